Source: an optimization exercise on an open RTL-to-GDS flow (aim: small area). Production flows keep margins and buffers that such runs may drop.
At most, simulation tests tie the RTL to the original design; equivalence was not proved.
Order is by start time. A run may have started before the one above it ended, and the first run may already hold edits.
The series may have gaps, and a smaller design here may also do less where the tests do not look.
Function not checked in runs 4, 7 and 8: the RTL went through the layout flow alone.
No activity file was given, so power comes from the tool's default toggle rates.

## design/flow/config.mk

```make
export PLATFORM = sky130hd
export DESIGN_NAME = regbank_top
export DESIGN_NICKNAME = regbank_top
export VERILOG_FILES = /design/flow/design.v
export SDC_FILE = /design/flow/constraint.sdc
export NUM_CORES = 4
export LEC_CHECK = 0
export CAP_MARGIN = 20
export CORE_MARGIN = 2
export CORE_UTILIZATION = 40
export SLEW_MARGIN = 20
```

## design/flow/constraint.sdc

```tcl
create_clock -name core_clock -period 5.0 [get_ports {s_axi_aclk}]
set_input_delay 1.0000 -clock core_clock [delete_from_list [all_inputs] [get_ports {s_axi_aclk}]]
set_output_delay 1.0000 -clock core_clock [all_outputs]
set_load 0.01 [all_outputs]
```

## design/flow/design.v

```verilog
package regbank_pkg;
    localparam int MAX_PAIRS  = 16;
    localparam int REG_IDX_W  = $clog2(MAX_PAIRS) + 1;   
    localparam int ADDR_LSB   = 2;
    localparam int ADDR_WIDTH = REG_IDX_W + ADDR_LSB;
    localparam int DATA_WIDTH = 32;
    localparam int STRB_WIDTH = DATA_WIDTH / 8;
    typedef logic [ADDR_WIDTH-1:0] addr_t;
    typedef logic [DATA_WIDTH-1:0] data_t;
    typedef logic [STRB_WIDTH-1:0] strb_t;
    typedef logic [1:0]            resp_t;
    localparam resp_t RESP_OKAY = 2'b00;
    typedef enum logic {
        KIND_STATUS = 1'b0,
        KIND_CTRL   = 1'b1
    } reg_kind_e;
    typedef struct packed {
        logic [REG_IDX_W-2:0] pair;
        reg_kind_e            kind;
    } reg_fields_t;
    typedef union packed {
        logic [REG_IDX_W-1:0] raw;
        reg_fields_t          fld;
    } reg_idx_u;
endpackage
module axi_write_decode (
    input  logic                  s_axi_aclk,
    input  logic                  s_axi_aresetn,
    input  regbank_pkg::addr_t    awaddr,
    input  logic                  awvalid,
    output logic                  awready,
    input  regbank_pkg::data_t    wdata,
    input  regbank_pkg::strb_t    wstrb,
    input  logic                  wvalid,
    output logic                  wready,
    output logic                  bvalid,
    input  logic                  bready,
    output logic                  wr_en,
    output regbank_pkg::reg_idx_u wr_idx,
    output regbank_pkg::data_t    wr_data,
    output regbank_pkg::strb_t    wr_strb
);
    regbank_pkg::addr_t aw_buf;
    regbank_pkg::data_t w_buf_data;
    regbank_pkg::strb_t w_buf_strb;
    regbank_pkg::addr_t waddr;
    logic aw_pending;
    logic w_pending;
    logic b_stall;
    assign aw_pending = awvalid || !awready;
    assign w_pending  = wvalid || !wready;
    assign b_stall    = bvalid && !bready;
    assign wr_en = aw_pending && w_pending && !b_stall;
    always_ff @(posedge s_axi_aclk)
    begin
        if (!s_axi_aresetn)
            awready <= 1'b1;
        else if (b_stall)
            awready <= !aw_pending;   
        else if (w_pending)
            awready <= 1'b1;
        else
            awready <= awready && !awvalid;
    end
    always_ff @(posedge s_axi_aclk)
    begin
        if (!s_axi_aresetn)
            wready <= 1'b1;
        else if (b_stall)
            wready <= !w_pending;
        else if (aw_pending)
            wready <= 1'b1;
        else
            wready <= wready && !wvalid;
    end
    always_ff @(posedge s_axi_aclk)
    begin
        if (awready)
            aw_buf <= awaddr;
    end
    always_ff @(posedge s_axi_aclk)
    begin
        if (wready)
        begin
            w_buf_data <= wdata;
            w_buf_strb <= wstrb;
        end
    end
    assign waddr   = awready ? awaddr : aw_buf;
    assign wr_idx  = waddr[regbank_pkg::ADDR_WIDTH-1:regbank_pkg::ADDR_LSB];
    assign wr_data = wready ? wdata : w_buf_data;
    assign wr_strb = wready ? wstrb : w_buf_strb;
    always_ff @(posedge s_axi_aclk)
    begin
        if (!s_axi_aresetn)
            bvalid <= 1'b0;
        else if (wr_en)
            bvalid <= 1'b1;
        else if (bready)
            bvalid <= 1'b0;
    end
endmodule
module status_sync #(
    parameter int NUM_PAIRS   = 8,
    parameter int SYNC_STAGES = 2
) (
    input  logic               s_axi_aclk,
    input  logic               s_axi_aresetn,
    input  regbank_pkg::data_t [NUM_PAIRS-1:0] status_in,
    output regbank_pkg::data_t [NUM_PAIRS-1:0] status_q
);
    (* ASYNC_REG = "TRUE" *) regbank_pkg::data_t [NUM_PAIRS-1:0][SYNC_STAGES-1:0] sync_q;
    always_ff @(posedge s_axi_aclk)
    begin
        if (!s_axi_aresetn)
        begin
            for (int p = 0; p < NUM_PAIRS; p++)
                for (int s = 0; s < SYNC_STAGES; s++)
                    sync_q[p][s] <= '0;
        end
        else
        begin
            for (int p = 0; p < NUM_PAIRS; p++)
            begin
                sync_q[p][0] <= status_in[p];   
                for (int s = 1; s < SYNC_STAGES; s++)
                    sync_q[p][s] <= sync_q[p][s-1];
            end
        end
    end
    always_comb
    begin
        for (int p = 0; p < NUM_PAIRS; p++)
            status_q[p] = sync_q[p][SYNC_STAGES-1];
    end
endmodule
module reg_file #(
    parameter int NUM_PAIRS   = 8,
    parameter int SYNC_STAGES = 2
) (
    input  logic                  s_axi_aclk,
    input  logic                  s_axi_aresetn,
    input  logic                  wr_en,
    input  regbank_pkg::reg_idx_u wr_idx,
    input  regbank_pkg::data_t    wr_data,
    input  regbank_pkg::strb_t    wr_strb,
    input  regbank_pkg::reg_idx_u rd_idx,
    output regbank_pkg::data_t    rd_word,
    input  regbank_pkg::data_t [NUM_PAIRS-1:0] status_in,
    output regbank_pkg::data_t [NUM_PAIRS-1:0] ctrl_out
);
    regbank_pkg::data_t [NUM_PAIRS-1:0] ctrl_q;
    regbank_pkg::data_t [NUM_PAIRS-1:0] sync_out;
    regbank_pkg::data_t [NUM_PAIRS-1:0] status_r;
    logic wr_ctrl;
    logic rd_in_range;
    status_sync #(
        .NUM_PAIRS   (NUM_PAIRS),
        .SYNC_STAGES (SYNC_STAGES)
    ) u_status_sync (
        .s_axi_aclk    (s_axi_aclk),
        .s_axi_aresetn (s_axi_aresetn),
        .status_in     (status_in),
        .status_q      (sync_out)
    );
    assign wr_ctrl = wr_en && (wr_idx.fld.kind == regbank_pkg::KIND_CTRL)
                     && (int'(wr_idx.fld.pair) < NUM_PAIRS);
    always_ff @(posedge s_axi_aclk)
    begin
        if (!s_axi_aresetn)
        begin
            for (int p = 0; p < NUM_PAIRS; p++)
            begin
                ctrl_q[p]   <= '0;
                status_r[p] <= '0;
            end
        end
        else
        begin
            for (int p = 0; p < NUM_PAIRS; p++)
            begin
                status_r[p] <= sync_out[p];
                if (wr_ctrl && int'(wr_idx.fld.pair) == p)
                begin
                    for (int b = 0; b < regbank_pkg::STRB_WIDTH; b++)
                    begin
                        if (wr_strb[b])
                            ctrl_q[p][8*b +: 8] <= wr_data[8*b +: 8];
                    end
                end
            end
        end
    end
    assign ctrl_out = ctrl_q;
    assign rd_in_range = int'(rd_idx.raw) < 2 * NUM_PAIRS;
    always_comb
    begin
        rd_word = '0;
        if (rd_in_range)
        begin
            for (int p = 0; p < NUM_PAIRS; p++)
            begin
                if (int'(rd_idx.fld.pair) == p)
                begin
                    if (rd_idx.fld.kind == regbank_pkg::KIND_CTRL)
                        rd_word = ctrl_q[p];
                    else
                        rd_word = status_r[p];
                end
            end
        end
    end
endmodule
module axi_read_result (
    input  logic                  s_axi_aclk,
    input  logic                  s_axi_aresetn,
    input  regbank_pkg::addr_t    araddr,
    input  logic                  arvalid,
    output logic                  arready,
    output logic                  rvalid,
    input  logic                  rready,
    output regbank_pkg::data_t    rdata,
    output regbank_pkg::reg_idx_u rd_idx,
    input  regbank_pkg::data_t    rd_word
);
    regbank_pkg::addr_t ar_buf;
    regbank_pkg::addr_t raddr;
    logic rd_pending;
    logic r_stall;
    assign rd_pending = arvalid || !arready;   
    assign r_stall    = rvalid && !rready;
    always_ff @(posedge s_axi_aclk)
    begin
        if (!s_axi_aresetn)
            rvalid <= 1'b0;
        else if (r_stall)
            rvalid <= 1'b1;
        else
            rvalid <= rd_pending;
    end
    always_ff @(posedge s_axi_aclk)
    begin
        if (!s_axi_aresetn)
            arready <= 1'b1;
        else if (r_stall)
            arready <= !rd_pending;
        else
            arready <= 1'b1;
    end
    always_ff @(posedge s_axi_aclk)
    begin
        if (arready)
            ar_buf <= araddr;
    end
    assign raddr  = arready ? araddr : ar_buf;
    assign rd_idx = raddr[regbank_pkg::ADDR_WIDTH-1:regbank_pkg::ADDR_LSB];
    always_ff @(posedge s_axi_aclk)
    begin
        if (!s_axi_aresetn)
            rdata <= '0;
        else if (!r_stall && rd_pending)
            rdata <= rd_word;
    end
endmodule
module regbank_top #(
    parameter int NUM_PAIRS   = 8,
    parameter int SYNC_STAGES = 2
) (
    input  logic               s_axi_aclk,
    input  logic               s_axi_aresetn,
    input  regbank_pkg::addr_t s_axi_awaddr,
    input  logic               s_axi_awvalid,
    output logic               s_axi_awready,
    input  regbank_pkg::data_t s_axi_wdata,
    input  regbank_pkg::strb_t s_axi_wstrb,
    input  logic               s_axi_wvalid,
    output logic               s_axi_wready,
    output regbank_pkg::resp_t s_axi_bresp,
    output logic               s_axi_bvalid,
    input  logic               s_axi_bready,
    input  regbank_pkg::addr_t s_axi_araddr,
    input  logic               s_axi_arvalid,
    output logic               s_axi_arready,
    output regbank_pkg::data_t s_axi_rdata,
    output regbank_pkg::resp_t s_axi_rresp,
    output logic               s_axi_rvalid,
    input  logic               s_axi_rready,
    input  logic [NUM_PAIRS*regbank_pkg::DATA_WIDTH-1:0] status_in,   
    output logic [NUM_PAIRS*regbank_pkg::DATA_WIDTH-1:0] ctrl_out
);
    logic                  wr_en;
    regbank_pkg::reg_idx_u wr_idx;
    regbank_pkg::data_t    wr_data;
    regbank_pkg::strb_t    wr_strb;
    regbank_pkg::reg_idx_u rd_idx;
    regbank_pkg::data_t    rd_word;
    assign s_axi_bresp = regbank_pkg::RESP_OKAY;
    assign s_axi_rresp = regbank_pkg::RESP_OKAY;
    axi_write_decode u_write (
        .s_axi_aclk    (s_axi_aclk),
        .s_axi_aresetn (s_axi_aresetn),
        .awaddr        (s_axi_awaddr),
        .awvalid       (s_axi_awvalid),
        .awready       (s_axi_awready),
        .wdata         (s_axi_wdata),
        .wstrb         (s_axi_wstrb),
        .wvalid        (s_axi_wvalid),
        .wready        (s_axi_wready),
        .bvalid        (s_axi_bvalid),
        .bready        (s_axi_bready),
        .wr_en         (wr_en),
        .wr_idx        (wr_idx),
        .wr_data       (wr_data),
        .wr_strb       (wr_strb)
    );
    reg_file #(
        .NUM_PAIRS   (NUM_PAIRS),
        .SYNC_STAGES (SYNC_STAGES)
    ) u_reg_file (
        .s_axi_aclk    (s_axi_aclk),
        .s_axi_aresetn (s_axi_aresetn),
        .wr_en         (wr_en),
        .wr_idx        (wr_idx),
        .wr_data       (wr_data),
        .wr_strb       (wr_strb),
        .rd_idx        (rd_idx),
        .rd_word       (rd_word),
        .status_in     (status_in),
        .ctrl_out      (ctrl_out)
    );
    axi_read_result u_read (
        .s_axi_aclk    (s_axi_aclk),
        .s_axi_aresetn (s_axi_aresetn),
        .araddr        (s_axi_araddr),
        .arvalid       (s_axi_arvalid),
        .arready       (s_axi_arready),
        .rvalid        (s_axi_rvalid),
        .rready        (s_axi_rready),
        .rdata         (s_axi_rdata),
        .rd_idx        (rd_idx),
        .rd_word       (rd_word)
    );
endmodule
```

## design/flow/run.sh

```bash
#!/bin/bash
# synth_recipe.tcl (not shown) runs the flow's synth.tcl, then flattens the netlist and writes it again
# the make line also repeats each setting of config.mk as NAME=value (left out here)
make -C /OpenROAD-flow-scripts/flow DESIGN_CONFIG=/design/flow/config.mk WORK_HOME=/design/flow/orfs CLKGATE_MAP_FILE= SYNTH_SCRIPT=/design/flow/synth_recipe.tcl finish
```

==> results.cfg, run 1 <==
[sta]
setup_viol_count_final = 0
clock_skew_ns = 0.0261
grt_setup_unrepaired = no
slew_headroom_pct = 17.5
worst_slack_ns = 1.30
fmax_ghz = 0.270
finalHoldViolCount = 0
hold_ws_ns = 0.420
worst_pin_slew_ns = 1.21
final_max_slew_viol_count = 0
fin_crit_sh_pct = 74.1
min_period_ns = 3.70
setup_tns_ns = 0

[worst_setup_path]
startpoint_type = flip-flop
crit_chain = nand2b_1 > o22ai_1 > nand2_1 > buf_4 > a21oi_1 > a2111oi_0 > a211oi_1
worst_ep_required_time_ns = 5.52
cp_max_fo = 21
cp_slowest_cell = a2111oi_0
worstPathArrival_ns = 4.22
critPathMaxStageDelay_ns = 0.96
critPathKind = reg2reg
end_kind = flip-flop
regToRegStartpoint = u_read.arready$_SDFF_PN1_
r2r-end = u_read.rdata[31]$_SDFFE_PN0P_
rrSetupSlack_ns = 1.30
r2r_cells = 7

[drt]
detail-route-antenna-nets = 0
viasPerCell = 4.97
drc = 0
drt_iter0_markers = 1779
wirelength_um = 126000
drt_pass1_iterations = 5
dr_total_vias = 26300
wire_per_inst_um = 23.9

[global_routing]
grt_max_degree = 280
grt_pass1_wl_um = 178000
antenna_found_initial = 29
grt_overflow_total = 0
grt_pass1_vias = 25000
grt_usage_pct = 26.2

[layout]
areaGrowthSynthToFinish_pct = 29.8
fin_cells = 5288
layout_common_cells = dfxtp_1, and2_1, clkdlybuf4s50_1
final_common_cell = dfxtp_1
drive_gt1_share_pct = 9.24
nets = 4310

[power_and_ir_drop]
vdd_drop_max_mv = 0.272
p_total_w = 0.0192
powerDensity_mw_per_mm2 = 403
p_leak_nw = 17.7

[logic_synthesis]
synth_edf_count = 0
synth_flop_cell = dfxtp_1
yosys_warnings = 4
synth.ff_latch_count = 1107
seq_area_frac_synth_pct = 60.4
syn_area_per_cell_um2 = 10.6
yosysUniqueCellTypes = 46
syn_area_mm2 = 0.0367
postSynth.asyncResetShare_pct = 0
postSynthCellCount = 3453

[clock_network]
postCtsSetupBuffers = 0
cts.clk_slew.worst_paths_ns = 0.06
cts_buffers = 113
clock_path_buffers = 3
clk_latency_ns = 0.70
cts_tree = done
cts.sinks = 1107
clock-root-buffer = clkbuf_16
htree_num_levels = 3
ctsResizeCount = 0
hold_buffers = 0

[die]
die_x_um = 307
num_rows = 111
die_h_um = 307
die_area_mm2 = 0.0942
start_util_pct = 40.2
io_pins = 610
coreArea_mm2 = 0.0912

[placed_design]
dp_cells = 5068
pre_cts_ws_ns = 0.935
portBuffers = 601
place.gp.congestion = 0.917
dp_hpwl_um = 93000

[status]
status = finished clean

[worst_hold_path]
holdPathEnd = u_reg_file.status_r[150]$_SDFF_PN0_
hp-start = u_reg_file.u_status_sync.sync_q[310]$_SDFF_PN0_
hold_class = reg2reg
hold_depth = 1

[run]
maxCapViolations = 0
==> power by group <==
part | leakage [nW] | switching (W) | internal, W
combinational | 6.69 | 0.000670 | 0.000531
sequential | 9.07 | 0.000100 | 0.00912
clock | 1.91 | 0.00355 | 0.00520
total | 17.7 | 0.00432 | 0.0148
==> cells in the mapped netlist (33+ instances only) <==
| cell type | number | area [um^2] |
|---|---|---|
| buf_4 | 33 | 248 |
| nand2_1 | 288 | 1080 |
| nor2_1 | 268 | 1010 |
| mux4_2 | 42 | 946 |
| clkbuf_1 | 150 | 563 |
| a211oi_1 | 277 | 2080 |
| nand3_1 | 38 | 190 |
| and2_1 | 769 | 4810 |
| inv_1 | 38 | 143 |
| mux2i_1 | 77 | 771 |
| a21oi_1 | 77 | 385 |
| dfxtp_1 | 1107 | 22200 |
| a31oi_1 | 54 | 338 |
==> critical path, delay by kind of cell (launching register included) <==
kind                   cells  cell delay (ns)
buffers and inverters      1             0.32
flip-flops                 1             0.87
AO/OA/AOI/OAI              4             1.40
AND/OR/NAND/NOR            2             0.91
==> cells by family after synthesis <==
group                  count (synthesis)  share of synthesized area (%)
AND/OR/NAND/NOR                     1433                           21.0
AO/OA/AOI/OAI                        508                           9.92
flip-flops                          1107                           60.4
other                                  1                         0.0102
buffers and inverters                275                           3.68
multiplexers                         129                           5.02
==> worst max path at each step <==
stage | endpoint | slack (ns) | startpoint
floorplan | u_read.rdata[10]$_SDFFE_PN0P_ | 2.58 | s_axi_araddr[2]
global placement | u_read.rdata[23]$_SDFFE_PN0P_ | 0.91 | s_axi_araddr[4]
detailed placement | u_read.rdata[23]$_SDFFE_PN0P_ | 0.93 | s_axi_araddr[4]
CTS | u_read.rdata[23]$_SDFFE_PN0P_ | 1.43 | u_read.arready$_SDFF_PN1_
global route | u_read.rdata[23]$_SDFFE_PN0P_ | 1.19 | u_read.arready$_SDFF_PN1_
finish | u_read.rdata[31]$_SDFFE_PN0P_ | 1.30 | u_read.arready$_SDFF_PN1_
==> registers in the layout, summed over array words and instances (netlist names) <==
name	count
u_read.ar_buf	5
u_read.arready	1
u_read.rdata	32
u_read.rvalid	1
u_reg_file.ctrl_q	256
u_reg_file.status_r	256
u_reg_file.u_status_sync.sync_q	512
u_write.aw_buf	5
u_write.awready	1
u_write.bvalid	1
u_write.w_buf_data	32
u_write.w_buf_strb	4
u_write.wready	1
==> cell type report <==
class,instances,area (um^2)
fillers,8304,43600
well taps,1186,1480
multi-input cells,2074,13300
flip-flops and latches,1107,22200
clock inverters,51,638
clock buffers,159,3280
diodes,10,25.0
repair buffers,662,6570
inverters,39,156
==> metrics by stage <==
stage                     area [um^2]  utilization, %
after floorplan                 36700               -
after global placement          43700            47.8
final                           47600            52.2
after detailed placement        43700            47.8
after CTS                       47600            52.1
after global routing            47600            52.2
==> per-layer routing <==
layer / global-route usage [%] / vias up / wire (um)
li1: - / 12600 / -
met1: 32.5 / 12600 / 52500
met2: 43.1 / 833 / 59300
met3: 7.28 / 183 / 9650
met4: 10.4 / 26 / 4600
met5: 0 / - / 168
==> run 2, diff against run 1 <==
==> design/flow/design.v (replaced) <==
package regbank_pkg;
    localparam int MAX_PAIRS  = 16;
    localparam int REG_IDX_W  = $clog2(MAX_PAIRS) + 1;   
    localparam int ADDR_LSB   = 2;
    localparam int ADDR_WIDTH = REG_IDX_W + ADDR_LSB;
    localparam int DATA_WIDTH = 32;
    localparam int STRB_WIDTH = DATA_WIDTH / 8;
    typedef logic [ADDR_WIDTH-1:0] addr_t;
    typedef logic [DATA_WIDTH-1:0] data_t;
    typedef logic [STRB_WIDTH-1:0] strb_t;
    typedef logic [1:0]            resp_t;
    localparam resp_t RESP_OKAY = 2'b00;
    typedef enum logic {
        KIND_STATUS = 1'b0,
        KIND_CTRL   = 1'b1
    } reg_kind_e;
    typedef struct packed {
        logic [REG_IDX_W-2:0] pair;
        reg_kind_e            kind;
    } reg_fields_t;
    typedef union packed {
        logic [REG_IDX_W-1:0] raw;
        reg_fields_t          fld;
    } reg_idx_u;
endpackage
module regbank_top #(
    parameter int NUM_PAIRS   = 8,
    parameter int SYNC_STAGES = 2
) (
    input  logic               s_axi_aclk,
    input  logic               s_axi_aresetn,
    input  regbank_pkg::addr_t s_axi_awaddr,
    input  logic               s_axi_awvalid,
    output logic               s_axi_awready,
    input  regbank_pkg::data_t s_axi_wdata,
    input  regbank_pkg::strb_t s_axi_wstrb,
    input  logic               s_axi_wvalid,
    output logic               s_axi_wready,
    output regbank_pkg::resp_t s_axi_bresp,
    output logic               s_axi_bvalid,
    input  logic               s_axi_bready,
    input  regbank_pkg::addr_t s_axi_araddr,
    input  logic               s_axi_arvalid,
    output logic               s_axi_arready,
    output regbank_pkg::data_t s_axi_rdata,
    output regbank_pkg::resp_t s_axi_rresp,
    output logic               s_axi_rvalid,
    input  logic               s_axi_rready,
    input  logic [NUM_PAIRS*regbank_pkg::DATA_WIDTH-1:0] status_in,   
    output logic [NUM_PAIRS*regbank_pkg::DATA_WIDTH-1:0] ctrl_out
);
    localparam int IW = regbank_pkg::REG_IDX_W;    
    localparam int LSB = regbank_pkg::ADDR_LSB;
    localparam int DW = regbank_pkg::DATA_WIDTH;
    localparam int SW = regbank_pkg::STRB_WIDTH;
    assign s_axi_bresp = regbank_pkg::RESP_OKAY;
    assign s_axi_rresp = regbank_pkg::RESP_OKAY;
    logic          aw_pending, w_pending, b_stall, wr_en;
    logic [IW-1:0] aw_buf, waddr;
    logic [DW-1:0] w_buf_data, wr_data;
    logic [SW-1:0] w_buf_strb, wr_strb;
    assign aw_pending = s_axi_awvalid || !s_axi_awready;
    assign w_pending  = s_axi_wvalid || !s_axi_wready;
    assign b_stall    = s_axi_bvalid && !s_axi_bready;
    assign wr_en      = aw_pending && w_pending && !b_stall;
    always_ff @(posedge s_axi_aclk)
    begin
        if (!s_axi_aresetn)
            s_axi_awready <= 1'b1;
        else if (b_stall)
            s_axi_awready <= !aw_pending;
        else if (w_pending)
            s_axi_awready <= 1'b1;
        else
            s_axi_awready <= s_axi_awready && !s_axi_awvalid;
    end
    always_ff @(posedge s_axi_aclk)
    begin
        if (!s_axi_aresetn)
            s_axi_wready <= 1'b1;
        else if (b_stall)
            s_axi_wready <= !w_pending;
        else if (aw_pending)
            s_axi_wready <= 1'b1;
        else
            s_axi_wready <= s_axi_wready && !s_axi_wvalid;
    end
    always_ff @(posedge s_axi_aclk)
    begin
        if (!s_axi_aresetn)
            s_axi_bvalid <= 1'b0;
        else if (wr_en)
            s_axi_bvalid <= 1'b1;
        else if (s_axi_bready)
            s_axi_bvalid <= 1'b0;
    end
    assign waddr   = s_axi_awready ? s_axi_awaddr[LSB +: IW] : aw_buf;
    assign wr_data = s_axi_wready ? s_axi_wdata : w_buf_data;
    assign wr_strb = s_axi_wready ? s_axi_wstrb : w_buf_strb;
    always_ff @(posedge s_axi_aclk)
    begin
        aw_buf     <= waddr;
        w_buf_data <= wr_data;
        w_buf_strb <= wr_strb;
    end
    logic [NUM_PAIRS-1:0][DW-1:0] ctrl_q;
    logic wr_ctrl;
    assign wr_ctrl = wr_en && waddr[0] && !waddr[IW-1];
    logic [DW-1:0] ctrl_d;
    assign ctrl_d = wr_data & {DW{s_axi_aresetn}};
    always_ff @(posedge s_axi_aclk)
    begin
        for (int p = 0; p < NUM_PAIRS; p++)
            for (int b = 0; b < SW; b++)
                if (!s_axi_aresetn || (wr_ctrl && waddr[IW-2:1] == p && wr_strb[b]))
                    ctrl_q[p][8*b +: 8] <= ctrl_d[8*b +: 8];
    end
    assign ctrl_out = ctrl_q;
    (* ASYNC_REG = "TRUE" *) logic [NUM_PAIRS*DW-1:0] sync1, sync2;
    logic [NUM_PAIRS-1:0][DW-1:0] status_r;
    logic [2:0] run_hist;    
    logic       status_ok;
    always_ff @(posedge s_axi_aclk)
    begin
        sync1    <= status_in;
        sync2    <= sync1;
        status_r <= sync2;
        run_hist <= {run_hist[1:0], s_axi_aresetn};
    end
    assign status_ok = &run_hist;
    logic          rd_pending, r_stall;
    logic [IW-1:0] ar_buf, raddr;
    logic [DW-1:0] rd_word;
    assign rd_pending = s_axi_arvalid || !s_axi_arready;
    assign r_stall    = s_axi_rvalid && !s_axi_rready;
    always_ff @(posedge s_axi_aclk)
    begin
        if (!s_axi_aresetn)
            s_axi_rvalid <= 1'b0;
        else if (r_stall)
            s_axi_rvalid <= 1'b1;
        else
            s_axi_rvalid <= rd_pending;
    end
    always_ff @(posedge s_axi_aclk)
    begin
        if (!s_axi_aresetn)
            s_axi_arready <= 1'b1;
        else if (r_stall)
            s_axi_arready <= !rd_pending;
        else
            s_axi_arready <= 1'b1;
    end
    assign raddr = s_axi_arready ? s_axi_araddr[LSB +: IW] : ar_buf;
    always_ff @(posedge s_axi_aclk)
        ar_buf <= raddr;
    logic [NUM_PAIRS-1:0] sel_c, sel_s;
    logic                 sel_h;
    always_comb
    begin
        for (int p = 0; p < NUM_PAIRS; p++)
        begin
            sel_c[p] = !r_stall && !raddr[IW-1] && raddr[IW-2:1] == p && raddr[0];
            sel_s[p] = !r_stall && !raddr[IW-1] && raddr[IW-2:1] == p && !raddr[0] && status_ok;
        end
        sel_h = r_stall;
        rd_word = {DW{sel_h}} & s_axi_rdata;
        for (int p = 0; p < NUM_PAIRS; p++)
            rd_word = rd_word | ({DW{sel_c[p]}} & ctrl_q[p]) | ({DW{sel_s[p]}} & status_r[p]);
    end
    always_ff @(posedge s_axi_aclk)
        s_axi_rdata <= rd_word;
endmodule
==> run 2 against run 1 <==
Still clean on timing, DRC and antenna. Maximum frequency decreased by 2.1%. Sequential cell count rose by 3. Worst setup slack worse by 0.080 ns. Die area decreased by 19%. Critical path depth grew 1. Design area down 14%. Utilization up 3.3 points. Total power grew 2.0%. Critical endpoint is now s_axi_rdata[8]$_DFF_P_. Largest power group unchanged.
==> results.cfg, run 2 <==
[status]
status = finished clean

[layout]
final_common_cell = dfxtp_1
nets = 2893
drive_gt1_share_pct = 12.5
fin_cells = 3648
fin_util_pct = 55.4
areaGrowthSynthToFinish_pct = 37.8
layout_common_cells = dfxtp_1, clkdlybuf4s50_1, edfxtp_1

[global_routing]
grt_max_degree = 54
busiest_layer = met2
grt_pass1_vias = 18900
grt_use_met2_pct = 44.6
antenna_found_initial = 10
grt_overflow_total = 0
grt_pass1_wl_um = 143000
met3_usage_pct = 6.96
grt_usage_pct = 27.0
met1_usage_pct = 33.7

[worst_setup_path]
endpoint = s_axi_rdata[8]$_DFF_P_
r2r_cells = 8
worst_ep_required_time_ns = 5.61
crit_path_start = s_axi_arready$_SDFF_PN1_
worstPathArrival_ns = 4.40
cp_max_fo = 20
rrSetupSlack_ns = 1.22
critPathKind = reg2reg
r2r-end = s_axi_rdata[8]$_DFF_P_
regToRegStartpoint = s_axi_arready$_SDFF_PN1_
end_kind = flip-flop
startpoint_type = flip-flop

[logic_synthesis]
ys_top_cells_by_area = dfxtp_1, edfxtp_1, a22oi_1
synth_edf_count = 256
yosysUniqueCellTypes = 57
yosysTopAreaCellShare_pct = 57.4
syn_area_per_cell_um2 = 16.0
syn_area_mm2 = 0.0298
synth_flop_cell = dfxtp_1
synth.most_common_cell = dfxtp_1
seq_area_frac_synth_pct = 83.2
yosys_warnings = 1
postSynth.asyncResetShare_pct = 0
synth_commonest_cells = dfxtp_1, edfxtp_1, a22oi_1
yosysTopAreaCell = dfxtp_1
synth.ff_latch_count = 1110
postSynthCellCount = 1867

[sta]
setup_tns_ns = 0
worst_pin_slew_ns = 1.21
fmax_ghz = 0.264
clock_skew_ns = 0.0220
grt_setup_unrepaired = no
min_period_ns = 3.78
slew_headroom_pct = 18.9
hold_ws_ns = 0.317
setup_viol_count_final = 0
fin_crit_sh_pct = 75.7
final_max_slew_viol_count = 0
finalHoldViolCount = 0

[drt]
wirelength_um = 106000
viasPerCell = 5.12
drc = 0
drt_pass1_iterations = 8
dr_total_vias = 18700
wire_per_inst_um = 29.0
detail-route-antenna-nets = 0
drt_iter0_markers = 1861

[die]
die_x_um = 277
num_rows = 100
start_util_pct = 40.2
die_h_um = 277
coreArea_mm2 = 0.0741
die_area_mm2 = 0.0767
io_pins = 610

[placed_design]
dp_cells = 3442
place.gp.congestion = 0.905
portBuffers = 601
dp_hpwl_um = 76100

[clock_network]
ctsResizeCount = 0
htree_num_levels = 3
hold_buffers = 0
postCtsSetupBuffers = 0
clock_path_buffers = 3
cts_buffers = 105
cts_tree = done
clk_latency_ns = 0.67
clock-root-buffer = clkbuf_16
cts.sinks = 1110
cts.clk_slew.worst_paths_ns = 0.06

[worst_hold_path]
hold_class = reg2reg

[run]
maxCapViolations = 0

[power_and_ir_drop]
powerDensity_mw_per_mm2 = 476
vdd_drop_max_mv = 0.302
p_leak_nw = 15.9
## run 2: layer usage
metal | wire, um | share of wire, % | vias up
li1 | - | - | 8178
met1 | 40800 | 39 | 9209
met2 | 50700 | 48 | 1082
met3 | 10100 | 9.5 | 205
met4 | 4190 | 4.0 | 2
met5 | 13 | 0.012 | -
## run 2: worst min-delay path by stage
stage | startpoint | to | slack (ns) | depth (start not counted)
after CTS | sync1[69]$_DFF_P_ | sync2[69]$_DFF_P_ | 0.30 | 0
after global routing | sync2[128]$_DFF_P_ | status_r[128]$_DFF_P_ | 0.32 | 0
after detailed placement | sync2[109]$_DFF_P_ | status_r[109]$_DFF_P_ | 0.31 | 0
after global placement | sync2[234]$_DFF_P_ | status_r[234]$_DFF_P_ | 0.31 | 0
after floorplan | sync2[0]$_DFF_P_ | status_r[0]$_DFF_P_ | 0.31 | 0
final | sync1[69]$_DFF_P_ | sync2[69]$_DFF_P_ | 0.32 | 0
## run 2: report_power, final
part / switching [W] / internal, W / total, W
logic: 0.000660 / 0.000643 / 0.00130
clock network: 0.00341 / 0.00487 / 0.00828
registers: 0.000231 / 0.00974 / 0.00997
## run 2: area by class of cell
type                       instances  area, um^2
antenna                            8        20.0
clock buffer                     157        3230
clock inverter                    41         495
fill                            5915       33000
inverter                          11        43.8
multi-input combinational        672        4660
sequential                      1110       24800
tap                              969        1210
timing repair buffer             680        6620
## run 2: kinds of logic (layout without fill, tap and decap cells)
kind of cell    Yosys count  in the layout  synth area share, %
compound gates          330            330                 8.07
buf+inv                  88            889                 1.40
flops                  1110           1110                 83.2
mux                      93             93                 3.38
other cells               1             12               0.0126
simple gates            245            245                 3.96
## run 2: metrics by stage
step	power (W)	setup WS [ns]	cell area (um^2)
after floorplan	0.0105	2.28	29800
after global placement	0.0114	0.878	37300
after detailed placement	0.0115	0.824	37300
after CTS	0.0197	1.33	41100
after global routing	0.0201	1.18	41100
final	0.0196	1.22	41100
## run 2: critical path, stage by stage, from the launching register on
cell and delay, ns:
dfxtp_1 0.88, mux2i_2 0.52, inv_1 0.13, nor2_2 0.71, nand3_1 0.39, buf_4 0.36, o2bb2ai_1 0.42, a2111oi_0 0.17
nand3_1 0.14
==> run 3, diff against run 2 <==
==> design/flow/flow/run.sh (new file) <==
#!/bin/bash
# Standard synthesis and layout, with smaller port buffers and a lighter clock tree.
set -euo pipefail
bash standard.sh synth > synth.log 2>&1
bash standard.sh \
  "BUFFER_PORTS_ARGS=-buffer_cell sky130_fd_sc_hd__buf_1" \
  "CTS_ARGS=-sink_clustering_enable -repair_clock_nets -dont_use_dummy_load -buf_list sky130_fd_sc_hd__clkbuf_4 -sink_clustering_size 10 -sink_clustering_max_diameter 45" \
  finish > layout.log 2>&1
==> design/flow/standard.sh (new file) <==
#!/bin/bash
# synth_recipe.tcl (not shown) runs the flow's synth.tcl, then flattens the netlist and writes it again
# the make line also repeats each setting of config.mk as NAME=value (left out here)
make -C /OpenROAD-flow-scripts/flow DESIGN_CONFIG=/design/flow/config.mk WORK_HOME=/design/flow/orfs CLKGATE_MAP_FILE= SYNTH_SCRIPT=/design/flow/synth_recipe.tcl "${@:-finish}"
--- a/design/flow/config.mk
+++ b/design/flow/config.mk
@@ -8,4 +8,4 @@
 export CAP_MARGIN = 20
 export CORE_MARGIN = 2
-export CORE_UTILIZATION = 40
+export CORE_UTILIZATION = 60
 export SLEW_MARGIN = 20
removed: design/flow/run.sh
==> run 3 against run 2 <==
Worst setup slack lost 0.081 ns. Clock-buffer cell count decreased by 24. Critical path depth down 2. Combinational power down 27%. Clock skew up 0.064 ns. Wire length is 8.5% lower. Sequential power about the same. Critical endpoint is now s_axi_rdata[6]$_DFF_P_.
==> results.cfg, run 3 <==
[status]
status = finished clean

[sta]
slew_headroom_pct = 14.8
final_max_slew_viol_count = 0
hold_ws_ns = 0.0621
min_period_ns = 3.86
fin_crit_sh_pct = 77.3
clock_skew_ns = 0.0863
setup_viol_count_final = 0
worst_pin_slew_ns = 1.27
grt_setup_unrepaired = no
fmax_ghz = 0.259
finalHoldViolCount = 0
setup_tns_ns = 0

[worst_hold_path]
hold_class = in2reg
holdPathEnd = sync1[39]$_DFF_P_
hp-start = status_in[39]
hold_depth = 1

[drt]
drt_pass1_iterations = 7
wire_per_inst_um = 29.4
drc = 0
viasPerCell = 5.78
wl_met3_um = 12500
drt_iter0_markers = 2335
wl_met2_um = 43800
detail-route-antenna-nets = 0
dr_total_vias = 19000
wl_met1_um = 35500
wirelength_um = 96800
highest_layer = met5

[power_and_ir_drop]
sequentialPowerShare_pct = 67.4
powerDensity_mw_per_mm2 = 430
p_leak_nw = 13.1
switching_power_w = 0.00352
combPwrFrac_pct = 6.4
p_sw_share_pct = 23.8
clkPwrFrac_pct = 26.2
p_int_w = 0.0113
vdd_drop_max_mv = 0.289

[layout]
final_common_cell = dfxtp_1
multiInputGateArea_mm2 = 0.00468
fill_cells = 3619
layout_common_cells = dfxtp_1, buf_1, edfxtp_1
seqCellArea_mm2 = 0.0248
nets = 2928
areaGrowthSynthToFinish_pct = 15.3
drive_gt1_share_pct = 10.2

[placed_design]
dp_hpwl_um = 69000
portBuffers = 601
place.gp.congestion = 0.941

[die]
die_area_mm2 = 0.0515
die_h_um = 227
coreArea_mm2 = 0.0490
num_rows = 81
start_util_pct = 60.9
die_x_um = 227
io_pins = 610

[worst_setup_path]
rrSetupSlack_ns = 1.14
worstPathArrival_ns = 4.72
crit_chain = and3b_1 > a31o_2 > nand2_1 > nor2_1 > a2111oi_0 > nand4_1
cp_max_fo = 27
cp_slowest_cell = dfxtp_1
critPathMaxStageDelay_ns = 0.91
startpoint_type = flip-flop
end_kind = flip-flop
r2r_cells = 6
r2r-end = s_axi_rdata[6]$_DFF_P_
critPathKind = reg2reg
worst_ep_required_time_ns = 5.85
regToRegStartpoint = s_axi_arready$_SDFF_PN1_

[logic_synthesis]
postSynth.asyncResetShare_pct = 0
postSynthCellCount = 1867
syn_area_per_cell_um2 = 16.0
synth_commonest_cells = dfxtp_1, edfxtp_1, a22oi_1
synth_flop_cell = dfxtp_1
synth_edf_count = 256
synth.ff_latch_count = 1110
yosys_warnings = 1
yosysUniqueCellTypes = 57
yosysTopAreaCell = dfxtp_1
seq_area_frac_synth_pct = 83.2
synth.most_common_cell = dfxtp_1
yosysTopAreaCellShare_pct = 57.4
syn_area_mm2 = 0.0298
ys_top_cells_by_area = dfxtp_1, edfxtp_1, a22oi_1

[clock_network]
cts.clk_slew.worst_paths_ns = 0.11
clock-root-buffer = clkbuf_4
htree_num_levels = 4
cts_tree = done
ctsResizeCount = 0
clock_path_buffers = 3
postCtsSetupBuffers = 0
hold_buffers = 37
clk_latency_ns = 1.02
cts.sinks = 1110
cts_buffers = 133

[global_routing]
grt_usage_pct = 37.3
grt_overflow_total = 0
grt_pass1_vias = 18300
grt_pass1_wl_um = 130000
grt_max_degree = 45
antenna_found_initial = 13

[run]
maxCapViolations = 0
run 3: worst max-delay path by stage:
| stage | startpoint | to | slack (ns) | cells after the start |
|---|---|---|---|---|
| 2_1_floorplan | s_axi_awvalid | ctrl_q[128]$_DFFE_PP_ | 2.28 | 6 |
| 3_5_place_dp | s_axi_araddr[4] | s_axi_rdata[6]$_DFF_P_ | 1.13 | 6 |
| 4_1_cts | s_axi_arready$_SDFF_PN1_ | s_axi_rdata[6]$_DFF_P_ | 1.25 | 6 |
| 3_3_place_gp | s_axi_araddr[4] | s_axi_rdata[6]$_DFF_P_ | 1.18 | 6 |
| 5_1_grt | s_axi_arready$_SDFF_PN1_ | s_axi_rdata[6]$_DFF_P_ | 1.07 | 6 |
| 6_report | s_axi_arready$_SDFF_PN1_ | s_axi_rdata[6]$_DFF_P_ | 1.14 | 6 |
run 3: logic make-up (layout without fill, tap and decap cells):
| kind of cell | count (synthesis) | after routing | share of synthesized area [%] |
|---|---|---|---|
| AND/OR/NAND/NOR | 245 | 245 | 3.96 |
| AO/OA/AOI/OAI | 330 | 330 | 8.07 |
| buffers and inverters | 88 | 831 | 1.40 |
| other | 1 | 18 | 0.0126 |
| flip-flops | 1110 | 1110 | 83.2 |
| multiplexers | 93 | 93 | 3.38 |
run 3: worst max-delay path, delay by kind of cell, from the launching register on:
family / cells / cell delay [ns]
AO/OA/AOI/OAI: 2 / 1.40
flip-flops: 1 / 0.91
AND/OR/NAND/NOR: 4 / 1.40
run 3: metal layers:
metal,vias to the layer above,global-route usage [%]
met5,-,0
met4,6,19.3
met3,257,13.3
met2,1342,57.1
met1,9220,46.8
li1,8198,-
run 3: through the flow:
step | setup slack, ns | instances | util, % | instance area [um^2] | power [W]
after global placement | 1.18 | 3105 | 67.3 | 32900 | 0.0110
after CTS | 1.25 | 3276 | 70.1 | 34300 | 0.0148
after global routing | 1.07 | 3286 | 70.2 | 34400 | 0.0152
after floorplan | 2.28 | 1870 | - | 29800 | 0.0105
final | 1.14 | 3291 | 70.2 | 34400 | 0.0148
after detailed placement | 1.13 | 3106 | 67.3 | 32900 | 0.0111
run 3: power groups by stage:
stage                     Clock [W]  Sequential, W  Combinational, W
final                       0.00386        0.00996          0.000947
after global routing        0.00426         0.0100          0.000983
after CTS                   0.00391        0.00996          0.000931
after detailed placement          0         0.0102          0.000904
after global placement            0         0.0101          0.000891
after floorplan                   0         0.0101          0.000321
run 3: cell type report:
class,count,share of cell area [%]
repair buffers,687,8.72
clock buffers,133,2.91
flip-flops and latches,1110,72.1
diodes,14,0.102
multi-input cells,672,13.6
inverters,11,0.127
well taps,664,2.42
==> run 4, diff against run 3 <==
--- a/design/flow/design.v
+++ b/design/flow/design.v
@@ -96,5 +96,5 @@
     end
     assign waddr   = s_axi_awready ? s_axi_awaddr[LSB +: IW] : aw_buf;
-    assign wr_data = s_axi_wready ? s_axi_wdata : w_buf_data;
+    assign wr_data = s_axi_aresetn ? (s_axi_wready ? s_axi_wdata : w_buf_data) : '0;
     assign wr_strb = s_axi_wready ? s_axi_wstrb : w_buf_strb;
     always_ff @(posedge s_axi_aclk)
@@ -108,5 +108,5 @@
     assign wr_ctrl = wr_en && waddr[0] && !waddr[IW-1];
     logic [DW-1:0] ctrl_d;
-    assign ctrl_d = wr_data & {DW{s_axi_aresetn}};
+    assign ctrl_d = wr_data;
     always_ff @(posedge s_axi_aclk)
     begin
==> design/flow/flow/run.sh (replaced) <==
#!/bin/bash
# Standard synthesis and layout, with the smallest port buffers and a lighter
# clock tree (small leaf buffers, a strong root, no dummy loads).
set -euo pipefail
bash standard.sh synth > synth.log 2>&1
bash standard.sh \
  "BUFFER_PORTS_ARGS=-buffer_cell sky130_fd_sc_hd__buf_1" \
  "CTS_ARGS=-sink_clustering_enable -repair_clock_nets -dont_use_dummy_load -buf_list sky130_fd_sc_hd__clkbuf_4 -root_buf sky130_fd_sc_hd__clkbuf_16 -sink_clustering_size 9 -sink_clustering_max_diameter 45" \
  finish > layout.log 2>&1
--- a/design/flow/config.mk
+++ b/design/flow/config.mk
@@ -8,4 +8,4 @@
 export CAP_MARGIN = 20
 export CORE_MARGIN = 2
-export CORE_UTILIZATION = 60
+export CORE_UTILIZATION = 70
 export SLEW_MARGIN = 20
==> run 4 against run 3 <==
Non-clock buffer count fell by 40. Critical path depth did not move. Maximum frequency rose by 3.7%. Utilization rose by 10 points. Combinational power fell by 7.2%. Largest power group unchanged. Highest routed layer unchanged.
==> results.cfg, run 4 <==
[drt]
drt_pass1_iterations = 7
viasPerCell = 6.11
drc = 0
wire_per_inst_um = 29.4
dr_total_vias = 19000
detail-route-antenna-nets = 0
wirelength_um = 91500
drt_iter0_markers = 2280

[sta]
grt_setup_unrepaired = no
fmax_ghz = 0.268
setup_viol_count_final = 0
clock_skew_ns = 0.0469
setup_tns_ns = 0
min_period_ns = 3.73
finalHoldViolCount = 0
slew_headroom_pct = 18.9
fin_crit_sh_pct = 74.5
worst_pin_slew_ns = 1.21
final_max_slew_viol_count = 0

[logic_synthesis]
synth.ff_latch_count = 1110
synth_flop_cell = dfxtp_1
synth_edf_count = 256
yosysTopAreaCellShare_pct = 57.6
yosysUniqueCellTypes = 54
synth_commonest_cells = dfxtp_1, edfxtp_1, a22oi_1, nand2_1, mux2i_1
yosysTopAreaCell = dfxtp_1
synth.most_common_cell = dfxtp_1
syn_area_mm2 = 0.0297
postSynth.asyncResetShare_pct = 0
postSynthCellCount = 1846
seq_area_frac_synth_pct = 83.4
yosys_warnings = 1
syn_area_per_cell_um2 = 16.1
ys_top_cells_by_area = dfxtp_1, edfxtp_1, mux2i_1

[die]
die_area_mm2 = 0.0441
die_h_um = 210
start_util_pct = 70.8
io_pins = 610
num_rows = 75
die_x_um = 210
coreArea_mm2 = 0.0419

[worst_setup_path]
worstPathArrival_ns = 4.33
r2r-end = s_axi_rdata[13]$_DFF_P_
r2r_cells = 6
critPathKind = reg2reg
rrSetupSlack_ns = 1.27
regToRegStartpoint = s_axi_arready$_SDFF_PN1_
end_kind = flip-flop
cp_max_fo = 38
startpoint_type = flip-flop
worst_ep_required_time_ns = 5.60

[clock_network]
clock_path_buffers = 3
cts_buffers = 141
postCtsSetupBuffers = 0
cts_tree = done
hold_buffers = 0
cts.sinks = 1110
htree_num_levels = 4
clock-root-buffer = clkbuf_16
cts.clk_slew.worst_paths_ns = 0.10
clk_latency_ns = 0.70
ctsResizeCount = 0

[power_and_ir_drop]
switching_power_w = 0.00350
powerDensity_mw_per_mm2 = 438
p_int_w = 0.0113
clkPwrFrac_pct = 26.9
sequentialPowerShare_pct = 67.2
p_sw_share_pct = 23.6
p_leak_nw = 13.1
vdd_drop_max_mv = 0.368
combPwrFrac_pct = 5.9

[layout]
areaGrowthSynthToFinish_pct = 13.9
fin_util_pct = 80.7
final_common_cell = dfxtp_1
layout_common_cells = dfxtp_1, buf_1, edfxtp_1
drive_gt1_share_pct = 8.95
nets = 2873

[status]
status = finished clean

[global_routing]
grt_pass1_vias = 18600
grt_overflow_total = 0
antenna_found_initial = 14
grt_pass1_wl_um = 125000
grt_usage_pct = 41.2
grt_max_degree = 56

[worst_hold_path]
hp-start = sync2[53]$_DFF_P_
hold_depth = 0
hold_class = reg2reg
holdPathEnd = status_r[53]$_DFF_P_

[placed_design]
portBuffers = 601
place.gp.congestion = 0.939
dp_hpwl_um = 63900

[run]
maxCapViolations = 0
==> run 4: changes by cell type in the layout (fill, tap and decap cells not counted), sizes merged, moves of 10 or more <==
cell,before,now
nor4,0,10
a22oi,99,82
mux2i,44,74
and2,33,3
a21oi,47,34
nand2,97,82
a221oi,24,34
nor2b,3,34
dlygate4sd3,37,0
mux2,49,15
==> run 4: worst max-delay path by stage <==
stage | endpoint | cells after the start | from | slack (ns)
CTS | s_axi_rdata[12]$_DFF_P_ | 6 | s_axi_arready$_SDFF_PN1_ | 1.33
global route | s_axi_rdata[26]$_DFF_P_ | 6 | s_axi_arready$_SDFF_PN1_ | 1.20
finish | s_axi_rdata[13]$_DFF_P_ | 6 | s_axi_arready$_SDFF_PN1_ | 1.27
floorplan | ctrl_q[128]$_DFFE_PP_ | 6 | s_axi_awvalid | 2.28
global placement | s_axi_rdata[12]$_DFF_P_ | 7 | s_axi_araddr[4] | 1.13
detailed placement | s_axi_rdata[12]$_DFF_P_ | 7 | s_axi_araddr[4] | 1.00
==> run 4: cells by family after synthesis <==
| kind of cell | share of synthesized area (%) |
|---|---|
| DFF | 83.4 |
| AOI/OAI and AO/OA | 8.05 |
| and+or+nand+nor | 4.00 |
| other | 0.0126 |
| buffers and inverters | 1.42 |
| muxes | 3.08 |
==> run 4: power groups by stage <==
stage,registers [W],clock network (W),logic [W]
floorplan,0.0101,0,0.000305
detailed placement,0.0101,0,0.000856
CTS,0.00994,0.00399,0.000860
global placement,0.0101,0,0.000838
global route,0.00998,0.00433,0.000911
finish,0.00995,0.00398,0.000879
==> run 4: final cells by class <==
cell class,instances,area (um^2)
well taps,539,674
inverters,10,40.0
clock buffers,141,1080
multi-input cells,650,4600
fillers,2480,8110
flip-flops and latches,1110,24800
diodes,11,27.5
repair buffers,647,2630
==> run 4: critical path, stage by stage (launching register included) <==
cell      delay [ns]
dfxtp_1         0.82
and3_1          0.29
or2_2           0.89
nand3_2         0.93
o21ai_0         0.43
a221oi_1        0.08
o211ai_1        0.14
==> run 4: stage by stage <==
stage,cells,instance area (um^2),setup WS (ns),hold WS (ns),power [W]
after detailed placement,2956,32700,1.00,0.312,0.0110
after CTS,3097,33800,1.33,0.292,0.0148
after global placement,2956,32700,1.13,0.310,0.0110
final,3108,33800,1.27,0.291,0.0148
after floorplan,1849,29700,2.28,0.310,0.0104
after global routing,3102,33800,1.20,0.294,0.0152
==> run 4: routing by layer <==
metal	global-route usage (%)	vias up	share of wire (%)	wire, um
met1	50.4	9085	35	31800
met3	14.8	321	13	11900
met2	63.6	1488	46	42100
met4	24.5	14	6.0	5470
met5	0	-	0.11	102
li1	-	8073	-	-
==> run 5, diff against run 4 <==
--- a/design/flow/design.v
+++ b/design/flow/design.v
@@ -24,4 +24,13 @@
     } reg_idx_u;
 endpackage
+module rd_select #(
+    parameter int N = 17
+) (
+    input  logic [N-1:0] sel,
+    input  logic [N-1:0] src,
+    output logic         y
+);
+    assign y = |(sel & src);
+endmodule
 module regbank_top #(
     parameter int NUM_PAIRS   = 8,
@@ -155,17 +164,27 @@
     always_ff @(posedge s_axi_aclk)
         ar_buf <= raddr;
-    logic [NUM_PAIRS-1:0] sel_c, sel_s;
-    logic                 sel_h;
+    logic [2*NUM_PAIRS:0] sel;
     always_comb
     begin
         for (int p = 0; p < NUM_PAIRS; p++)
         begin
-            sel_c[p] = !r_stall && !raddr[IW-1] && raddr[IW-2:1] == p && raddr[0];
-            sel_s[p] = !r_stall && !raddr[IW-1] && raddr[IW-2:1] == p && !raddr[0] && status_ok;
+            sel[2*p+1] = !r_stall && !raddr[IW-1] && raddr[IW-2:1] == p && raddr[0];
+            sel[2*p]   = !r_stall && !raddr[IW-1] && raddr[IW-2:1] == p && !raddr[0] && status_ok;
         end
-        sel_h = r_stall;
-        rd_word = {DW{sel_h}} & s_axi_rdata;
-        for (int p = 0; p < NUM_PAIRS; p++)
-            rd_word = rd_word | ({DW{sel_c[p]}} & ctrl_q[p]) | ({DW{sel_s[p]}} & status_r[p]);
+        sel[2*NUM_PAIRS] = r_stall;
+    end
+    for (genvar i = 0; i < DW; i++)
+    begin : g_rd
+        logic [2*NUM_PAIRS:0] src;
+        always_comb
+        begin
+            for (int p = 0; p < NUM_PAIRS; p++)
+            begin
+                src[2*p+1] = ctrl_q[p][i];
+                src[2*p]   = status_r[p][i];
+            end
+            src[2*NUM_PAIRS] = s_axi_rdata[i];
+        end
+        rd_select #(.N(2*NUM_PAIRS+1)) u_sel (.sel(sel), .src(src), .y(rd_word[i]));
     end
     always_ff @(posedge s_axi_aclk)
==> design/flow/flow/run.sh (replaced) <==
#!/bin/bash
# Standard synthesis script on the design with the read-data select (rd_select)
# given as sky130 cells, then the standard layout with the smallest port buffers
# and a lighter clock tree (small leaf buffers, a strong root, no dummy loads).
set -euo pipefail
python3 flow/swap_module.py design.v flow/rd_select_cells.v design_cells.v > swap.log 2>&1
V="VERILOG_FILES=$PWD/design_cells.v"
bash standard.sh "$V" synth > synth.log 2>&1
bash standard.sh "$V" \
  "BUFFER_PORTS_ARGS=-buffer_cell sky130_fd_sc_hd__buf_1" \
  "CTS_ARGS=-sink_clustering_enable -repair_clock_nets -dont_use_dummy_load -buf_list sky130_fd_sc_hd__clkbuf_4 -root_buf sky130_fd_sc_hd__clkbuf_16 -sink_clustering_size 9 -sink_clustering_max_diameter 45" \
  finish > layout.log 2>&1
==> design/flow/flow/rd_select_cells.v (new file) <==
// rd_select mapped by hand onto sky130 cells: five a222oi and an a22oi take
// the 17 select/source pairs, and4 + nand3 OR the six inverted groups.
module rd_select #(
    parameter int N = 17
) (
    input  logic [N-1:0] sel,
    input  logic [N-1:0] src,
    output logic         y
);
    wire g0, g1, g2, g3, g4, g5, w;
    sky130_fd_sc_hd__a222oi_1 u_g0 (.A1(sel[0]),  .A2(src[0]),  .B1(sel[1]),  .B2(src[1]),  .C1(sel[2]),  .C2(src[2]),  .Y(g0));
    sky130_fd_sc_hd__a222oi_1 u_g1 (.A1(sel[3]),  .A2(src[3]),  .B1(sel[4]),  .B2(src[4]),  .C1(sel[5]),  .C2(src[5]),  .Y(g1));
    sky130_fd_sc_hd__a222oi_1 u_g2 (.A1(sel[6]),  .A2(src[6]),  .B1(sel[7]),  .B2(src[7]),  .C1(sel[8]),  .C2(src[8]),  .Y(g2));
    sky130_fd_sc_hd__a222oi_1 u_g3 (.A1(sel[9]),  .A2(src[9]),  .B1(sel[10]), .B2(src[10]), .C1(sel[11]), .C2(src[11]), .Y(g3));
    sky130_fd_sc_hd__a222oi_1 u_g4 (.A1(sel[12]), .A2(src[12]), .B1(sel[13]), .B2(src[13]), .C1(sel[14]), .C2(src[14]), .Y(g4));
    sky130_fd_sc_hd__a22oi_1  u_g5 (.A1(sel[15]), .A2(src[15]), .B1(sel[16]), .B2(src[16]), .Y(g5));
    sky130_fd_sc_hd__and4_1   u_w  (.A(g0), .B(g1), .C(g2), .D(g3), .X(w));
    sky130_fd_sc_hd__nand3_1  u_y  (.A(w), .B(g4), .C(g5), .Y(y));
endmodule
==> design/flow/flow/swap_module.py (new file) <==
# Replace module rd_select in design.v by the cell-level version in the flow folder.
import re, sys
design, cells, out = sys.argv[1:4]
s = open(design).read()
m = re.search(r'^\s*module\s+rd_select\b.*?^\s*endmodule\b', s, re.S | re.M)
if not m:
    sys.exit("rd_select not found")
s = s[:m.start()] + "\n" + open(cells).read() + s[m.end():]
open(out, 'w').write(s)
==> run 5 against run 4 <==
Synthesized cell count increased by 1.2%. Still clean on timing, DRC and antenna. Largest cell class unchanged. Via count decreased by 8.2%. Total power decreased by 1.6%. Hold slack got worse by 0.014 ns.
==> results.cfg, run 5 <==
[logic_synthesis]
synth_edf_count = 256
yosysUniqueCellTypes = 40
yosysTopAreaCellShare_pct = 55.7
yosys_warnings = 1
syn_area_mm2 = 0.0307
synth_flop_cell = dfxtp_1
synth_commonest_cells = dfxtp_1, buf_4, edfxtp_1
synth.ff_latch_count = 1110
postSynth.asyncResetShare_pct = 0
yosysTopAreaCell = dfxtp_1
syn_area_per_cell_um2 = 16.4
postSynthCellCount = 1869
seq_area_frac_synth_pct = 80.8
ys_top_cells_by_area = dfxtp_1, edfxtp_1, buf_4
synth.most_common_cell = dfxtp_1

[power_and_ir_drop]
powerDensity_mw_per_mm2 = 439
combPwrFrac_pct = 4.7
switching_power_w = 0.00330
sequentialPowerShare_pct = 68.3
vdd_drop_max_mv = 0.288
clkPwrFrac_pct = 27.0
p_leak_nw = 12.6
p_int_w = 0.0113
p_sw_share_pct = 22.6

[layout]
seqCellArea_mm2 = 0.0248
drive_gt1_share_pct = 10.9
layout_common_cells = dfxtp_1, buf_1, edfxtp_1
nets = 2665
multiInputGateArea_mm2 = 0.00385
areaGrowthSynthToFinish_pct = 8.14
fin_util_pct = 76.9
fill_cells = 2777
final_common_cell = dfxtp_1

[die]
num_rows = 76
die_area_mm2 = 0.0455
die_x_um = 213
coreArea_mm2 = 0.0432
io_pins = 610
die_h_um = 213
start_util_pct = 71.1

[drt]
drt_iter0_markers = 2203
wirelength_um = 82700
detail-route-antenna-nets = 0
viasPerCell = 5.90
dr_total_vias = 17400
wire_per_inst_um = 28.0
drt_pass1_iterations = 9
drc = 0

[worst_setup_path]
end_kind = flip-flop
critPathKind = reg2reg
crit_chain = mux2i_1 > o211ai_1 > nor2_4 > buf_4 > a222oi_1 > and4_1 > nand3_1
worstPathArrival_ns = 4.01
startpoint_type = flip-flop
critPathMaxStageDelay_ns = 0.80
cp_slowest_cell = dfxtp_1
cp_max_fo = 20
worst_ep_required_time_ns = 5.58

[global_routing]
antenna_found_initial = 21
grt_pass1_vias = 17200
grt_pass1_wl_um = 112000
grt_overflow_total = 0
grt_max_degree = 39
grt_usage_pct = 35.8

[sta]
grt_setup_unrepaired = no
final_max_slew_viol_count = 0
setup_tns_ns = 0
hold_ws_ns = 0.277
setup_viol_count_final = 0
min_period_ns = 3.43
worst_pin_slew_ns = 1.16
clock_skew_ns = 0.0754
slew_headroom_pct = 22.4
fin_crit_sh_pct = 68.6
fmax_ghz = 0.292
finalHoldViolCount = 0

[clock_network]
ctsResizeCount = 0
clock_path_buffers = 3
clk_latency_ns = 0.70
hold_buffers = 0
clock-root-buffer = clkbuf_16
cts_tree = done
cts_buffers = 142
postCtsSetupBuffers = 0
cts.clk_slew.worst_paths_ns = 0.09
htree_num_levels = 4
cts.sinks = 1110

[worst_hold_path]
hold_class = reg2reg

[run]
maxCapViolations = 0

[placed_design]
dp_hpwl_um = 54600
portBuffers = 601
place.gp.congestion = 0.848

[status]
status = finished clean
run 5: cell types whose count changed after synthesis, sizes merged, moves of 35 or more:
cell and delta:
buf +267, o21ai -43, a22oi -50, nand2 -66, clkbuf -35, mux2i -39, a222oi +132
run 5: area by class of cell:
class	instances	area share, %
flip-flops and latches	1110	74.7
multi-input cells	441	11.6
repair buffers	647	8.00
clock buffers	142	3.27
well taps	585	2.21
diodes	17	0.128
inverters	10	0.113
run 5: per-stage QoR:
stage / power, W / std cells / worst slack (ns) / instance area, um^2
floorplan: 0.0105 / 1872 / 1.22 / 30700
global placement: 0.0108 / 2790 / 1.41 / 32000
detailed placement: 0.0108 / 2792 / 1.31 / 32000
CTS: 0.0146 / 2934 / 1.60 / 33100
global route: 0.0151 / 2947 / 1.43 / 33200
finish: 0.0146 / 2952 / 1.57 / 33200
run 5: path summary, 6_finish.rpt:
kind / cells after the start / to / from / slack, ns
hold / removal: 0 / status_r[143]$_DFF_P_ / sync2[143]$_DFF_P_ / 0.28
setup / recovery: 7 / s_axi_rdata[31]$_DFF_P_ / s_axi_arready$_SDFF_PN1_ / 1.57
setup reg to reg: 7 / s_axi_rdata[31]$_DFF_P_ / s_axi_arready$_SDFF_PN1_ / 1.57
hold reg to reg: 0 / status_r[143]$_DFF_P_ / sync2[143]$_DFF_P_ / 0.28
run 5: power by group through the flow:
stage	Combinational [W]	Sequential (W)	Clock, W
2_1_floorplan	0.000506	0.0100	0
3_3_place_gp	0.000653	0.0101	0
3_5_place_dp	0.000672	0.0102	0
4_1_cts	0.000676	0.00995	0.00399
5_1_grt	0.000724	0.00999	0.00435
6_report	0.000684	0.00995	0.00393
run 5: critical path: cells and delay by family, from the launching register on:
family,cells,cell delay (ns)
AND/OR/NAND/NOR,3,1.08
AO/OA/AOI/OAI,2,0.52
buffers and inverters,1,0.46
multiplexers,1,0.46
flip-flops,1,0.80
run 5: routing by layer:
metal	track usage [%]	vias to the layer above	share of wire [%]
met2	56.4	1219	48
met3	12.3	214	13
li1	-	7579	-
met4	19.0	16	3.9
met5	0	-	0.14
met1	44.1	8400	36
run 5: logic make-up (layout without fill, tap and decap cells):
family / after synthesis / after routing / synth area share, %
muxes: 43 / 43 / 1.44
DFF: 1110 / 1110 / 80.8
AOI/OAI and AO/OA: 240 / 240 / 7.24
other: 1 / 21 / 0.0122
buffers and inverters: 321 / 799 / 7.70
and+or+nand+nor: 154 / 154 / 2.84
==> run 6, diff against run 5 <==
--- a/design/flow/config.mk
+++ b/design/flow/config.mk
@@ -6,6 +6,6 @@
 export NUM_CORES = 4
 export LEC_CHECK = 0
-export CAP_MARGIN = 20
+export CAP_MARGIN = 0
 export CORE_MARGIN = 2
 export CORE_UTILIZATION = 70
-export SLEW_MARGIN = 20
+export SLEW_MARGIN = 0
==> run 6 against run 5 <==
Clock skew down 0.010 ns. Via count about the same. Total power up 0.11%. Still clean. Clock-buffer cell count up 1. Worst setup slack worse by 0.061 ns. Sequential cell count unchanged. Final cell count up 0.24%. Largest power group unchanged. Non-clock buffer count down 3. Critical path type unchanged.
==> results.cfg, run 6 <==
[worst_setup_path]
cp_max_fo = 20
startpoint_type = flip-flop
worst_ep_required_time_ns = 5.59
critPathKind = reg2reg
r2r_cells = 7
worstPathArrival_ns = 4.08
end_kind = flip-flop

[drt]
wirelength_um = 82600
drt_iter0_markers = 2282
drt_pass1_iterations = 8
drc = 0
dr_total_vias = 17400
wire_per_inst_um = 27.9
detail-route-antenna-nets = 0
viasPerCell = 5.89

[clock_network]
clock-root-buffer = clkbuf_16
cts.clk_slew.worst_paths_ns = 0.09
postCtsSetupBuffers = 0
hold_buffers = 0
clk_latency_ns = 0.69
htree_num_levels = 4
cts.sinks = 1110
ctsResizeCount = 0
clock_path_buffers = 3
cts_buffers = 143
cts_tree = done

[logic_synthesis]
syn_area_per_cell_um2 = 16.4
yosys_warnings = 1
seq_area_frac_synth_pct = 80.8
yosysTopAreaCellShare_pct = 55.7
synth.ff_latch_count = 1110
postSynth.asyncResetShare_pct = 0
syn_area_mm2 = 0.0307
synth_edf_count = 256
yosysUniqueCellTypes = 40
postSynthCellCount = 1869
ys_top_cells_by_area = dfxtp_1, edfxtp_1, buf_4
synth_flop_cell = dfxtp_1
synth_commonest_cells = dfxtp_1, buf_4, edfxtp_1
yosysTopAreaCell = dfxtp_1
synth.most_common_cell = dfxtp_1

[sta]
clock_skew_ns = 0.0650
slew_headroom_pct = 12.3
final_max_slew_viol_count = 0
setup_tns_ns = 0
fin_crit_sh_pct = 69.8
finalHoldViolCount = 0
min_period_ns = 3.49
worst_pin_slew_ns = 1.31
setup_viol_count_final = 0
hold_ws_ns = 0.276
fmax_ghz = 0.286
grt_setup_unrepaired = no

[placed_design]
dp_hpwl_um = 54500
portBuffers = 601
place.gp.congestion = 0.848

[global_routing]
antenna_found_initial = 25
grt_usage_pct = 36.0
grt_overflow_total = 0
met1_usage_pct = 45.0
grt_pass1_vias = 17200
met3_usage_pct = 12.6
busiest_layer = met2
grt_max_degree = 39
grt_pass1_wl_um = 112000
grt_use_met2_pct = 56.4

[die]
die_area_mm2 = 0.0455
coreArea_mm2 = 0.0432
num_rows = 76
start_util_pct = 71.1
io_pins = 610
die_x_um = 213
die_h_um = 213

[status]
status = finished clean

[worst_hold_path]
hold_class = reg2reg
hold_depth = 0

[layout]
layout_common_cells = dfxtp_1, buf_1, edfxtp_1
areaGrowthSynthToFinish_pct = 7.92
final_common_cell = dfxtp_1
nets = 2663
drive_gt1_share_pct = 10.8

[power_and_ir_drop]
p_leak_nw = 12.6
powerDensity_mw_per_mm2 = 441
vdd_drop_max_mv = 0.345

[run]
maxCapViolations = 0
run 6: cell type report:
cell class / instances / area, um^2
antenna: 26 / 65.1
clock buffer: 143 / 1090
fill: 2783 / 10100
inverter: 10 / 37.5
multi-input combinational: 441 / 3810
sequential: 1110 / 24800
tap: 585 / 732
timing repair buffer: 644 / 2590
run 6: cell families (layout without fill, tap and decap cells):
kind of cell           Yosys count  in the layout  synth area share (%)
and+or+nand+nor                154            154                  2.84
buffers and inverters          321            797                  7.70
muxes                           43             43                  1.44
other                            1             30                0.0122
DFF                           1110           1110                  80.8
AOI/OAI and AO/OA              240            240                  7.24
run 6: final timing paths:
| kind | start | end | slack [ns] |
|---|---|---|---|
| worst max register to register | s_axi_arready$_SDFF_PN1_ | s_axi_rdata[31]$_DFF_P_ | 1.51 |
| worst min-delay path | sync1[111]$_DFF_P_ | sync2[111]$_DFF_P_ | 0.28 |
| worst max-delay path | s_axi_arready$_SDFF_PN1_ | s_axi_rdata[31]$_DFF_P_ | 1.51 |
| worst min register to register | sync1[111]$_DFF_P_ | sync2[111]$_DFF_P_ | 0.28 |
run 6: metal layers:
layer  vias to the layer above  part of all wire (%)
met1                      8406                    36
met3                       212                    13
met4                        12                   4.4
met2                      1205                    47
li1                       7587                     -
met5                         -                  0.10
run 6: power by group:
part	leakage [nW]	switching, W	internal [W]	total, W
registers	9.81	0.000232	0.00972	0.00996
clock network	0.666	0.00261	0.00135	0.00396
logic	2.14	0.000471	0.000202	0.000673
total	12.6	0.00331	0.0113	0.0146
run 6: critical path, cell delays in order, from the launching register on:
cell,delay [ns]
dfxtp_1,0.82
mux2i_1,0.49
o211ai_1,0.36
nor2_4,0.80
buf_4,0.47
a222oi_1,0.16
and4_1,0.24
nand3_1,0.06
run 6: metrics by stage:
step / instances / power (W) / area, um^2 / worst slack [ns] / utilization, %
2_1_floorplan: 1872 / 0.0105 / 30700 / 1.22 / -
3_3_place_gp: 2790 / 0.0108 / 32000 / 1.41 / 74.0
3_5_place_dp: 2790 / 0.0108 / 32000 / 1.35 / 74.0
4_1_cts: 2933 / 0.0146 / 33100 / 1.62 / 76.6
5_1_grt: 2950 / 0.0151 / 33100 / 1.44 / 76.7
6_report: 2959 / 0.0146 / 33100 / 1.51 / 76.7
==> run 7, diff against run 6 <==
--- a/design/flow/design.v
+++ b/design/flow/design.v
@@ -32,4 +32,13 @@
 );
     assign y = |(sel & src);
+endmodule
+module pick2 (
+    input  logic a,
+    input  logic sa,
+    input  logic b,
+    input  logic sb,
+    output logic y
+);
+    assign y = (a && sa) || (b && sb);
 endmodule
 module regbank_top #(
@@ -105,5 +114,11 @@
     end
     assign waddr   = s_axi_awready ? s_axi_awaddr[LSB +: IW] : aw_buf;
-    assign wr_data = s_axi_aresetn ? (s_axi_wready ? s_axi_wdata : w_buf_data) : '0;
+    logic ld_bus, ld_buf;
+    assign ld_bus = s_axi_aresetn && s_axi_wready;
+    assign ld_buf = s_axi_aresetn && !s_axi_wready;
+    for (genvar i = 0; i < DW; i++)
+    begin : g_wd
+        pick2 u_pick (.a(s_axi_wdata[i]), .sa(ld_bus), .b(w_buf_data[i]), .sb(ld_buf), .y(wr_data[i]));
+    end
     assign wr_strb = s_axi_wready ? s_axi_wstrb : w_buf_strb;
     always_ff @(posedge s_axi_aclk)
--- a/design/flow/flow/rd_select_cells.v
+++ b/design/flow/flow/rd_select_cells.v
@@ -18,2 +18,13 @@
     sky130_fd_sc_hd__nand3_1  u_y  (.A(w), .B(g4), .C(g5), .Y(y));
 endmodule
+
+// pick2 as one a22o cell
+module pick2 (
+    input  logic a,
+    input  logic sa,
+    input  logic b,
+    input  logic sb,
+    output logic y
+);
+    sky130_fd_sc_hd__a22o_1 u_y (.A1(a), .A2(sa), .B1(b), .B2(sb), .X(y));
+endmodule
==> design/flow/flow/swap_module.py (replaced) <==
# Replace each module that the cells file defines (rd_select, pick2) in design.v
# by its cell-level version from the flow folder.
import re, sys
design, cells, out = sys.argv[1:4]
s = open(design).read()
c = open(cells).read()
for name in re.findall(r'^\s*module\s+(\w+)', c, re.M):
    m = re.search(r'^\s*module\s+' + name + r'\b.*?^\s*endmodule\b', s, re.S | re.M)
    if not m:
        sys.exit(name + " not found")
    s = s[:m.start()] + s[m.end():]
open(out, 'w').write(s + "\n" + c)
--- a/design/flow/config.mk
+++ b/design/flow/config.mk
@@ -6,6 +6,6 @@
 export NUM_CORES = 4
 export LEC_CHECK = 0
-export CAP_MARGIN = 0
+export CAP_MARGIN = 20
 export CORE_MARGIN = 2
-export CORE_UTILIZATION = 70
-export SLEW_MARGIN = 0
+export CORE_UTILIZATION = 80
+export SLEW_MARGIN = 20
==> run 7 against run 6 <==
Still clean. Sequential share of layout area up 0.41 points. Via count up 3.4%. Clock-buffer cell count down 2. Critical path depth unchanged. Final cell count down 4.0%. Clock power about the same. Synthesized cell count down 2.2%. Clock skew down 0.00050 ns. Utilization up 11 points. Design area down 0.56%. Highest routed layer unchanged.
==> results.cfg, run 7 <==
[status]
status = finished clean

[logic_synthesis]
postSynthCellCount = 1828
ys_top_cells_by_area = dfxtp_1, edfxtp_1, buf_4
seq_area_frac_synth_pct = 81.3
synth.most_common_cell = dfxtp_1
synth_edf_count = 256
yosysTopAreaCellShare_pct = 56.1
yosysTopAreaCell = dfxtp_1
synth_commonest_cells = dfxtp_1, buf_4, edfxtp_1
synth_flop_cell = dfxtp_1
postSynth.asyncResetShare_pct = 0
yosysUniqueCellTypes = 35
yosys_warnings = 1
synth.ff_latch_count = 1110
syn_area_per_cell_um2 = 16.7
syn_area_mm2 = 0.0305

[worst_hold_path]
hold_class = reg2reg
hold_depth = 0
hp-start = sync1[21]$_DFF_P_
holdPathEnd = sync2[21]$_DFF_P_

[sta]
setup_tns_ns = 0
finalHoldViolCount = 0
grt_setup_unrepaired = no
worst_pin_slew_ns = 1.21
slew_headroom_pct = 19.1
min_period_ns = 3.52
fmax_ghz = 0.284
worst_slack_ns = 1.48
clock_skew_ns = 0.0645
final_max_slew_viol_count = 0
setup_viol_count_final = 0
fin_crit_sh_pct = 70.5
hold_ws_ns = 0.285

[die]
start_util_pct = 81.1
die_area_mm2 = 0.0397
die_x_um = 199
num_rows = 71
die_h_um = 199
io_pins = 610
coreArea_mm2 = 0.0376

[global_routing]
met1_usage_pct = 48.8
grt_overflow_total = 0
met3_usage_pct = 16.7
grt_pass1_wl_um = 114000
grt_max_degree = 33
grt_use_met2_pct = 65.3
grt_pass1_vias = 17700
busiest_layer = met2
antenna_found_initial = 33
grt_usage_pct = 41.7

[power_and_ir_drop]
vdd_drop_max_mv = 0.452
powerDensity_mw_per_mm2 = 445
switching_power_w = 0.00339
p_int_w = 0.0113
sequentialPowerShare_pct = 68.0
p_leak_nw = 12.3
clkPwrFrac_pct = 27.1
combPwrFrac_pct = 4.8
p_sw_share_pct = 23.1

[worst_setup_path]
end_kind = flip-flop
cp_slowest_cell = dfxtp_1
rrSetupSlack_ns = 1.48
r2r_cells = 7
cp_max_fo = 20
crit_chain = mux2i_1 > o211ai_1 > nor2_4 > buf_4 > a222oi_1 > and4_1 > nand3_1
startpoint_type = flip-flop
critPathMaxStageDelay_ns = 0.79
critPathKind = reg2reg
regToRegStartpoint = s_axi_arready$_SDFF_PN1_
r2r-end = s_axi_rdata[13]$_DFF_P_
worst_ep_required_time_ns = 5.57
worstPathArrival_ns = 4.09

[layout]
fill_cells = 1667
fin_cells = 2842
layout_common_cells = dfxtp_1, buf_1, edfxtp_1
areaGrowthSynthToFinish_pct = 8.09
fin_util_pct = 87.6
drive_gt1_share_pct = 10.3
nets = 2614
final_common_cell = dfxtp_1

[clock_network]
cts_tree = done
cts.sinks = 1110
hold_buffers = 0
clock_path_buffers = 3
postCtsSetupBuffers = 0
cts_buffers = 141
htree_num_levels = 4
ctsResizeCount = 0
cts.clk_slew.worst_paths_ns = 0.09
clock-root-buffer = clkbuf_16
clk_latency_ns = 0.67

[placed_design]
dp_cells = 2667
place.gp.congestion = 0.868
dp_hpwl_um = 56000
portBuffers = 601
pre_cts_ws_ns = 1.41

[drt]
drc = 0
drt_iter0_markers = 2614
wire_per_inst_um = 30.1
dr_total_vias = 18000
drt_pass1_iterations = 10
viasPerCell = 6.34
wirelength_um = 85600
detail-route-antenna-nets = 0

[run]
maxCapViolations = 0
run 7: changes by cell type after synthesis, moves of 2 or more:
cell and delta:
mux2i_1 -31, nand2b_1 +2, nand3_1 +2, nor3_1 -8
nor2_1 -25, nand2_1 -2, and3b_1 +2, buf_2 -5
buf_6 -3, a22o_1 +32
run 7: logic make-up after synthesis:
logic type / share of synthesized area [%]
compound gates: 8.22
mux: 0.464
flops: 81.3
other cells: 0.0123
simple gates: 2.41
buf+inv: 7.54
run 7: area by class of cell:
class / count / area, um^2 / area share [%]
antenna: 32 / 80.1 / 0.243
clock buffer: 141 / 1080 / 3.27
inverter: 9 / 33.8 / 0.103
multi-input combinational: 409 / 3790 / 11.5
sequential: 1110 / 24800 / 75.3
tap: 511 / 639 / 1.94
timing repair buffer: 630 / 2530 / 7.67
run 7: how the worst max path moves through the flow:
| stage | slack, ns | from | cells after the start | to |
|---|---|---|---|---|
| after detailed placement | 1.41 | s_axi_awaddr[6] | 4 | ctrl_q[141]$_DFFE_PP_ |
| after global routing | 1.37 | s_axi_arready$_SDFF_PN1_ | 7 | s_axi_rdata[5]$_DFF_P_ |
| after CTS | 1.63 | s_axi_arready$_SDFF_PN1_ | 7 | s_axi_rdata[2]$_DFF_P_ |
| final | 1.48 | s_axi_arready$_SDFF_PN1_ | 7 | s_axi_rdata[13]$_DFF_P_ |
| after global placement | 1.49 | s_axi_awaddr[6] | 4 | ctrl_q[18]$_DFFE_PP_ |
| after floorplan | 1.92 | s_axi_araddr[6] | 6 | s_axi_rdata[0]$_DFF_P_ |
run 7: power groups by stage:
stage	Combinational [W]	Sequential, W	Clock [W]
finish	0.000709	0.00997	0.00397
global route	0.000737	0.0100	0.00432
CTS	0.000674	0.00995	0.00396
detailed placement	0.000667	0.0102	0
global placement	0.000646	0.0101	0
floorplan	0.000498	0.0101	0
run 7: metal layers:
metal  up-vias  part of all wire, %
li1       7470                    -
met1      8651                   32
met2      1600                   47
met3       282                   15
met4        12                  5.3
met5         -                 0.10
run 7: metrics by stage:
stage / area (um^2) / power [W]
finish: 32900 / 0.0147
global route: 32900 / 0.0151
CTS: 32700 / 0.0146
detailed placement: 31600 / 0.0108
global placement: 31600 / 0.0108
floorplan: 30500 / 0.0105
run 7: worst max-delay path: cells and delay by family, from the launching register on:
kind | cells | cell delay, ns
AO/OA/AOI/OAI | 2 | 0.61
buffers and inverters | 1 | 0.43
flip-flops | 1 | 0.79
multiplexers | 1 | 0.50
AND/OR/NAND/NOR | 3 | 1.11
==> run 8, diff against run 7 <==
--- a/design/flow/config.mk
+++ b/design/flow/config.mk
@@ -8,4 +8,4 @@
 export CAP_MARGIN = 20
 export CORE_MARGIN = 2
-export CORE_UTILIZATION = 80
+export CORE_UTILIZATION = 70
 export SLEW_MARGIN = 20
==> run 8 against run 7 <==
Still clean on timing, DRC and antenna. Register-to-register slack lost 0.02 ns. Clock-buffer cell count grew 1. Largest cell class unchanged. Area after synthesis is the same. Wire length shrank 4.6%. Synthesized cell count is the same.
==> results.cfg, run 8 <==
[drt]
drc = 0
detail-route-antenna-nets = 0
drt_pass1_iterations = 10
viasPerCell = 5.89
wire_per_inst_um = 28.0
dr_total_vias = 17200
drt_iter0_markers = 2274
wirelength_um = 81600

[worst_hold_path]
hold_class = reg2reg
hp-start = sync1[20]$_DFF_P_
hold_depth = 0
holdPathEnd = sync2[20]$_DFF_P_

[status]
status = finished clean

[clock_network]
clock_path_buffers = 3
clock-root-buffer = clkbuf_16
ctsResizeCount = 0
hold_buffers = 0
clk_latency_ns = 0.72
postCtsSetupBuffers = 0
htree_num_levels = 4
cts.sinks = 1110
cts.clk_slew.worst_paths_ns = 0.09
cts_buffers = 142
cts_tree = done

[layout]
fin_cells = 2913
nets = 2619
areaGrowthSynthToFinish_pct = 8.00
final_common_cell = dfxtp_1
drive_gt1_share_pct = 10.5
final_area_mm2 = 0.0329
layout_common_cells = dfxtp_1, buf_1, edfxtp_1

[logic_synthesis]
ys_top_cells_by_area = dfxtp_1, edfxtp_1, buf_4
syn_area_per_cell_um2 = 16.7
synth_flop_cell = dfxtp_1
synth_edf_count = 256
yosysTopAreaCellShare_pct = 56.1
postSynth.asyncResetShare_pct = 0
yosysUniqueCellTypes = 35
synth.most_common_cell = dfxtp_1
yosys_warnings = 1
seq_area_frac_synth_pct = 81.3
syn_area_mm2 = 0.0305
synth_commonest_cells = dfxtp_1, buf_4, edfxtp_1
synth.ff_latch_count = 1110
yosysTopAreaCell = dfxtp_1
postSynthCellCount = 1828

[sta]
fmax_ghz = 0.282
final_max_slew_viol_count = 0
clock_skew_ns = 0.0846
grt_setup_unrepaired = no
fin_crit_sh_pct = 70.8
setup_viol_count_final = 0
worst_pin_slew_ns = 1.14
finalHoldViolCount = 0
hold_ws_ns = 0.285
setup_tns_ns = 0
slew_headroom_pct = 23.4
min_period_ns = 3.54

[placed_design]
place_area_mm2 = 0.0317
place.gp.congestion = 0.848
dp_hpwl_um = 54200
dp_cells = 2747
portBuffers = 601

[power_and_ir_drop]
combPwrFrac_pct = 4.7
p_leak_nw = 12.3
p_int_w = 0.0113
sequentialPowerShare_pct = 68.1
switching_power_w = 0.00332
vdd_drop_max_mv = 0.297
powerDensity_mw_per_mm2 = 443
clkPwrFrac_pct = 27.1
p_sw_share_pct = 22.8

[global_routing]
grt_pass1_vias = 17000
grt_overflow_total = 0
antenna_found_initial = 29
grt_pass1_wl_um = 110000
grt_max_degree = 38
grt_usage_pct = 35.6

[worst_setup_path]
regToRegStartpoint = s_axi_arready$_SDFF_PN1_
r2r-end = s_axi_rdata[15]$_DFF_P_
rrSetupSlack_ns = 1.46
critPathKind = reg2reg
r2r_cells = 7
worst_ep_required_time_ns = 5.60
cp_max_fo = 20
end_kind = flip-flop
startpoint_type = flip-flop
worstPathArrival_ns = 4.14

[run]
maxCapViolations = 0

[die]
io_pins = 610
coreArea_mm2 = 0.0430
num_rows = 76
die_x_um = 213
start_util_pct = 70.9
die_h_um = 213
die_area_mm2 = 0.0452
==> run 8: power by group through the flow <==
stage | combinational [W] | clock [W] | sequential [W]
finish | 0.000692 | 0.00396 | 0.00994
global route | 0.000728 | 0.00437 | 0.00998
CTS | 0.000685 | 0.00400 | 0.00994
detailed placement | 0.000682 | 0 | 0.0101
global placement | 0.000670 | 0 | 0.0101
floorplan | 0.000498 | 0 | 0.0101
==> run 8: layout make-up <==
cell class	count	area, um^2
Timing Repair Buffer	634	2500
Antenna cell	24	60.1
Tap cell	585	732
Sequential cell	1110	24800
Multi-Input combinational cell	409	3700
Clock buffer	142	1080
Fill cell	2756	10100
Inverter	9	35.0
==> run 8: layer usage <==
metal	routed length, um	up-vias	global-route usage (%)	part of all wire, %
met5	115	-	0	0.14
met4	3510	16	19.1	4.3
met3	10600	197	13.4	13
met2	39000	1127	56.6	48
met1	28400	8330	42.4	35
li1	-	7486	-	-
==> run 8: how the worst max path moves through the flow <==
| stage | from | endpoint | slack [ns] | cells past startpoint |
|---|---|---|---|---|
| finish | s_axi_arready$_SDFF_PN1_ | s_axi_rdata[15]$_DFF_P_ | 1.46 | 7 |
| global route | s_axi_arready$_SDFF_PN1_ | s_axi_rdata[9]$_DFF_P_ | 1.31 | 7 |
| CTS | s_axi_awready$_SDFF_PN1_ | ctrl_q[230]$_DFFE_PP_ | 1.47 | 4 |
| detailed placement | s_axi_awaddr[6] | ctrl_q[224]$_DFFE_PP_ | 1.29 | 5 |
| global placement | s_axi_awaddr[6] | ctrl_q[224]$_DFFE_PP_ | 1.34 | 5 |
| floorplan | s_axi_araddr[6] | s_axi_rdata[0]$_DFF_P_ | 1.92 | 6 |
==> run 8: critical path, cell delays in order, from the launching register on <==
cell      delay (ns)
dfxtp_1         0.82
mux2i_1         0.45
o211ai_1        0.43
nor2_4          0.62
buf_4           0.52
a222oi_1        0.21
and4_1          0.27
nand3_1         0.08
==> run 8: logic make-up (layout without fill, tap and decap cells) <==
| group | Yosys count | count (layout) | share of synthesized area [%] |
|---|---|---|---|
| AO/OA/AOI/OAI | 270 | 270 | 8.22 |
| buffers and inverters | 312 | 785 | 7.54 |
| flip-flops | 1110 | 1110 | 81.3 |
| multiplexers | 13 | 13 | 0.464 |
| other | 1 | 28 | 0.0123 |
| AND/OR/NAND/NOR | 122 | 122 | 2.41 |
==> run 8: metrics by stage <==
| step | setup WS [ns] | total power (W) | util (%) |
|---|---|---|---|
| final | 1.46 | 0.0146 | 76.6 |
| after global routing | 1.31 | 0.0151 | 76.5 |
| after CTS | 1.47 | 0.0146 | 76.4 |
| after detailed placement | 1.29 | 0.0108 | 73.8 |
| after global placement | 1.34 | 0.0108 | 73.8 |
| after floorplan | 1.92 | 0.0105 | - |
==> run 9, diff against run 8 <==
--- a/design/flow/design.v
+++ b/design/flow/design.v
@@ -42,4 +42,11 @@
     assign y = (a && sa) || (b && sb);
 endmodule
+module and2_drv (
+    input  logic a,
+    input  logic b,
+    output logic y
+);
+    assign y = a && b;
+endmodule
 module regbank_top #(
     parameter int NUM_PAIRS   = 8,
@@ -133,9 +140,26 @@
     logic [DW-1:0] ctrl_d;
     assign ctrl_d = wr_data;
+    logic [NUM_PAIRS-1:0]         en_pair;
+    logic [SW-1:0]                en_byte;
+    logic [NUM_PAIRS-1:0][SW-1:0] ctrl_en;
+    always_comb
+    begin
+        for (int p = 0; p < NUM_PAIRS; p++)
+            en_pair[p] = !s_axi_aresetn || (wr_ctrl && waddr[IW-2:1] == p);
+        for (int b = 0; b < SW; b++)
+            en_byte[b] = !s_axi_aresetn || wr_strb[b];
+    end
+    for (genvar p = 0; p < NUM_PAIRS; p++)
+    begin : g_en_p
+        for (genvar b = 0; b < SW; b++)
+        begin : g_en_b
+            and2_drv u_en (.a(en_pair[p]), .b(en_byte[b]), .y(ctrl_en[p][b]));
+        end
+    end
     always_ff @(posedge s_axi_aclk)
     begin
         for (int p = 0; p < NUM_PAIRS; p++)
             for (int b = 0; b < SW; b++)
-                if (!s_axi_aresetn || (wr_ctrl && waddr[IW-2:1] == p && wr_strb[b]))
+                if (ctrl_en[p][b])
                     ctrl_q[p][8*b +: 8] <= ctrl_d[8*b +: 8];
     end
@@ -180,13 +204,17 @@
         ar_buf <= raddr;
     logic [2*NUM_PAIRS:0] sel;
+    logic [NUM_PAIRS-1:0] rd_pair;
+    logic                 rd_ctrl, rd_status;
+    assign rd_ctrl   = !r_stall && !raddr[IW-1] && raddr[0];
+    assign rd_status = !r_stall && !raddr[IW-1] && !raddr[0] && status_ok;
     always_comb
-    begin
         for (int p = 0; p < NUM_PAIRS; p++)
-        begin
-            sel[2*p+1] = !r_stall && !raddr[IW-1] && raddr[IW-2:1] == p && raddr[0];
-            sel[2*p]   = !r_stall && !raddr[IW-1] && raddr[IW-2:1] == p && !raddr[0] && status_ok;
-        end
-        sel[2*NUM_PAIRS] = r_stall;
-    end
+            rd_pair[p] = raddr[IW-2:1] == p;
+    for (genvar p = 0; p < NUM_PAIRS; p++)
+    begin : g_sel
+        and2_drv u_c (.a(rd_ctrl),   .b(rd_pair[p]), .y(sel[2*p+1]));
+        and2_drv u_s (.a(rd_status), .b(rd_pair[p]), .y(sel[2*p]));
+    end
+    assign sel[2*NUM_PAIRS] = r_stall;
     for (genvar i = 0; i < DW; i++)
     begin : g_rd
--- a/design/flow/flow/rd_select_cells.v
+++ b/design/flow/flow/rd_select_cells.v
@@ -29,2 +29,11 @@
     sky130_fd_sc_hd__a22o_1 u_y (.A1(a), .A2(sa), .B1(b), .B2(sb), .X(y));
 endmodule
+
+// and2_drv as one and2_2 cell
+module and2_drv (
+    input  logic a,
+    input  logic b,
+    output logic y
+);
+    sky130_fd_sc_hd__and2_2 u_y (.A(a), .B(b), .X(y));
+endmodule
--- a/design/flow/flow/swap_module.py
+++ b/design/flow/flow/swap_module.py
@@ -1,3 +1,3 @@
-# Replace each module that the cells file defines (rd_select, pick2) in design.v
+# Replace each module that the cells file defines (rd_select, pick2, and2_drv) in design.v
 # by its cell-level version from the flow folder.
 import re, sys
==> run 9 against run 8 <==
Still clean on timing, DRC and antenna. Design area decreased by 1.1%. Area after synthesis about the same. Die area about the same. Sequential cell count is the same. Maximum frequency increased by 11%. Critical path depth up 1. Wire length decreased by 1.0%. Clock power about the same. Register-to-register slack gained 0.34 ns. Via count decreased by 1.8%. Highest routed layer unchanged.
==> results.cfg, run 9 <==
[status]
status = finished clean

[clock_network]
clk_latency_ns = 0.71
cts_buffers = 141
clock_path_buffers = 3
clock-root-buffer = clkbuf_16
cts.clk_slew.worst_paths_ns = 0.11
cts_tree = done
postCtsSetupBuffers = 0
cts.sinks = 1110
htree_num_levels = 4
ctsResizeCount = 0
hold_buffers = 0

[power_and_ir_drop]
sequentialPowerShare_pct = 68.3
switching_power_w = 0.00331
combPwrFrac_pct = 4.8
p_total_w = 0.0146
p_sw_share_pct = 22.7
vdd_drop_max_mv = 0.324
p_int_w = 0.0113
powerDensity_mw_per_mm2 = 449
clkPwrFrac_pct = 26.9
p_leak_nw = 12.2

[global_routing]
grt_usage_pct = 35.4
antenna_found_initial = 25
grt_max_degree = 35
grt_pass1_vias = 16400
grt_overflow_total = 0
grt_pass1_wl_um = 109000

[worst_setup_path]
worstPathArrival_ns = 3.81
r2r-end = s_axi_rdata[4]$_DFF_P_
critPathMaxStageDelay_ns = 0.60
worst_ep_required_time_ns = 5.61
critPathKind = reg2reg
end_kind = flip-flop
cp_max_fo = 19
worst-path-stages = 8
cp_slowest_cell = and2_2
r2r_cells = 8
cp_num_buf_inv = 1
crit_chain = mux2_4 > or2_1 > nor2b_1 > and2_2 > buf_4 > a222oi_1 > and4_1 > nand3_1
startpoint_type = flip-flop
cp_top_family = simple AND/OR/NAND/NOR gates
rrSetupSlack_ns = 1.80
regToRegStartpoint = s_axi_arready$_SDFF_PN1_

[die]
io_pins = 610
die_h_um = 213
start_util_pct = 70.8
num_rows = 76
coreArea_mm2 = 0.0430
die_x_um = 213
die_area_mm2 = 0.0452

[logic_synthesis]
synth_edf_count = 256
yosysTopAreaCellShare_pct = 56.1
postSynth.asyncResetShare_pct = 0
synth_commonest_cells = dfxtp_1, buf_4, edfxtp_1
syn_area_per_cell_um2 = 16.7
yosysUniqueCellTypes = 37
yosys_warnings = 1
postSynthCellCount = 1819
synth.ff_latch_count = 1110
syn_area_mm2 = 0.0305
ys_top_cells_by_area = dfxtp_1, edfxtp_1, buf_4
seq_area_frac_synth_pct = 81.4
synth_flop_cell = dfxtp_1
yosysTopAreaCell = dfxtp_1
synth.most_common_cell = dfxtp_1

[layout]
areaGrowthSynthToFinish_pct = 6.82
final_common_cell = dfxtp_1
fin_cells = 2893
layout_common_cells = dfxtp_1, buf_1, edfxtp_1
nets = 2604
drive_gt1_share_pct = 10.0

[drt]
dr_total_vias = 16800
drc = 0
drt_iter0_markers = 2371
drt_pass1_iterations = 10
wire_per_inst_um = 27.9
detail-route-antenna-nets = 0
wirelength_um = 80800
viasPerCell = 5.82

[placed_design]
portBuffers = 601
dp_hpwl_um = 53300
place.gp.congestion = 0.840
dp_cells = 2733

[sta]
finalHoldViolCount = 0
fmax_ghz = 0.312
final_max_slew_viol_count = 0
clock_skew_ns = 0.0588
slew_headroom_pct = 19.7
setup_viol_count_final = 0
grt_setup_unrepaired = no
worst_pin_slew_ns = 1.20
setup_tns_ns = 0
min_period_ns = 3.20
fin_crit_sh_pct = 64.1

[worst_hold_path]
hold_class = reg2reg
hold_depth = 0
hp-start = sync2[249]$_DFF_P_
holdPathEnd = status_r[249]$_DFF_P_

[run]
maxCapViolations = 0
==> run 9: cell count changes in the layout (fill, tap and decap cells not counted), moves of 5 or more <==
| cell | change |
|---|---|
| diode_2 | -5 |
| nor2_4 | -16 |
| o31ai_1 | +8 |
| nand2_1 | -6 |
| buf_4 | -12 |
| o31ai_2 | -30 |
| and2_2 | +48 |
| nor2_1 | +7 |
==> run 9: cell type report <==
type / instances / area [um^2]
fill: 2845 / 10500
multi-input combinational: 410 / 3450
sequential: 1110 / 24800
clock buffer: 141 / 1080
inverter: 6 / 22.5
tap: 585 / 732
antenna: 19 / 47.5
timing repair buffer: 622 / 2410
==> run 9: kinds of logic (layout without fill, tap and decap cells) <==
group / count (synthesis) / after routing / synth area share (%)
AO/OA/AOI/OAI: 238 / 238 / 7.36
other: 1 / 23 / 0.0123
buffers and inverters: 302 / 769 / 7.36
flip-flops: 1110 / 1110 / 81.4
multiplexers: 13 / 13 / 0.489
AND/OR/NAND/NOR: 155 / 155 / 3.39
==> run 9: stage by stage <==
step | instance area, um^2 | worst slack (ns) | hold slack (ns) | utilization, %
6_report | 32500 | 1.80 | 0.308 | 75.7
5_1_grt | 32500 | 1.73 | 0.320 | 75.6
4_1_cts | 32500 | 1.91 | 0.302 | 75.6
3_5_place_dp | 31400 | 1.50 | 0.312 | 73.1
3_3_place_gp | 31400 | 1.55 | 0.310 | 73.1
2_1_floorplan | 30500 | 1.49 | 0.310 | -
==> run 9: how the worst max path moves through the flow <==
stage	from	endpoint	slack, ns
CTS	s_axi_arready$_SDFF_PN1_	s_axi_rdata[3]$_DFF_P_	1.91
global route	s_axi_arready$_SDFF_PN1_	s_axi_rdata[13]$_DFF_P_	1.73
detailed placement	s_axi_araddr[6]	s_axi_rdata[13]$_DFF_P_	1.50
global placement	s_axi_araddr[6]	s_axi_rdata[3]$_DFF_P_	1.55
finish	s_axi_arready$_SDFF_PN1_	s_axi_rdata[4]$_DFF_P_	1.80
floorplan	s_axi_rready	s_axi_rdata[0]$_DFF_P_	1.49
==> run 9: worst register-to-register path, delay by kind of cell, from the launching register on <==
kind / cells / cell delay [ns]
flip-flops: 1 / 0.56
multiplexers: 1 / 0.34
buffers and inverters: 1 / 0.49
AO/OA/AOI/OAI: 1 / 0.20
AND/OR/NAND/NOR: 5 / 1.54
==> run 9: layer usage <==
layer / part of all wire [%] / up-vias / track usage (%)
met5: 0.18 / - / 0
met1: 36 / 8104 / 43.0
met2: 47 / 1157 / 55.8
met3: 14 / 188 / 14.4
li1: - / 7377 / -
met4: 3.8 / 22 / 15.6
==> run 9: power groups by stage <==
| stage | Combinational, W | Sequential [W] | Clock [W] |
|---|---|---|---|
| 2_1_floorplan | 0.000530 | 0.0101 | 0 |
| 3_3_place_gp | 0.000679 | 0.0101 | 0 |
| 3_5_place_dp | 0.000690 | 0.0102 | 0 |
| 4_1_cts | 0.000694 | 0.00996 | 0.00398 |
| 5_1_grt | 0.000740 | 0.0100 | 0.00435 |
| 6_report | 0.000700 | 0.00997 | 0.00393 |
==> run 10, diff against run 9 <==
--- a/design/flow/design.v
+++ b/design/flow/design.v
@@ -49,4 +49,11 @@
     assign y = a && b;
 endmodule
+module and2_wide (
+    input  logic a,
+    input  logic b,
+    output logic y
+);
+    assign y = a && b;
+endmodule
 module regbank_top #(
     parameter int NUM_PAIRS   = 8,
@@ -213,6 +220,6 @@
     for (genvar p = 0; p < NUM_PAIRS; p++)
     begin : g_sel
-        and2_drv u_c (.a(rd_ctrl),   .b(rd_pair[p]), .y(sel[2*p+1]));
-        and2_drv u_s (.a(rd_status), .b(rd_pair[p]), .y(sel[2*p]));
+        and2_wide u_c (.a(rd_ctrl),   .b(rd_pair[p]), .y(sel[2*p+1]));
+        and2_wide u_s (.a(rd_status), .b(rd_pair[p]), .y(sel[2*p]));
     end
     assign sel[2*NUM_PAIRS] = r_stall;
--- a/design/flow/flow/rd_select_cells.v
+++ b/design/flow/flow/rd_select_cells.v
@@ -30,5 +30,5 @@
 endmodule
 
-// and2_drv as one and2_2 cell
+// and2_drv as one and2_1 cell
 module and2_drv (
     input  logic a,
@@ -36,4 +36,13 @@
     output logic y
 );
-    sky130_fd_sc_hd__and2_2 u_y (.A(a), .B(b), .X(y));
+    sky130_fd_sc_hd__and2_1 u_y (.A(a), .B(b), .X(y));
 endmodule
+
+// and2_wide as one and2_4 cell
+module and2_wide (
+    input  logic a,
+    input  logic b,
+    output logic y
+);
+    sky130_fd_sc_hd__and2_4 u_y (.A(a), .B(b), .X(y));
+endmodule
--- a/design/flow/flow/swap_module.py
+++ b/design/flow/flow/swap_module.py
@@ -1,3 +1,3 @@
-# Replace each module that the cells file defines (rd_select, pick2, and2_drv) in design.v
+# Replace each module that the cells file defines (rd_select, pick2, and2_drv, and2_wide) in design.v
 # by its cell-level version from the flow folder.
 import re, sys
==> run 10 against run 9 <==
Final cell count is 0.55% lower. Non-clock buffer count is 18 lower. Largest cell class unchanged. Design area is 0.47% lower. Maximum frequency is 5.6% higher. Total power hardly changed. Still clean.
==> results.cfg, run 10 <==
[status]
status = finished clean

[global_routing]
grt_usage_pct = 35.2
grt_pass1_vias = 16400
antenna_found_initial = 21
grt_overflow_total = 0
grt_pass1_wl_um = 108000
grt_max_degree = 35

[sta]
min_period_ns = 3.03
fmax_ghz = 0.330
fin_crit_sh_pct = 60.7
worst_pin_slew_ns = 1.04
grt_setup_unrepaired = no
setup_tns_ns = 0
final_max_slew_viol_count = 0
slew_headroom_pct = 30.9
clock_skew_ns = 0.0472
finalHoldViolCount = 0
setup_viol_count_final = 0

[layout]
areaGrowthSynthToFinish_pct = 6.40
layout_common_cells = dfxtp_1, buf_1, edfxtp_1
fill_cells = 2810
seqCellArea_mm2 = 0.0248
final_common_cell = dfxtp_1
final_area_mm2 = 0.0324
multiInputGateArea_mm2 = 0.00343
fin_util_pct = 75.3
nets = 2586
drive_gt1_share_pct = 7.93

[logic_synthesis]
synth_edf_count = 256
synth-xor-area-share_pct = 0
postSynth.asyncResetShare_pct = 0
synth_commonest_cells = dfxtp_1, buf_4, edfxtp_1
yosysTopAreaCell = dfxtp_1
synth_comb_area_leader = compound AO/OA/AOI/OAI gates
synth.ff_latch_count = 1110
yosysUniqueCellTypes = 37
postSynthCellCount = 1819
syn_area_mm2 = 0.0304
muxShareOfSynthArea_pct = 0.489
yosysTopAreaCellShare_pct = 56.2
synth_flop_cell = dfxtp_1
yosys_warnings = 1
yosys.area_share.simple_pct = 3.32
synth_compound_area_share_pct = 7.37
synth.most_common_cell = dfxtp_1
syn_area_per_cell_um2 = 16.7
seq_area_frac_synth_pct = 81.4
ys_top_cells_by_area = dfxtp_1, edfxtp_1, buf_4
synthAdderAreaFrac_pct = 0

[drt]
drt_iter0_markers = 2357
detail-route-antenna-nets = 0
wire_per_inst_um = 28.0
dr_total_vias = 16800
drt_pass1_iterations = 9
viasPerCell = 5.86
drc = 0
wirelength_um = 80600

[placed_design]
place.gp.congestion = 0.833
dp_hpwl_um = 50600
portBuffers = 601
place_area_mm2 = 0.0313

[clock_network]
clock_path_buffers = 3
cts_buffers = 141
cts_tree = done
cts.sinks = 1110
clock-root-buffer = clkbuf_16
clk_latency_ns = 0.70
ctsResizeCount = 0
postCtsSetupBuffers = 0
cts.clk_slew.worst_paths_ns = 0.09
hold_buffers = 0
htree_num_levels = 4

[power_and_ir_drop]
clkPwrFrac_pct = 26.9
combPwrFrac_pct = 4.7
p_int_w = 0.0113
p_leak_nw = 12.1
switching_power_w = 0.00331
sequentialPowerShare_pct = 68.4
powerDensity_mw_per_mm2 = 451
p_sw_share_pct = 22.7
vdd_drop_max_mv = 0.318

[worst_setup_path]
critPathKind = reg2reg
worst_ep_required_time_ns = 5.61
cp_slowest_cell = and2_4
startpoint_type = flip-flop
worstPathArrival_ns = 3.64
end_kind = flip-flop
cp_top_family = simple AND/OR/NAND/NOR gates
cp_max_fo = 32
crit_chain = mux2_4 > or2_1 > nor2b_1 > and2_4 > a222oi_1 > and4_1 > nand3_1
cp_num_buf_inv = 0
critPathMaxStageDelay_ns = 0.74

[die]
start_util_pct = 70.8
die_x_um = 213
die_area_mm2 = 0.0452
num_rows = 76
die_h_um = 213
io_pins = 610
coreArea_mm2 = 0.0430

[run]
maxCapViolations = 0

[worst_hold_path]
hold_class = reg2reg
==> run 10: cell types whose count changed after synthesis <==
cell / change
and2_2: -48
and2_1: +32
and2_4: +16
==> run 10: final cells by class <==
class	count	share of cell area (%)
Clock buffer	141	3.32
Tap cell	585	2.26
Sequential cell	1110	76.5
Antenna cell	21	0.162
Multi-Input combinational cell	410	10.6
Inverter	6	0.0696
Timing Repair Buffer	604	7.04
==> run 10: final timing paths <==
path,depth (start not counted),slack (ns),start,endpoint
max,7,1.97,s_axi_arready$_SDFF_PN1_,s_axi_rdata[18]$_DFF_P_
min,0,0.30,sync1[172]$_DFF_P_,sync2[172]$_DFF_P_
max reg2reg,7,1.97,s_axi_arready$_SDFF_PN1_,s_axi_rdata[18]$_DFF_P_
min reg2reg,0,0.30,sync1[172]$_DFF_P_,sync2[172]$_DFF_P_
==> run 10: per-layer routing <==
layer / up-vias / wire length (um) / global-route usage, %
met3: 219 / 10500 / 13.3
met5: - / 105 / 0
met1: 8123 / 28700 / 42.8
li1: 7345 / - / -
met2: 1146 / 38000 / 55.6
met4: 16 / 3270 / 17.3
==> run 10: logic make-up after synthesis <==
| family | Yosys count |
|---|---|
| flops | 1110 |
| buf+inv | 302 |
| compound gates | 238 |
| simple gates | 155 |
| mux | 13 |
| other cells | 1 |
==> run 10: per-stage QoR <==
stage / hold slack [ns] / setup slack, ns / std cells / power [W]
2_1_floorplan: 0.310 / 1.57 / 1822 / 0.0106
3_3_place_gp: 0.310 / 1.70 / 2715 / 0.0108
4_1_cts: 0.297 / 2.03 / 2856 / 0.0146
5_1_grt: 0.312 / 1.81 / 2866 / 0.0151
6_report: 0.298 / 1.97 / 2877 / 0.0146
3_5_place_dp: 0.312 / 1.63 / 2715 / 0.0109
==> run 10: power by group through the flow <==
stage	sequential [W]	clock, W	combinational (W)
after floorplan	0.0101	0	0.000527
after global placement	0.0102	0	0.000666
after detailed placement	0.0102	0	0.000677
after CTS	0.00997	0.00398	0.000681
after global routing	0.0100	0.00435	0.000725
final	0.00998	0.00393	0.000684
==> run 11, diff against run 10 <==
--- a/design/flow/design.v
+++ b/design/flow/design.v
@@ -56,4 +56,11 @@
     assign y = a && b;
 endmodule
+module nand2_drv (
+    input  logic a,
+    input  logic b,
+    output logic y
+);
+    assign y = !(a && b);
+endmodule
 module regbank_top #(
     parameter int NUM_PAIRS   = 8,
@@ -149,5 +156,6 @@
     logic [NUM_PAIRS-1:0]         en_pair;
     logic [SW-1:0]                en_byte;
-    logic [NUM_PAIRS-1:0][SW-1:0] ctrl_en;
+    logic [NUM_PAIRS-1:0][SW-1:0] ctrl_en, ctrl_hold;    
+    logic [NUM_PAIRS-1:0][DW-1:0] ctrl_next;
     always_comb
     begin
@@ -161,14 +169,18 @@
         for (genvar b = 0; b < SW; b++)
         begin : g_en_b
-            and2_drv u_en (.a(en_pair[p]), .b(en_byte[b]), .y(ctrl_en[p][b]));
+            and2_drv  u_en  (.a(en_pair[p]), .b(en_byte[b]), .y(ctrl_en[p][b]));
+            nand2_drv u_hld (.a(en_pair[p]), .b(en_byte[b]), .y(ctrl_hold[p][b]));
         end
     end
-    always_ff @(posedge s_axi_aclk)
-    begin
-        for (int p = 0; p < NUM_PAIRS; p++)
-            for (int b = 0; b < SW; b++)
-                if (ctrl_en[p][b])
-                    ctrl_q[p][8*b +: 8] <= ctrl_d[8*b +: 8];
-    end
+    for (genvar p = 0; p < NUM_PAIRS; p++)
+    begin : g_cn_p
+        for (genvar i = 0; i < DW; i++)
+        begin : g_cn_i
+            pick2 u_next (.a(ctrl_d[i]), .sa(ctrl_en[p][i/8]), .b(ctrl_q[p][i]), .sb(ctrl_hold[p][i/8]),
+                          .y(ctrl_next[p][i]));
+        end
+    end
+    always_ff @(posedge s_axi_aclk)
+        ctrl_q <= ctrl_next;
     assign ctrl_out = ctrl_q;
     (* ASYNC_REG = "TRUE" *) logic [NUM_PAIRS*DW-1:0] sync1, sync2;
--- a/design/flow/flow/rd_select_cells.v
+++ b/design/flow/flow/rd_select_cells.v
@@ -47,2 +47,11 @@
     sky130_fd_sc_hd__and2_4 u_y (.A(a), .B(b), .X(y));
 endmodule
+
+// nand2_drv as one nand2_1 cell
+module nand2_drv (
+    input  logic a,
+    input  logic b,
+    output logic y
+);
+    sky130_fd_sc_hd__nand2_1 u_y (.A(a), .B(b), .Y(y));
+endmodule
--- a/design/flow/flow/swap_module.py
+++ b/design/flow/flow/swap_module.py
@@ -1,3 +1,3 @@
-# Replace each module that the cells file defines (rd_select, pick2, and2_drv, and2_wide) in design.v
+# Replace each module that the cells file defines (rd_select, pick2, and2_drv, and2_wide, nand2_drv) in design.v
 # by its cell-level version from the flow folder.
 import re, sys
--- a/design/flow/config.mk
+++ b/design/flow/config.mk
@@ -10,2 +10,4 @@
 export CORE_UTILIZATION = 70
 export SLEW_MARGIN = 20
+export SYNTH_HIERARCHICAL = 1
+export SYNTH_MINIMUM_KEEP_SIZE = 0
==> run 11 against run 10 <==
Utilization down 0.21 points. Critical endpoint is now s_axi_rdata[3]$_DFF_P_. Synthesized cell count up 16%. Global-route usage up 2.0 points. Area after synthesis down 0.73%. Clock-buffer cell count up 2. Hold slack better by 0.0049 ns.
==> results.cfg, run 11 <==
[sta]
clock_skew_ns = 0.0539
setup_viol_count_final = 0
grt_setup_unrepaired = no
setup_tns_ns = 0
hold_ws_ns = 0.303
slew_headroom_pct = 29.2
worst_pin_slew_ns = 1.06
finalHoldViolCount = 0
final_max_slew_viol_count = 0
fin_crit_sh_pct = 68.7
min_period_ns = 3.43
fmax_ghz = 0.291

[clock_network]
cts.sinks = 1110
cts_buffers = 143
ctsResizeCount = 0
cts.clk_slew.worst_paths_ns = 0.10
clk_latency_ns = 0.70
postCtsSetupBuffers = 0
htree_num_levels = 4
clock_path_buffers = 3
hold_buffers = 0
clock-root-buffer = clkbuf_16
cts_tree = done

[worst_setup_path]
crit_path_start = s_axi_arready$_SDFF_PN1_
rrSetupSlack_ns = 1.57
regToRegStartpoint = s_axi_arready$_SDFF_PN1_
worst_ep_required_time_ns = 5.62
critPathKind = reg2reg
startpoint_type = flip-flop
worstPathArrival_ns = 4.05
r2r_cells = 7
cp_max_fo = 32
r2r-end = s_axi_rdata[3]$_DFF_P_
end_kind = flip-flop

[drt]
drc = 0
wire_per_inst_um = 27.2
dr_total_vias = 19200
drt_iter0_markers = 2671
wirelength_um = 84900
detail-route-antenna-nets = 0
viasPerCell = 6.16
drt_pass1_iterations = 8

[power_and_ir_drop]
clkPwrFrac_pct = 26.7
p_total_w = 0.0149
sequentialPowerShare_pct = 65.9
p_leak_nw = 12.7
vdd_drop_max_mv = 0.331
combPwrFrac_pct = 7.4
p_sw_share_pct = 24.9
switching_power_w = 0.00372
powerDensity_mw_per_mm2 = 464
p_int_w = 0.0112

[worst_hold_path]
hold_class = reg2reg
hold_depth = 0
holdPathEnd = status_r[94]$_DFF_P_
hp-start = sync2[94]$_DFF_P_

[logic_synthesis]
syn_area_mm2 = 0.0302
synth_edf_count = 0
yosysTopAreaCellShare_pct = 73.6
ys_top_cells_by_area = dfxtp_1, a22o_1, buf_4
yosys_warnings = 7
postSynth.asyncResetShare_pct = 0
synth_comb_area_leader = compound AO/OA/AOI/OAI gates
synth.ff_latch_count = 1110
postSynthCellCount = 2106
synthAdderAreaFrac_pct = 0
yosysUniqueCellTypes = 33
yosys.area_share.simple_pct = 3.69
synth_flop_cell = dfxtp_1
synth_compound_area_share_pct = 14.8
synth-xor-area-share_pct = 0
syn_area_per_cell_um2 = 14.3
yosysTopAreaCell = dfxtp_1
synth.most_common_cell = dfxtp_1
synth_commonest_cells = dfxtp_1, buf_4, a22o_1
muxShareOfSynthArea_pct = 0.480
seq_area_frac_synth_pct = 73.6

[global_routing]
grt_usage_pct = 37.2
grt_pass1_vias = 18500
grt_max_degree = 35
antenna_found_initial = 23
grt_overflow_total = 0
grt_pass1_wl_um = 119000

[die]
coreArea_mm2 = 0.0428
io_pins = 610
die_x_um = 212
start_util_pct = 70.6
num_rows = 76
die_h_um = 212
die_area_mm2 = 0.0448

[layout]
fin_util_pct = 75.1
nets = 2873
final_area_mm2 = 0.0321
final_common_cell = dfxtp_1
fill_cells = 2945
drive_gt1_share_pct = 7.27
layout_common_cells = dfxtp_1, buf_1, a22o_1
areaGrowthSynthToFinish_pct = 6.41

[placed_design]
place_area_mm2 = 0.0310
dp_hpwl_um = 57200
place.gp.congestion = 0.894
portBuffers = 601

[run]
maxCapViolations = 0

[status]
status = finished clean
-- run 11: logic make-up after synthesis --
| group | count (synthesis) |
|---|---|
| flops | 1110 |
| compound gates | 495 |
| buf+inv | 302 |
| simple gates | 185 |
| mux | 13 |
| other cells | 1 |
-- run 11: final cells by class --
cell class                      instances  area [um^2]  share of cell area, %
Clock buffer                          143         1090                   3.39
Timing Repair Buffer                  602         2260                   7.04
Antenna cell                           21         52.6                  0.163
Sequential cell                      1110        22200                   69.1
Inverter                                6         22.5                 0.0701
Multi-Input combinational cell        697         5810                   18.1
Tap cell                              546          683                   2.13
-- run 11: metrics by stage --
stage                     instances  worst slack, ns
after CTS                      3104             1.69
after global placement         2961             1.30
after global routing           3120             1.48
final                          3125             1.57
after floorplan                2109             1.59
after detailed placement       2961             1.24
-- run 11: critical path, stage by stage, from the launching register on --
cell and delay, ns:
dfxtp_1 0.58, mux2_4 0.35, or2_1 0.28, nor3_1 0.71
and2_4 0.77, a222oi_1 0.25, and4_1 0.32, nand3_1 0.09
-- run 11: power groups by stage --
stage	clock network [W]	registers [W]	logic, W
after floorplan	0	0.00988	0.000919
after global placement	0	0.0100	0.00107
after detailed placement	0	0.0100	0.00108
after CTS	0.00403	0.00983	0.00109
after global routing	0.00443	0.00989	0.00117
final	0.00399	0.00984	0.00110
-- run 11: worst max-delay path by stage --
| stage | to | cells past startpoint | slack (ns) |
|---|---|---|---|
| global route | s_axi_rdata[16]$_DFF_P_ | 7 | 1.48 |
| detailed placement | s_axi_rdata[3]$_DFF_P_ | 8 | 1.24 |
| finish | s_axi_rdata[3]$_DFF_P_ | 7 | 1.57 |
| floorplan | s_axi_rdata[0]$_DFF_P_ | 7 | 1.59 |
| global placement | s_axi_rdata[0]$_DFF_P_ | 8 | 1.30 |
| CTS | s_axi_rdata[3]$_DFF_P_ | 7 | 1.69 |
-- run 11: layer usage --
| metal | GRT usage [%] | wire length, um |
|---|---|---|
| met3 | 12.7 | 9720 |
| met2 | 58.7 | 39500 |
| met1 | 45.0 | 31800 |
| met4 | 20.5 | 3820 |
| met5 | 0 | 101 |
-- run 11: per-module statistics from Yosys (local to each module, per instance), a selection --
module       cells inside  copies in the design
nand2_drv               1                    32
and2_drv                1                    32
and2_wide               1                    16
regbank_top          1482                     1
pick2                   1                   288
==> run 12, diff against run 11 <==
--- a/design/flow/config.mk
+++ b/design/flow/config.mk
@@ -8,5 +8,5 @@
 export CAP_MARGIN = 20
 export CORE_MARGIN = 2
-export CORE_UTILIZATION = 70
+export CORE_UTILIZATION = 76
 export SLEW_MARGIN = 20
 export SYNTH_HIERARCHICAL = 1
==> run 12 against run 11 <==
Synthesized cell count unchanged. Die area shrank 7.7%. Clock-buffer cell count decreased by 2. Critical path depth fell by 2. Final cell count shrank 0.64%. Clock skew is 0.0098 ns lower. First-iteration DRC count fell by 1.8%. Wire length up 0.14%. Critical path type unchanged.
==> results.cfg, run 12 <==
[status]
status = finished clean

[drt]
dr_total_vias = 19700
wl_met2_um = 39300
wire_per_inst_um = 27.4
drc = 0
highest_layer = met5
viasPerCell = 6.34
wl_met3_um = 10800
wirelength_um = 85000
drt_iter0_markers = 2624
wl_met1_um = 30400
drt_pass1_iterations = 10
detail-route-antenna-nets = 0

[worst_hold_path]
hold_class = reg2reg

[placed_design]
place_area_mm2 = 0.0310
dp_hpwl_um = 57200
portBuffers = 601
place.gp.congestion = 0.905

[clock_network]
hold_buffers = 0
cts.sinks = 1110
ctsResizeCount = 0
clock_path_buffers = 3
cts.clk_slew.worst_paths_ns = 0.10
postCtsSetupBuffers = 0
cts_tree = done
htree_num_levels = 4
clk_latency_ns = 0.64
cts_buffers = 141
clock-root-buffer = clkbuf_16

[global_routing]
grt_pass1_wl_um = 119000
antenna_found_initial = 23
grt_overflow_total = 0
grt_pass1_vias = 18900
grt_max_degree = 35
grt_usage_pct = 39.9

[worst_setup_path]
r2r_cells = 5
regToRegStartpoint = s_axi_awready$_SDFF_PN1_
startpoint_type = flip-flop
end_kind = flip-flop
critPathKind = reg2reg
worst_ep_required_time_ns = 5.48
r2r-end = ctrl_q[138]$_DFF_P_
rrSetupSlack_ns = 1.61
endpoint = ctrl_q[138]$_DFF_P_
cp_max_fo = 16
crit_path_start = s_axi_awready$_SDFF_PN1_
worstPathArrival_ns = 3.88

[die]
die_area_mm2 = 0.0414
num_rows = 73
die_h_um = 203
coreArea_mm2 = 0.0395
start_util_pct = 76.6
io_pins = 610
die_x_um = 203

[power_and_ir_drop]
vdd_drop_max_mv = 0.375
powerDensity_mw_per_mm2 = 463
p_leak_nw = 12.7

[logic_synthesis]
synth_flop_cell = dfxtp_1
seq_area_frac_synth_pct = 73.6
yosys_warnings = 7
synth.ff_latch_count = 1110
yosysUniqueCellTypes = 33
postSynthCellCount = 2106
synth_commonest_cells = dfxtp_1, buf_4, a22o_1
syn_area_mm2 = 0.0302
yosysTopAreaCell = dfxtp_1
syn_area_per_cell_um2 = 14.3
postSynth.asyncResetShare_pct = 0
ys_top_cells_by_area = dfxtp_1, a22o_1, buf_4
synth_edf_count = 0
synth.most_common_cell = dfxtp_1
yosysTopAreaCellShare_pct = 73.6

[sta]
setup_viol_count_final = 0
grt_setup_unrepaired = no
fin_crit_sh_pct = 67.9
finalHoldViolCount = 0
min_period_ns = 3.39
final_max_slew_viol_count = 0
clock_skew_ns = 0.0441
setup_tns_ns = 0
fmax_ghz = 0.295
slew_headroom_pct = 28.9
worst_pin_slew_ns = 1.06

[layout]
seqCellArea_mm2 = 0.0222
final_area_mm2 = 0.0321
fill_cells = 2345
layout_common_cells = dfxtp_1, buf_1, a22o_1
areaGrowthSynthToFinish_pct = 6.30
multiInputGateArea_mm2 = 0.00581
nets = 2871
final_common_cell = dfxtp_1
drive_gt1_share_pct = 7.20

[run]
maxCapViolations = 0
[run 12: cell counts after synthesis]
No cell type changed its count.
[run 12: critical path: stages (launching register included)]
cell and delay [ns]:
dfxtp_1 0.68, mux2i_1 0.56, inv_1 0.25, o31ai_2 0.93, nand2_1 0.48, a22o_1 0.33
[run 12: logic make-up after synthesis]
family / synth area share (%)
flops: 73.6
compound gates: 14.8
buf+inv: 7.43
simple gates: 3.69
mux: 0.480
other cells: 0.0124
[run 12: area by class of cell]
class | count | area share [%]
Antenna cell | 24 | 0.187
Clock buffer | 141 | 3.35
Multi-Input combinational cell | 697 | 18.1
Sequential cell | 1110 | 69.2
Inverter | 6 | 0.0701
Tap cell | 525 | 2.05
Timing Repair Buffer | 602 | 7.05
[run 12: where the power goes]
part / internal [W] / total [W] / switching [W]
clock: 0.00133 / 0.00389 / 0.00256
sequential: 0.00947 / 0.00985 / 0.000379
combinational: 0.000393 / 0.00111 / 0.000719
total: 0.0112 / 0.0149 / 0.00366
[run 12: per-module statistics from Yosys, one instance, submodules excluded, excerpt]
module / flip-flops and latches / times used
regbank_top: 1110 / 1
and2_drv: 0 / 32
pick2: 0 / 288
nand2_drv: 0 / 32
and2_wide: 0 / 16
[run 12: layer usage]
layer  GRT usage, %  vias to the layer above
met5              0                        -
met4           23.6                        6
met3           12.8                      276
met2           62.2                     1486
met1           48.8                     9466
li1               -                     8459
[run 12: worst min-delay path by stage]
stage	from	endpoint	slack [ns]	cells past startpoint
after global routing	sync1[163]$_DFF_P_	sync2[163]$_DFF_P_	0.31	0
after floorplan	sync2[0]$_DFF_P_	status_r[0]$_DFF_P_	0.31	0
after global placement	sync2[218]$_DFF_P_	status_r[218]$_DFF_P_	0.31	0
final	sync2[150]$_DFF_P_	status_r[150]$_DFF_P_	0.30	0
after detailed placement	sync2[107]$_DFF_P_	status_r[107]$_DFF_P_	0.31	0
after CTS	sync1[81]$_DFF_P_	sync2[81]$_DFF_P_	0.30	0
[run 12: metrics by stage]
stage / power, W / utilization, % / instances / setup WS [ns] / hold WS, ns
after global routing: 0.0153 / 81.3 / 3098 / 1.48 / 0.311
final: 0.0149 / 81.4 / 3105 / 1.61 / 0.298
after floorplan: 0.0108 / - / 2109 / 1.59 / 0.310
after CTS: 0.0148 / 81.2 / 3081 / 1.73 / 0.304
after global placement: 0.0111 / 78.5 / 2940 / 1.43 / 0.310
after detailed placement: 0.0111 / 78.5 / 2940 / 1.38 / 0.312

## port drivers added, routing unchanged
The flow's constraints put no driver on any port. The routed layouts listed below were extracted and timed again, unchanged, in two steps. Step 1: set_driving_cell puts a clkbuf_16 on s_axi_aclk and a buf_2 on each other input, an assumption about the parent block. Step 2 moves the port delays by t, midway between the first and last clock arrival at a register: inputs arrive t later, outputs are due t later. That takes back most of the time a late clock gives input paths. Slacks: ideal ports / drivers / drivers and shift; pairs: ideal ports / drivers.
run | t, ns | setup WS [ns] | worst setup path after step 2 | latest minus earliest clock arrival (ns)
run 1 | 0.752 | 1.297 / 1.297 / 0.752 | input to register | 0.031 / 0.031
run 2 | 0.721 | 1.217 / 1.217 / 0.706 | input to register | 0.026 / 0.026
run 3 | 1.046 | 1.136 / 1.136 / 0.916 | input to register | 0.115 / 0.115
run 4 | 0.739 | 1.273 / 1.273 / 0.891 | input to register | 0.057 / 0.058
run 5 | 0.714 | 1.570 / 1.570 / 1.270 | input to register | 0.101 / 0.101
run 6 | 0.720 | 1.509 / 1.509 / 1.267 | input to register | 0.066 / 0.065
run 7 | 0.695 | 1.477 / 1.477 / 1.257 | input to register | 0.071 / 0.071
run 8 | 0.738 | 1.460 / 1.460 / 1.244 | input to register | 0.085 / 0.085
run 9 | 0.736 | 1.796 / 1.796 / 1.344 | input to register | 0.059 / 0.059
run 10 | 0.739 | 1.966 / 1.966 / 1.495 | input to register | 0.056 / 0.056
run 11 | 0.736 | 1.566 / 1.566 / 1.014 | input to register | 0.056 / 0.056
run 12 | 0.671 | 1.606 / 1.606 / 1.200 | input to register | 0.065 / 0.064
After both steps setup and hold are still met in every run listed. For run 11, which loses most, drivers alone change the setup slack by 0.000 ns; drivers and shift together by -0.552 ns.
